Source: an optimization exercise on an open RTL-to-GDS flow (aim: small area, a short achievable clock period and few clock cycles per item). Production flows keep margins and buffers that such runs may drop. The RTL was checked by simulation tests, not by an equivalence proof against the original design. Runs are listed by start time; runs that overlapped did not see each other's results, and the first one shown may already differ from the original design. The series may have gaps, and a smaller design here may also do less where the tests do not look. Power figures rest on the tool's default switching activity, not on a simulated workload.

### config.mk
export PLATFORM = sky130hd
export DESIGN_NAME = radix_n_signed_digit_alu_unit
export DESIGN_NICKNAME = radix_n_signed_digit_alu_unit
export VERILOG_FILES = /design/flow/design.v
export SDC_FILE = /design/flow/constraint.sdc
export NUM_CORES = 4
export LEC_CHECK = 0
export CAP_MARGIN = 20
export CORE_MARGIN = 2
export CORE_UTILIZATION = 40
export SLEW_MARGIN = 20
### constraint.sdc
create_clock -name core_clock -period 10.5 [get_ports {clock}]
set_input_delay 2.1000 -clock core_clock [delete_from_list [all_inputs] [get_ports {clock}]]
set_output_delay 2.1000 -clock core_clock [all_outputs]
set_load 0.01 [all_outputs]
### design.v
module rnsd_addsub #(
   parameter int ALU_W = 33
) (
   input  logic [ALU_W-1:0] a,
   input  logic [ALU_W-1:0] b,
   input  logic             sub,
   output logic [ALU_W:0]   y
);
   logic [ALU_W-1:0] b_eff;
   assign b_eff = sub ? ~b : b;
   assign y = {1'b0, a} + {1'b0, b_eff} + {{ALU_W{1'b0}}, sub};
endmodule
module radix_n_signed_digit_alu_unit (
   input  logic        clock,
   input  logic        reset,
   input  logic        start,
   output logic        busy,
   input  logic [67:0] req_data,
   output logic        rsp_valid,
   output logic [67:0] rsp_data,
   input  logic        csr_we,
   input  logic [4:0]  csr_wdata
);
   localparam int DIGITS       = 8;
   localparam int FIELD_DIGITS = 8;
   localparam int USED         = (DIGITS < FIELD_DIGITS) ? DIGITS : FIELD_DIGITS;
   localparam int IDX_W        = (USED > 1) ? $clog2(USED) : 1;
   localparam int MAG_W        = 32;
   localparam int ALU_W        = MAG_W + 1;
   localparam int STEP_W       = $clog2(MAG_W);
   localparam int RADIX_W      = 5;
   localparam logic [RADIX_W-1:0] RADIX_RESET = 5'd10;
   localparam logic [RADIX_W-1:0] RADIX_MIN   = 5'd2;
   localparam logic [RADIX_W-1:0] RADIX_MAX   = 5'd16;
   localparam logic [1:0] ACT_ADD = 2'd0;
   localparam logic [1:0] ACT_SUB = 2'd1;
   localparam logic [1:0] ACT_MUL = 2'd2;
   localparam logic [1:0] ACT_DIV = 2'd3;
   localparam logic [1:0] ST_OK           = 2'd0;
   localparam logic [1:0] ST_OVERFLOW     = 2'd1;
   localparam logic [1:0] ST_ZERO_BY_ZERO = 2'd2;
   localparam logic [1:0] ST_DIV_BY_ZERO  = 2'd3;
   localparam logic [3:0] S_IDLE    = 4'd0;
   localparam logic [3:0] S_DEC_A   = 4'd1;
   localparam logic [3:0] S_DEC_B   = 4'd2;
   localparam logic [3:0] S_ARITH   = 4'd3;
   localparam logic [3:0] S_MULDIV  = 4'd4;
   localparam logic [3:0] S_FIX     = 4'd5;
   localparam logic [3:0] S_ENC_RES = 4'd6;
   localparam logic [3:0] S_ENC_REM = 4'd7;
   localparam logic [3:0] S_DONE    = 4'd8;
   localparam logic [IDX_W-1:0]  LAST_IDX  = IDX_W'(USED - 1);
   localparam logic [STEP_W-1:0] LAST_STEP = STEP_W'(MAG_W - 1);
   localparam int                PRE_SHIFT = 4 * (FIELD_DIGITS - USED);
   logic [1:0]           req_action;
   logic                 req_a_negative, req_b_negative;
   logic [MAG_W-1:0]     req_a_digits, req_b_digits;
   assign req_action     = req_data[67:66];
   assign req_a_negative = req_data[65];
   assign req_a_digits   = req_data[64:33];
   assign req_b_negative = req_data[32];
   assign req_b_digits   = req_data[31:0];
   logic [3:0]           state_ff, state_in;
   logic [RADIX_W-1:0]   radix_ff;
   logic [IDX_W-1:0]     cnt_ff;
   logic [1:0]           bit_ff;
   logic [STEP_W-1:0]    step_ff;
   logic [1:0]           act_ff;
   logic                 a_neg_ff, b_neg_ff;
   logic [MAG_W-1:0]     a_sh_ff, b_sh_ff;
   logic [MAG_W-1:0]     ma_ff, mb_ff;
   logic [MAG_W:0]       pw_ff;
   logic [MAG_W-1:0]     pow_ff [USED];
   logic [MAG_W-1:0]     lim_ff;
   logic [MAG_W:0]       hi_ff;
   logic [MAG_W-1:0]     lo_ff;
   logic                 res_neg_ff;
   logic [MAG_W-1:0]     rem_mag_ff;
   logic [1:0]           status_ff;
   logic [MAG_W-1:0]     enc_v_ff;
   logic [MAG_W-1:0]     word_ff, res_word_ff, rem_word_ff;
   logic [3:0]           dig4;
   logic [RADIX_W-1:0]   dig_raw, dig_sat;
   logic [MAG_W-1:0]     dec_src;
   logic [MAG_W+4:0]     dec_prod;
   logic [MAG_W+5:0]     pw_prod;
   logic [ALU_W-1:0]     alu_a, alu_b;
   logic                 alu_sub;
   logic [ALU_W:0]       alu_y;
   logic [ALU_W-1:0]     rem_sh, trial;
   logic                 alu_ge;
   logic                 na, nb;
   logic signed [MAG_W+1:0] sa, sb, sr;
   logic [MAG_W:0]       rmag;
   logic [MAG_W-1:0]     q_fix, r_fix;
   logic                 fin_neg;
   logic [MAG_W-1:0]     fin_mag, fin_rem;
   logic [1:0]           fin_status;
   logic                 enc_end;
   logic [MAG_W-1:0]     word_nx;
   rnsd_addsub #(.ALU_W(ALU_W)) u_addsub (
      .a   (alu_a),
      .b   (alu_b),
      .sub (alu_sub),
      .y   (alu_y)
   );
   assign dig4    = (state_ff == S_DEC_A) ? a_sh_ff[MAG_W-1 -: 4] : b_sh_ff[MAG_W-1 -: 4];
   assign dig_raw = {1'b0, dig4};
   assign dig_sat = (dig_raw >= radix_ff) ? radix_ff - 5'd1 : dig_raw;
   assign dec_src = (state_ff == S_DEC_A) ? ma_ff : mb_ff;
   assign dec_prod = {5'b0, dec_src} * {{MAG_W{1'b0}}, radix_ff}
                   + {{MAG_W{1'b0}}, dig_sat};
   assign pw_prod = {5'b0, pw_ff} * {{(MAG_W+1){1'b0}}, radix_ff};
   assign rem_sh = {hi_ff[MAG_W-1:0], lo_ff[MAG_W-1]};
   assign trial  = {1'b0, pow_ff[cnt_ff]} << bit_ff;
   assign alu_ge = alu_y[ALU_W];
   always_comb begin
      alu_a   = '0;
      alu_b   = '0;
      alu_sub = 1'b0;
      case (state_ff)
         S_MULDIV: begin
            if (act_ff == ACT_MUL) begin
               alu_a = hi_ff;
               alu_b = {1'b0, ma_ff};
            end else begin
               alu_a   = rem_sh;
               alu_b   = {1'b0, mb_ff};
               alu_sub = 1'b1;
            end
         end
         S_ENC_RES, S_ENC_REM: begin
            alu_a   = {1'b0, enc_v_ff};
            alu_b   = trial;
            alu_sub = 1'b1;
         end
         default: begin
            alu_a   = '0;
         end
      endcase
   end
   assign na = a_neg_ff && (ma_ff != '0);
   assign nb = b_neg_ff && (mb_ff != '0);
   assign sa = na ? -$signed({2'b00, ma_ff}) : $signed({2'b00, ma_ff});
   assign sb = nb ? -$signed({2'b00, mb_ff}) : $signed({2'b00, mb_ff});
   assign sr = (act_ff == ACT_SUB) ? sa - sb : sa + sb;
   assign rmag = (sr < 0) ? MAG_W'(0) + (MAG_W+1)'(-sr) : (MAG_W+1)'(sr);
   always_comb begin
      q_fix = lo_ff;
      r_fix = hi_ff[MAG_W-1:0];
      if (na && (hi_ff[MAG_W-1:0] != '0)) begin
         q_fix = lo_ff + 32'd1;
         r_fix = mb_ff - hi_ff[MAG_W-1:0];
      end
   end
   always_comb begin
      fin_status = ST_OK;
      fin_neg    = 1'b0;
      fin_mag    = '0;
      fin_rem    = '0;
      case (act_ff)
         ACT_ADD, ACT_SUB: begin
            if (rmag > {1'b0, lim_ff}) begin
               fin_status = ST_OVERFLOW;
            end else begin
               fin_mag = rmag[MAG_W-1:0];
               fin_neg = (sr < 0);
            end
         end
         ACT_MUL: begin
            if ((hi_ff != '0) || (lo_ff > lim_ff)) begin
               fin_status = ST_OVERFLOW;
            end else begin
               fin_mag = lo_ff;
               fin_neg = (na ^ nb) && (lo_ff != '0);
            end
         end
         default: begin
            if (mb_ff == '0) begin
               fin_status = (ma_ff == '0) ? ST_ZERO_BY_ZERO : ST_DIV_BY_ZERO;
            end else if (q_fix > lim_ff) begin
               fin_status = ST_OVERFLOW;
            end else begin
               fin_mag = q_fix;
               fin_rem = r_fix;
               fin_neg = (na ^ nb) && (q_fix != '0);
            end
         end
      endcase
   end
   assign enc_end = (bit_ff == 2'd0) && (cnt_ff == '0);
   always_comb begin
      word_nx = word_ff;
      word_nx[{cnt_ff, bit_ff}] = alu_ge;
   end
   always_ff @(posedge clock) begin
      if (reset) begin
         state_ff <= S_IDLE;
         radix_ff <= RADIX_RESET;
      end else begin
         state_ff <= state_in;
         if (csr_we) begin
            if (csr_wdata < RADIX_MIN) begin
               radix_ff <= RADIX_MIN;
            end else if (csr_wdata > RADIX_MAX) begin
               radix_ff <= RADIX_MAX;
            end else begin
               radix_ff <= csr_wdata;
            end
         end
      end
   end
   always_comb begin
      state_in  = state_ff;
      busy      = (state_ff != S_IDLE);
      rsp_valid = (state_ff == S_DONE);
      case (state_ff)
         S_IDLE:    if (start) state_in = S_DEC_A;
         S_DEC_A:   if (cnt_ff == LAST_IDX) state_in = S_DEC_B;
         S_DEC_B:   if (cnt_ff == LAST_IDX) state_in = S_ARITH;
         S_ARITH: begin
            if ((act_ff == ACT_ADD) || (act_ff == ACT_SUB)) begin
               state_in = S_ENC_RES;
            end else begin
               state_in = S_MULDIV;
            end
         end
         S_MULDIV:  if (step_ff == LAST_STEP) state_in = S_FIX;
         S_FIX:     state_in = S_ENC_RES;
         S_ENC_RES: if (enc_end) state_in = S_ENC_REM;
         S_ENC_REM: if (enc_end) state_in = S_DONE;
         S_DONE:    state_in = S_IDLE;
         default:   state_in = S_IDLE;
      endcase
   end
   always_ff @(posedge clock) begin
      case (state_ff)
         S_IDLE: begin
            if (start) begin
               act_ff   <= req_action;
               a_neg_ff <= req_a_negative;
               b_neg_ff <= req_b_negative;
               a_sh_ff  <= req_a_digits << PRE_SHIFT;
               b_sh_ff  <= req_b_digits << PRE_SHIFT;
               ma_ff    <= '0;
               mb_ff    <= '0;
               pw_ff    <= (MAG_W+1)'(1);
               cnt_ff   <= '0;
            end
         end
         S_DEC_A: begin
            pow_ff[cnt_ff] <= pw_ff[MAG_W-1:0];
            pw_ff   <= pw_prod[MAG_W:0];
            ma_ff   <= dec_prod[MAG_W-1:0];
            a_sh_ff <= a_sh_ff << 4;
            cnt_ff  <= (cnt_ff == LAST_IDX) ? '0 : cnt_ff + 1'b1;
         end
         S_DEC_B: begin
            lim_ff  <= MAG_W'(pw_ff - (MAG_W+1)'(1));
            mb_ff   <= dec_prod[MAG_W-1:0];
            b_sh_ff <= b_sh_ff << 4;
            cnt_ff  <= (cnt_ff == LAST_IDX) ? '0 : cnt_ff + 1'b1;
         end
         S_ARITH: begin
            hi_ff      <= '0;
            lo_ff      <= (act_ff == ACT_MUL) ? mb_ff : ma_ff;
            step_ff    <= '0;
            res_neg_ff <= fin_neg;
            rem_mag_ff <= fin_rem;
            status_ff  <= fin_status;
            enc_v_ff   <= fin_mag;
            word_ff    <= '0;
            cnt_ff     <= LAST_IDX;
            bit_ff     <= 2'd3;
         end
         S_MULDIV: begin
            step_ff <= step_ff + 1'b1;
            if (act_ff == ACT_MUL) begin
               if (lo_ff[0]) begin
                  hi_ff <= {1'b0, alu_y[MAG_W:1]};
                  lo_ff <= {alu_y[0], lo_ff[MAG_W-1:1]};
               end else begin
                  hi_ff <= {1'b0, hi_ff[MAG_W:1]};
                  lo_ff <= {hi_ff[0], lo_ff[MAG_W-1:1]};
               end
            end else begin
               hi_ff <= alu_ge ? alu_y[MAG_W:0] : rem_sh;
               lo_ff <= {lo_ff[MAG_W-2:0], alu_ge};
            end
         end
         S_FIX: begin
            res_neg_ff <= fin_neg;
            rem_mag_ff <= fin_rem;
            status_ff  <= fin_status;
            enc_v_ff   <= fin_mag;
            word_ff    <= '0;
            cnt_ff     <= LAST_IDX;
            bit_ff     <= 2'd3;
         end
         S_ENC_RES, S_ENC_REM: begin
            if (enc_end) begin
               cnt_ff  <= LAST_IDX;
               bit_ff  <= 2'd3;
               word_ff <= '0;
               if (state_ff == S_ENC_RES) begin
                  res_word_ff <= word_nx;
                  enc_v_ff    <= rem_mag_ff;
               end else begin
                  rem_word_ff <= word_nx;
               end
            end else begin
               if (alu_ge) begin
                  enc_v_ff <= alu_y[MAG_W-1:0];
               end
               word_ff <= word_nx;
               if (bit_ff == 2'd0) begin
                  cnt_ff <= cnt_ff - 1'b1;
               end
               bit_ff <= bit_ff - 2'd1;
            end
         end
         default: begin
            step_ff <= step_ff;
         end
      endcase
   end
   assign rsp_data = {res_neg_ff, res_word_ff, 1'b0, rem_word_ff, status_ff};
endmodule
### run.sh
#!/bin/bash
# synth_recipe.tcl (not shown) runs the flow's synth.tcl, then flattens the netlist and writes it again
# the make line also repeats each setting of config.mk as NAME=value (left out here)
make -C /OpenROAD-flow-scripts/flow DESIGN_CONFIG=/design/flow/config.mk WORK_HOME=/design/flow/orfs CLKGATE_MAP_FILE= SYNTH_SCRIPT=/design/flow/synth_recipe.tcl finish
==> results.toml, run 1 <==
[placement]
dp_hpwl_mm = 133
place_inst = 7017
numPortBuffers = 145
gp_congestion = 0.999

[routing]
first_pass_iters = 6
post_drt_wl_per_cell_um = 24.4
drc_errors = 0
ant_nets = 0
drt_iter0_markers = 4464
num_vias = 41500
wirelength_mm = 175
vias_per_cell = 5.79

[grt]
grt_max_degree = 67
grt_pass1_wl_mm = 260
grt_usage = 0.256
grt_pass1_vias = 40000
antenna_found_initial = 2
grt-ovfl-total = 0

[timing]
fin_crit_ns = 9.91
max_freq_ghz = 0.101
min_period_over_period = 0.944
worst_pin_slew_ns = 1.10
fin_setup_tns_ns = 0
maxSlewViolCount = 0
hold_viol = 0
grt_setup_unrepaired = "no"
clock_skew_ns = 0.0552
slew_headroom = 0.264
setup_violations = 0

[clock_tree]
cts_sinks = 702
cts_tree = "built"
clockBufferDepth = 3
cts_made_buffers = 84
clkLatencyLatePin_ns = 0.73
root_buffer = "clkbuf_16"
post_cts_buffers = 0
path_clk_slew_ns = 0.06
h-tree-depth = 3

[synth]
synth_cells = 5294
synth_comb_area_leader = "simple AND/OR/NAND/NOR gates"
syn_area_um2 = 52700
synth_cell_types = 90
syn_nets = 5856
yosys.area_share.simple = 0.168
muxShareOfSynthArea = 0.0688
ys.warnings.count = 1
yosysTopAreaCell = "edfxtp_1"
yosys-top-cells-area = "edfxtp_1 39%, ha_1 7.4%, fa_1 6.6%"
ys_seq_elements = 702
synth-main-ff-cell = "edfxtp_1"
ys_seq_area_frac = 0.398
synth_top_area_frac = 0.393
synth_compound_area_frac = 0.128
synth_fa_ha_area_frac = 0.140
synth-xor-area-share = 0.0541
syn-mean-instance-area_um2 = 9.95
synth_edf_count = 690
async_flop_share = 0

[setup_path]
cp_max_fo = 33
critPathLaunchType = "register"
endpoint_kind = "register"
r2r_start = "mb_ff[0]"
crit_start = "mb_ff[0]"
crit_slowest_cell = "or4_1"
cp.required_ns = 10.92
path_class = "register to register"
crit_arrival_ns = 10.33
slowest_delay_ns = 0.62

[floorplan]
ioPinCount = 147
die_area_um2 = 135000
num_rows = 133
die_w_um = 367
core-area_um2 = 131000
die_h_um = 367
initial_core_util = 0.402

[worst_hold_path]
hold_path.startpoint = "b_sh_ff[14]"
hp-class = "register to register"

[final_layout]
instances_no_fill = 7175
num-fill-cells = 12600
syn_to_final_growth_pct = 12.3
layout.nets = 5910
drive_above_1_share = 0.0869

[status]
outcome = "timing/DRC/antenna clean"

[job]
drv_cap = 0
## logic make-up (layout without fill, tap and decap cells)
group | count (synthesis) | after routing
buf+inv | 605 | 729
other cells | 1 | 3
flops | 702 | 702
xor+xnor | 323 | 323
fa+ha+maj | 485 | 485
simple gates | 1897 | 1897
mux | 238 | 238
compound gates | 1043 | 1043
## Yosys cell counts (34+ instances only)
cell type and n:
a211oi_1 74, a21o_1 92, a21oi_1 286, a31oi_1 41
and2_1 174, buf_1 42, clkbuf_1 241, edfxtp_1 690
fa_1 173, ha_1 312, inv_1 302, mux2_2 34
mux2i_1 108, mux4_2 96, nand2_1 779, nand2b_1 48
nand3_1 67, nand4_1 54, nor2_1 429, nor2b_1 39
nor3_1 77, nor4_1 44, o21a_1 36, o21ai_0 247
or3_1 70, xnor2_1 189, xor2_1 131
## path summary, 6_finish.rpt
kind,slack [ns],cells past startpoint,endpoint
worst max-delay path,0.59,34,enc_v_ff[1]
worst max register to register,0.59,34,enc_v_ff[1]
worst min register to register,0.49,2,b_sh_ff[18]
worst min-delay path,0.49,2,b_sh_ff[18]
## stage by stage
step | instance area (um2) | hold WS, ns | utilization | setup slack [ns]
finish | 59100 | 0.490 | 0.451 | 0.587
global route | 59100 | 0.537 | 0.451 | 0.0736
CTS | 59100 | 0.496 | 0.451 | 0.369
detailed placement | 56300 | 0.497 | 0.430 | 0.418
global placement | 56300 | 0.489 | 0.429 | 0.575
floorplan | 52700 | 0.484 | - | 1.06
## worst max-delay path, delay by kind of cell, from the launching register on
kind	cells	cell delay [ns]
AOI/OAI and AO/OA	15	3.40
DFF	1	0.38
adders and majority gates	3	0.99
xor gates and xnor gates	3	0.89
muxes	1	0.09
buffers and inverters	2	0.36
and+or+nand+nor	10	3.45
## layer usage
metal	up-vias	global-route usage	part of all wire
met5	-	0	0.000074
met4	2	0.0996	0.041
met3	247	0.0386	0.074
met2	1553	0.384	0.43
met1	20600	0.370	0.45
li1	19100	-	-
## layout by cell type (no fill, tap or decap), types with 67 or more instances in the layout
cell | synthesis | routed
a21oi_1 | 286 | 285
a211oi_1 | 74 | 70
nand3_1 | 67 | 67
edfxtp_1 | 690 | 690
and2_1 | 174 | 174
xnor2_1 | 189 | 189
o21ai_0 | 247 | 246
clkbuf_16 | 0 | 84
xor2_1 | 131 | 131
or3_1 | 70 | 67
nor2_1 | 429 | 420
inv_1 | 302 | 301
buf_4 | 3 | 119
a21o_1 | 92 | 92
nor3_1 | 77 | 68
clkdlybuf4s50_1 | 0 | 145
nand2_1 | 779 | 777
fa_1 | 173 | 173
mux4_2 | 96 | 96
mux2i_1 | 108 | 107
ha_1 | 312 | 311
## sequential cells by signal, indices dropped and copies added (netlist names), 3 cells and up, named ones only
| name | cells |
|---|---|
| pow_ff | 256 |
| hi_ff | 33 |
| a_sh_ff | 32 |
| b_sh_ff | 32 |
| enc_v_ff | 32 |
| lim_ff | 32 |
| lo_ff | 32 |
| ma_ff | 32 |
| mb_ff | 32 |
| pw_ff | 32 |
| rem_mag_ff | 32 |
| rem_word_ff | 32 |
| res_word_ff | 32 |
| word_ff | 32 |
| radix_ff | 5 |
| step_ff | 5 |
| state_ff | 4 |
| cnt_ff | 3 |
## layout make-up
cell class	count	area, um2	share of cell area
clock buffer	99	2160	0.0365
timing repair buffer	266	2380	0.0403
clock inverter	57	633	0.0107
sequential	702	21000	0.355
antenna	2	5.00	0.0000846
inverter	307	1150	0.0195
tap	1755	2200	0.0371
multi-input combinational	3987	29600	0.501
## what timing repair did
item / 4_1_cts / 5_1_grt
gates resized for setup: 0 / 6
hold buffers: 0 / 0
endpoints found under the hold margin: 0 / 0
setup endpoints to repair: 0 / 33
Testbench counts, summed over its fixed seeds: cycles 285,940, items 2,880.
Power of run 1 is not shown: the default activity estimate is doubtful for this run.
==> run 2: changes to the inputs <==
==> design.v (replaced) <==
module rnsd_addsub (
   input  logic [35:0] x,
   input  logic [35:0] y,
   input  logic        sub,
   input  logic [3:0]  k,     
   input  logic [3:0]  rm,    
   output logic [35:0] z,
   output logic        co     
);
   logic [35:0] yb, yo;
   logic [36:0] s;
   logic [8:0]  c;
   always_comb begin
      for (int i = 0; i < 9; i++) begin
         yb[4*i +: 4] = y[4*i +: 4] + k;
      end
   end
   assign yo = sub ? ~y : yb;
   assign s  = {1'b0, x} + {1'b0, yo} + {36'd0, sub};
   assign co = s[36];
   always_comb begin
      for (int i = 0; i < 8; i++) begin
         c[i] = s[4*i+4] ^ x[4*i+4] ^ yo[4*i+4];
      end
      c[8] = s[36];
      for (int i = 0; i < 9; i++) begin
         z[4*i +: 4] = s[4*i +: 4] + (c[i] ? 4'd0 : rm);
      end
   end
endmodule
module radix_n_signed_digit_alu_unit (
   input  logic        clock,
   input  logic        reset,
   input  logic        start,
   output logic        busy,
   input  logic [67:0] req_data,
   output logic        rsp_valid,
   output logic [67:0] rsp_data,
   input  logic        csr_we,
   input  logic [4:0]  csr_wdata
);
   localparam logic [1:0] ACT_ADD = 2'd0;
   localparam logic [1:0] ACT_SUB = 2'd1;
   localparam logic [1:0] ACT_MUL = 2'd2;
   localparam logic [1:0] ACT_DIV = 2'd3;
   localparam logic [1:0] ST_OK           = 2'd0;
   localparam logic [1:0] ST_OVERFLOW     = 2'd1;
   localparam logic [1:0] ST_ZERO_BY_ZERO = 2'd2;
   localparam logic [1:0] ST_DIV_BY_ZERO  = 2'd3;
   localparam logic [2:0] S_IDLE = 3'd0;
   localparam logic [2:0] S_AS   = 3'd1;    
   localparam logic [2:0] S_SET1 = 3'd2;    
   localparam logic [2:0] S_SET2 = 3'd3;    
   localparam logic [2:0] S_DL   = 3'd4;    
   localparam logic [2:0] S_DH   = 3'd5;    
   localparam logic [2:0] S_DC   = 3'd6;    
   localparam logic [2:0] S_FIX  = 3'd7;    
   logic [4:0] radix_ff;
   logic [3:0] rmax_ff;    
   logic [3:0] k_ff;       
   logic       big_ff;     
   logic [4:0] csr_r;
   assign csr_r = (csr_wdata < 5'd2) ? 5'd2 : (csr_wdata > 5'd16) ? 5'd16 : csr_wdata;
   always_ff @(posedge clock) begin
      if (reset) begin
         radix_ff <= 5'd10;
         rmax_ff  <= 4'd9;
         k_ff     <= 4'd6;
         big_ff   <= 1'b1;
      end else if (csr_we) begin
         radix_ff <= csr_r;
         rmax_ff  <= 4'(csr_r - 5'd1);
         k_ff     <= 4'(5'd16 - csr_r);
         big_ff   <= (csr_r > 5'd8);
      end
   end
   logic [2:0]  st_ff;
   logic [1:0]  act_ff;
   logic        na_ff, nb_ff, anz_ff, bnz_ff;
   logic [31:0] a_ff, b_ff;
   logic [35:0] w_ff, m2_ff, m4_ff, m8_ff;
   logic        ov4_ff, ov8_ff, ovf_ff;
   logic [3:0]  cnt_ff;
   logic [1:0]  qhi_ff;
   logic        rsp_valid_ff, rsp_div_ff, neg_ff;
   logic [1:0]  status_ff;
   assign busy = !((st_ff == S_IDLE) || (st_ff == S_AS));
   logic acc;
   assign acc = start && !busy;
   logic [31:0] a_in, b_in;
   always_comb begin
      for (int i = 0; i < 8; i++) begin
         a_in[4*i +: 4] = (req_data[33+4*i +: 4] > rmax_ff) ? rmax_ff : req_data[33+4*i +: 4];
         b_in[4*i +: 4] = (req_data[4*i +: 4] > rmax_ff) ? rmax_ff : req_data[4*i +: 4];
      end
   end
   logic        is_div, is_mul;
   assign is_div = act_ff[0];    
   assign is_mul = !act_ff[0];
   logic [3:0]  at;
   logic [35:0] w9;
   logic        mul_hi;
   assign at     = a_ff[31:28];
   assign w9     = {w_ff[31:0], is_div ? at : 4'd0};
   assign mul_hi = (at[3:2] != 2'b00);
   logic        eff_sub, sbn;
   assign sbn     = nb_ff ^ act_ff[0];
   assign eff_sub = na_ff ^ sbn;
   logic [35:0] x1, y1, x2, y2, z1, z2;
   logic        s1, s2, co1, co2;
   logic        bit1, bit2, ovh, ovl, use_hi;
   assign use_hi = (st_ff == S_DH) || ((st_ff == S_DL) && is_mul && mul_hi);
   assign ovh    = use_hi ? ov8_ff : 1'b0;
   assign ovl    = use_hi ? ov4_ff : 1'b0;
   always_comb begin
      x1 = w9;
      y1 = use_hi ? m8_ff : m2_ff;
      s1 = is_div;
      s2 = is_div;
      y2 = use_hi ? m4_ff : {4'd0, b_ff};
      case (st_ff)
         S_SET1: begin
            x1 = {4'd0, b_ff};
            y1 = {4'd0, b_ff};
            s1 = 1'b0;
            s2 = 1'b0;
            y2 = z1;
         end
         S_SET2: begin
            x1 = m4_ff;
            y1 = m4_ff;
            s1 = 1'b0;
         end
         S_AS: begin
            x1 = {4'd0, a_ff};
            y1 = {4'd0, b_ff};
            s1 = eff_sub;
            s2 = 1'b1;
            y2 = {4'd0, a_ff};
         end
         S_FIX: begin
            x1 = {4'd0, a_ff};
            y1 = 36'd1;
            s1 = 1'b0;
            s2 = 1'b1;
            y2 = w_ff;
         end
         S_DC: begin
            x1 = w_ff;
         end
         default: ;
      endcase
   end
   rnsd_addsub u_add1 (.x(x1), .y(y1), .sub(s1), .k(k_ff), .rm(radix_ff[3:0]), .z(z1), .co(co1));
   always_comb begin
      if (is_div) begin
         bit1 = co1 && !ovh;
      end else begin
         bit1 = use_hi ? at[3] : at[1];
      end
      if ((st_ff == S_SET1)) bit1 = 1'b1;
      x2 = bit1 ? z1 : x1;
      if ((st_ff == S_AS) || (st_ff == S_FIX)) x2 = {4'd0, b_ff};
   end
   rnsd_addsub u_add2 (.x(x2), .y(y2), .sub(s2), .k(k_ff), .rm(radix_ff[3:0]), .z(z2), .co(co2));
   logic [35:0] wn;
   logic        ovf_step;
   always_comb begin
      if (is_div) begin
         bit2 = co2 && !ovl;
      end else begin
         bit2 = use_hi ? at[2] : at[0];
      end
      wn = bit2 ? z2 : x2;
      ovf_step = (bit1 && (co1 || ovh)) || (bit2 && (co2 || ovl)) || (wn[35:32] != 4'd0);
   end
   logic div_hi;
   assign div_hi = !ov4_ff && (w9 >= m4_ff);
   function automatic logic [3:0] lead_zeros(logic [31:0] v);
      logic [3:0] n;
      n = 4'd8;
      for (int i = 0; i < 8; i++) begin
         if (v[4*i +: 4] != 4'd0) n = 4'(7 - i);
      end
      lead_zeros = n;
   endfunction
   logic [4:0] lz_sum;
   assign lz_sum = {1'b0, lead_zeros(a_ff)} + {1'b0, lead_zeros(b_ff)};
   logic w_zero, top2_zero, top1_zero;
   assign w_zero    = (w_ff == 36'd0);
   assign top2_zero = (a_ff[31:24] == 8'd0);
   assign top1_zero = (a_ff[31:28] == 4'd0);
   logic [3:0] q_dig;
   assign q_dig = (st_ff == S_DC) ? {qhi_ff, bit1, bit2} : {2'b00, bit1, bit2};
   always_ff @(posedge clock) begin
      if (reset) begin
         st_ff        <= S_IDLE;
         rsp_valid_ff <= 1'b0;
      end else begin
         rsp_valid_ff <= 1'b0;
         case (st_ff)
            S_AS: begin
               rsp_valid_ff <= 1'b1;
               rsp_div_ff   <= 1'b0;
               if (!eff_sub) begin
                  w_ff      <= z1;
                  status_ff <= (z1[35:32] != 4'd0) ? ST_OVERFLOW : ST_OK;
                  neg_ff    <= na_ff;
               end else if (co1) begin
                  w_ff      <= z1;
                  status_ff <= ST_OK;
                  neg_ff    <= na_ff && (a_ff != b_ff);
               end else begin
                  w_ff      <= z2;
                  status_ff <= ST_OK;
                  neg_ff    <= sbn;
               end
               st_ff <= S_IDLE;
            end
            S_SET1: begin
               m2_ff  <= z1;
               m4_ff  <= z2;
               ov4_ff <= co2;
               ov8_ff <= !big_ff;
               ovf_ff <= 1'b0;
               w_ff   <= '0;
               if (!anz_ff || !bnz_ff || (is_mul && (lz_sum <= 5'd6))) begin
                  rsp_valid_ff <= 1'b1;
                  rsp_div_ff   <= is_div;
                  neg_ff       <= (na_ff ^ nb_ff) && anz_ff && bnz_ff;
                  if (is_div && !bnz_ff)
                     status_ff <= anz_ff ? ST_DIV_BY_ZERO : ST_ZERO_BY_ZERO;
                  else if (is_mul && anz_ff && bnz_ff)
                     status_ff <= ST_OVERFLOW;
                  else
                     status_ff <= ST_OK;
                  st_ff <= S_IDLE;
               end else begin
                  if (top2_zero) begin
                     a_ff   <= {a_ff[23:0], 8'd0};
                     cnt_ff <= 4'd6;
                  end else if (top1_zero) begin
                     a_ff   <= {a_ff[27:0], 4'd0};
                     cnt_ff <= 4'd7;
                  end else begin
                     cnt_ff <= 4'd8;
                  end
                  st_ff <= big_ff ? S_SET2 : S_DL;
               end
            end
            S_SET2: begin
               m8_ff  <= z1;
               ov8_ff <= ov4_ff || co1;
               if (top2_zero && (cnt_ff >= 4'd2)) begin
                  a_ff   <= {a_ff[23:0], 8'd0};
                  cnt_ff <= cnt_ff - 4'd2;
               end else if (top1_zero) begin
                  a_ff   <= {a_ff[27:0], 4'd0};
                  cnt_ff <= cnt_ff - 4'd1;
               end
               st_ff <= S_DL;
            end
            S_DL, S_DH, S_DC: begin
               if (ovf_ff) begin
                  rsp_valid_ff <= 1'b1;
                  rsp_div_ff   <= 1'b0;
                  status_ff    <= ST_OVERFLOW;
                  st_ff        <= S_IDLE;
               end else if ((st_ff == S_DL) && w_zero && top2_zero && (cnt_ff >= 4'd2)) begin
                  a_ff   <= {a_ff[23:0], 8'd0};
                  cnt_ff <= cnt_ff - 4'd2;
                  if (cnt_ff == 4'd2) begin
                     if (is_div && na_ff) begin
                        st_ff <= S_FIX;
                     end else begin
                        rsp_valid_ff <= 1'b1;
                        rsp_div_ff   <= is_div;
                        status_ff    <= ST_OK;
                        neg_ff       <= na_ff ^ nb_ff;
                        st_ff        <= S_IDLE;
                     end
                  end
               end else if ((st_ff == S_DL) && is_div && div_hi) begin
                  st_ff <= S_DH;
               end else if ((st_ff == S_DH) || ((st_ff == S_DL) && is_mul && mul_hi)) begin
                  w_ff   <= wn;
                  qhi_ff <= {bit1, bit2};
                  if (is_mul) ovf_ff <= ovf_step;
                  st_ff  <= S_DC;
               end else begin
                  w_ff   <= wn;
                  a_ff   <= {a_ff[27:0], is_div ? q_dig : 4'd0};
                  cnt_ff <= cnt_ff - 4'd1;
                  if (is_mul) ovf_ff <= ovf_step;
                  if (cnt_ff == 4'd1) begin
                     if (is_div && na_ff) begin
                        st_ff <= S_FIX;
                     end else begin
                        rsp_valid_ff <= 1'b1;
                        rsp_div_ff   <= is_div;
                        status_ff    <= (is_mul && ovf_step) ? ST_OVERFLOW : ST_OK;
                        neg_ff       <= na_ff ^ nb_ff;
                        st_ff        <= S_IDLE;
                     end
                  end else begin
                     st_ff <= S_DL;
                  end
               end
            end
            S_FIX: begin
               if (!w_zero) begin
                  a_ff <= z1[31:0];
                  w_ff <= z2;
               end
               rsp_valid_ff <= 1'b1;
               rsp_div_ff   <= 1'b1;
               status_ff    <= ST_OK;
               neg_ff       <= na_ff ^ nb_ff;
               st_ff        <= S_IDLE;
            end
            default: begin
               st_ff <= S_IDLE;
            end
         endcase
         if (acc) begin
            act_ff <= req_data[67:66];
            a_ff   <= a_in;
            b_ff   <= b_in;
            anz_ff <= (req_data[64:33] != 32'd0);
            bnz_ff <= (req_data[31:0] != 32'd0);
            na_ff  <= req_data[65] && (req_data[64:33] != 32'd0);
            nb_ff  <= req_data[32] && (req_data[31:0] != 32'd0);
            st_ff  <= req_data[67] ? S_SET1 : S_AS;
         end
      end
   end
   logic st_ok;
   assign st_ok     = (status_ff == ST_OK);
   assign rsp_valid = rsp_valid_ff;
   assign rsp_data  = {neg_ff && st_ok && (!rsp_div_ff || (a_ff != 32'd0)),
                       st_ok ? (rsp_div_ff ? a_ff : w_ff[31:0]) : 32'd0,
                       1'b0,
                       (st_ok && rsp_div_ff) ? w_ff[31:0] : 32'd0,
                       status_ff};
endmodule
==> run 2 against run 1 <==
The layout now fails its checks (negative setup slack). Register-to-register slack worse by 1.2 ns. Hold slack worse by 0.029 ns. Maximum frequency is 11% lower. Cell count is 25% lower. Count of clock-buffer cells in the layout is 60 lower. Synthesized cell count is 31% lower. Wire length is 12% lower. Clock skew is 0.035 ns lower. Synthesized area is 44% lower. Setup slack worse by 1.2 ns. First-iteration DRC count is 4.2% higher. Critical path type unchanged. Highest routed layer unchanged.
==> results.toml, run 2 <==
[floorplan]
ioPinCount = 147
core-area_um2 = 73200
initial_core_util = 0.405
die_h_um = 276
die_w_um = 276
die_area_um2 = 76300
num_rows = 99

[setup_path]
crit_slowest_cell = "fa_1"
crit-reg2reg-capture = "w_ff[27]"
critPathMostFrequentCell = "ha_1"
critPathLaunchType = "register"
cp_max_fo = 16
r2r_slack_ns = -0.62
cp.required_ns = 10.85
reg2reg_depth = 55
crit_arrival_ns = 11.47
path_class = "register to register"
slowest_delay_ns = 0.62
endpoint_kind = "register"
r2r_start = "a_ff[31]"

[status]
outcome = "finished with violations"
so_faults = "negative setup slack"

[grt]
grt_max_degree = 80
grt_pass1_vias = 30900
grt_pass1_wl_mm = 216
antenna_found_initial = 10
use_met3 = 0.103
use_met2 = 0.548
grt-ovfl-total = 0
grt.busiest_layer = "met2"
grtUsageMet1 = 0.493
grt_usage = 0.386

[synth]
syn_area_um2 = 29600
synth-main-ff-cell = "edfxtp_1"
syn_nets = 4042
synth_cell_types = 104
ys_seq_elements = 242
synth.most_common_cell = "a21oi_1"
ys_seq_area_frac = 0.240
synth_cells = 3635
yosysTopAreaCell = "edfxtp_1"
synth_top_area_frac = 0.229
async_flop_share = 0
synthTopCellsByCount = "369 x a21oi_1, 354 x nand2_1, 331 x nor2_1"
synth_edf_count = 226
yosys-top-cells-area = "edfxtp_1 23%, ha_1 12%, mux2i_1 6.9%"
ys.warnings.count = 2
syn-mean-instance-area_um2 = 8.16

[final_layout]
final_common_cell = "buf_4"
final_cell_mix = "768 x buf_4, 351 x nand2_1, 342 x a21oi_1"
drive_above_1_share = 0.246
layout.nets = 4782
syn_to_final_growth_pct = 33.8
instances_no_fill = 5361

[timing]
fin_crit_ns = 11.12
slew_headroom = 0.265
layout_setup_ws_ns = -0.622
max_freq_ghz = 0.0899
min_period_over_period = 1.06
maxSlewViolCount = 0
clock_skew_ns = 0.0197
worst_pin_slew_ns = 1.09
hold_viol = 0
setup_violations = 19
grt_setup_unrepaired = "yes"

[placement]
dp_hpwl_mm = 119
numPortBuffers = 145
place_inst = 5248
place_ws_ns = -0.733
gp_congestion = 1.10

[routing]
post_drt_wl_per_cell_um = 28.7
wirelength_mm = 154
drt_iter0_markers = 4652
ant_nets = 0
first_pass_iters = 9
vias_per_cell = 6.25
num_vias = 33500
drc_errors = 0

[clock_tree]
clockBufferDepth = 3
cts_hold_buf = 0
cts_made_buffers = 29
path_clk_slew_ns = 0.07
cts_tree = "built"
h-tree-depth = 1
clkLatencyLatePin_ns = 0.61
root_buffer = "clkbuf_16"
cts_sinks = 242

[worst_hold_path]
min_to = "rmax_ff[2]"
hp-class = "register to register"
hold_path.startpoint = "rmax_ff[2]"
hold_path_depth = 2

[job]
drv_cap = 0
-- run 2: critical path, delay by kind of cell, from the launching register on --
| family | cells | cell delay (ns) |
|---|---|---|
| buf+inv | 7 | 0.96 |
| compound gates | 17 | 3.12 |
| simple gates | 13 | 2.20 |
| fa+ha+maj | 7 | 2.23 |
| mux | 2 | 0.33 |
| flops | 1 | 0.42 |
| xor+xnor | 9 | 1.59 |
-- run 2: logic make-up after synthesis --
kind of cell,synth area share
compound gates,0.233
xor+xnor,0.0758
fa+ha+maj,0.150
buf+inv,0.0555
flops,0.240
mux,0.0745
other cells,0.000126
simple gates,0.172
-- run 2: timing repair --
action,in CTS,in global routing
gates resized for setup,36,152
setup buffers,19,35
endpoints found under the setup margin,22,55
pin swaps,34,123
hold endpoints to repair,0,0
-- run 2: worst max path at each step --
stage | from | end | slack [ns] | cells past startpoint
6_report | a_ff[31] | w_ff[27] | -0.62 | 55
5_1_grt | a_ff[31] | w_ff[27] | -1.20 | 54
4_1_cts | a_ff[31] | w_ff[27] | -0.35 | 54
3_5_place_dp | act_ff[0] | w_ff[35] | -0.73 | 53
3_3_place_gp | act_ff[0] | w_ff[35] | -0.64 | 53
2_1_floorplan | a_ff[31] | w_ff[27] | -0.12 | 55
-- run 2: area by class of cell --
| cell class | instances | area (um2) |
|---|---|---|
| well taps | 959 | 1200 |
| fillers | 6914 | 33500 |
| clock buffers | 39 | 836 |
| inverters | 186 | 698 |
| repair buffers | 941 | 7660 |
| multi-input cells | 2975 | 22000 |
| flip-flops and latches | 242 | 7120 |
| diodes | 4 | 10.0 |
| clock inverters | 15 | 139 |
-- run 2: metal layers --
metal / share of wire / up-vias
met5: 0.00022 / -
met4: 0.099 / 6
met3: 0.12 / 643
met2: 0.40 / 2342
met1: 0.38 / 15700
li1: - / 14800
-- run 2: per-stage QoR --
step	TNS (ns)	area [um2]	hold slack (ns)	util
2_1_floorplan	-0.125	30100	0.449	-
3_3_place_gp	-4.23	37400	0.449	0.511
3_5_place_dp	-6.23	37400	0.455	0.511
4_1_cts	-1.04	38700	0.463	0.528
5_1_grt	-16.96	39700	0.502	0.542
6_report	-3.93	39700	0.461	0.542
Testbench counts for the RTL of run 2, summed over its fixed seeds: cycles 12,434, items 2,880.
Power of run 2 is not shown: the default activity estimate is doubtful for this run.
==> run 3: changes to the inputs <==
==> design.v (replaced) <==
module rnsd_addsub (
   input  logic [35:0] x,
   input  logic [35:0] y,
   input  logic        sub,
   input  logic [3:0]  k,     
   input  logic [3:0]  rm,    
   output logic [35:0] z,
   output logic        co     
);
   logic [35:0] yb, yo;
   logic [36:0] s;
   logic [8:0]  c;
   always_comb begin
      for (int i = 0; i < 9; i++) begin
         yb[4*i +: 4] = y[4*i +: 4] + k;
      end
   end
   assign yo = sub ? ~y : yb;
   assign s  = {1'b0, x} + {1'b0, yo} + {36'd0, sub};
   assign co = s[36];
   always_comb begin
      for (int i = 0; i < 8; i++) begin
         c[i] = s[4*i+4] ^ x[4*i+4] ^ yo[4*i+4];
      end
      c[8] = s[36];
      for (int i = 0; i < 9; i++) begin
         z[4*i +: 4] = s[4*i +: 4] + (c[i] ? 4'd0 : rm);
      end
   end
endmodule
module radix_n_signed_digit_alu_unit (
   input  logic        clock,
   input  logic        reset,
   input  logic        start,
   output logic        busy,
   input  logic [67:0] req_data,
   output logic        rsp_valid,
   output logic [67:0] rsp_data,
   input  logic        csr_we,
   input  logic [4:0]  csr_wdata
);
   localparam logic [1:0] ST_OK           = 2'd0;
   localparam logic [1:0] ST_OVERFLOW     = 2'd1;
   localparam logic [1:0] ST_ZERO_BY_ZERO = 2'd2;
   localparam logic [1:0] ST_DIV_BY_ZERO  = 2'd3;
   localparam logic [2:0] S_IDLE = 3'd0;
   localparam logic [2:0] S_AS   = 3'd1;    
   localparam logic [2:0] S_SET  = 3'd2;    
   localparam logic [2:0] S_DIG  = 3'd3;    
   localparam logic [2:0] S_FIX1 = 3'd4;    
   localparam logic [2:0] S_FIX2 = 3'd5;    
   logic [4:0] radix_ff;
   logic [3:0] rmax_ff;    
   logic [3:0] k_ff;       
   logic [1:0] tb_ff;      
   logic [4:0] csr_r;
   assign csr_r = (csr_wdata < 5'd2) ? 5'd2 : (csr_wdata > 5'd16) ? 5'd16 : csr_wdata;
   always_ff @(posedge clock) begin
      if (reset) begin
         radix_ff <= 5'd10;
         rmax_ff  <= 4'd9;
         k_ff     <= 4'd6;
         tb_ff    <= 2'd3;
      end else if (csr_we) begin
         radix_ff <= csr_r;
         rmax_ff  <= 4'(csr_r - 5'd1);
         k_ff     <= 4'(5'd16 - csr_r);
         tb_ff    <= (csr_r > 5'd8) ? 2'd3 : (csr_r > 5'd4) ? 2'd2 : (csr_r > 5'd2) ? 2'd1 : 2'd0;
      end
   end
   logic [2:0]  st_ff;
   logic [1:0]  act_ff;
   logic        na_ff, nb_ff, anz_ff, bnz_ff, ge_ff, eq_ff;
   logic [31:0] a_ff, b_ff;
   logic [35:0] w_ff, m2_ff, m4_ff, m8_ff;
   logic        ov4_ff, ov8_ff, ovf_ff;
   logic [3:0]  cnt_ff;
   logic [1:0]  sp_ff;      
   logic        first_ff;   
   logic        fc_ff;      
   logic [1:0]  kb_ff;      
   logic [3:0]  qd_ff;      
   logic        rsp_valid_ff, rsp_div_ff, neg_ff;
   logic [1:0]  status_ff;
   assign busy = !((st_ff == S_IDLE) || (st_ff == S_AS));
   logic acc;
   assign acc = start && !busy;
   logic [31:0] a_in, b_in;
   always_comb begin
      for (int i = 0; i < 8; i++) begin
         a_in[4*i +: 4] = (req_data[33+4*i +: 4] > rmax_ff) ? rmax_ff : req_data[33+4*i +: 4];
         b_in[4*i +: 4] = (req_data[4*i +: 4] > rmax_ff) ? rmax_ff : req_data[4*i +: 4];
      end
   end
   logic is_div, is_mul;
   assign is_div = act_ff[0];    
   assign is_mul = !act_ff[0];
   logic [3:0]  at;
   logic [35:0] w9;
   assign at = a_ff[31:28];
   assign w9 = {w_ff[31:0], is_div ? at : 4'd0};
   logic eff_sub, sbn;
   assign sbn     = nb_ff ^ act_ff[0];
   assign eff_sub = na_ff ^ sbn;
   logic [3:0] mbits;
   logic [1:0] mk;
   logic [3:0] mrest;
   assign mbits = fc_ff ? at : qd_ff;
   always_comb begin
      mk = 2'd0;
      if (mbits[3]) mk = 2'd3;
      else if (mbits[2]) mk = 2'd2;
      else if (mbits[1]) mk = 2'd1;
      mrest = mbits;
      mrest[mk] = 1'b0;
   end
   logic [1:0] kk;
   assign kk = is_div ? (fc_ff ? tb_ff : kb_ff) : mk;
   logic [35:0] mult;
   logic        mult_ov;
   always_comb begin
      case (kk)
         2'd3:    begin mult = m8_ff;          mult_ov = ov8_ff; end
         2'd2:    begin mult = m4_ff;          mult_ov = ov4_ff; end
         2'd1:    begin mult = m2_ff;          mult_ov = 1'b0;   end
         default: begin mult = {4'd0, b_ff};   mult_ov = 1'b0;   end
      endcase
   end
   logic [35:0] xd, x, y, z;
   logic        s, co;
   assign xd = fc_ff ? w9 : w_ff;
   always_comb begin
      x = xd;
      y = mult;
      s = is_div;
      case (st_ff)
         S_AS: begin
            x = ge_ff ? {4'd0, a_ff} : {4'd0, b_ff};
            y = ge_ff ? {4'd0, b_ff} : {4'd0, a_ff};
            s = eff_sub;
         end
         S_SET: begin
            case (sp_ff)
               2'd0:    begin x = {4'd0, b_ff}; y = {4'd0, b_ff}; end
               2'd1:    begin x = m2_ff; y = m2_ff; end
               default: begin x = m4_ff; y = m4_ff; end
            endcase
            s = 1'b0;
         end
         S_FIX1: begin
            x = {4'd0, a_ff};
            y = 36'd1;
            s = 1'b0;
         end
         S_FIX2: begin
            x = {4'd0, b_ff};
            y = w_ff;
            s = 1'b1;
         end
         default: ;
      endcase
   end
   rnsd_addsub u_add (.x(x), .y(y), .sub(s), .k(k_ff), .rm(radix_ff[3:0]), .z(z), .co(co));
   logic        take;
   logic [35:0] wn;
   logic        ovf_step;
   assign take     = is_div ? (co && !mult_ov) : (mbits != 4'd0);
   assign wn       = take ? z : xd;
   assign ovf_step = (take && (co || mult_ov)) || (wn[35:32] != 4'd0);
   logic [35:0] w9c;
   logic        lt_b;
   assign w9c  = first_ff ? {32'd0, at} : w9;
   assign lt_b = (w9c < {4'd0, b_ff});
   function automatic logic [3:0] lead_zeros(logic [31:0] v);
      logic [3:0] n;
      n = 4'd8;
      for (int i = 0; i < 8; i++) begin
         if (v[4*i +: 4] != 4'd0) n = 4'(7 - i);
      end
      lead_zeros = n;
   endfunction
   logic [4:0] lz_sum;
   assign lz_sum = {1'b0, lead_zeros(a_ff)} + {1'b0, lead_zeros(b_ff)};
   logic w_zero, top2_zero, top1_zero;
   assign w_zero    = first_ff || (w_ff == 36'd0);
   assign top2_zero = (a_ff[31:24] == 8'd0);
   assign top1_zero = (a_ff[31:28] == 4'd0);
   logic [3:0] qd_now;
   always_comb begin
      qd_now = fc_ff ? 4'd0 : qd_ff;
      qd_now[kk] = take;
   end
   logic done_mul;    
   logic        pre_shift2, pre_shift1;
   assign pre_shift2 = w_zero && top2_zero && (cnt_ff >= 4'd2);
   assign pre_shift1 = (w_zero && top1_zero) || (is_div && lt_b);
   always_ff @(posedge clock) begin
      if (reset) begin
         st_ff        <= S_IDLE;
         rsp_valid_ff <= 1'b0;
      end else begin
         rsp_valid_ff <= 1'b0;
         case (st_ff)
            S_AS: begin
               w_ff <= z;
               if (!eff_sub)
      begin 
         rsp_valid_ff <= 1'b1; 
         rsp_div_ff   <= (1'b0); 
         status_ff    <= ((z[35:32] != 4'd0) ? ST_OVERFLOW : ST_OK); 
         neg_ff       <= (na_ff); 
         st_ff        <= S_IDLE; 
      end
               else if (ge_ff)
      begin 
         rsp_valid_ff <= 1'b1; 
         rsp_div_ff   <= (1'b0); 
         status_ff    <= (ST_OK); 
         neg_ff       <= (na_ff && !eq_ff); 
         st_ff        <= S_IDLE; 
      end
               else
      begin 
         rsp_valid_ff <= 1'b1; 
         rsp_div_ff   <= (1'b0); 
         status_ff    <= (ST_OK); 
         neg_ff       <= (sbn); 
         st_ff        <= S_IDLE; 
      end
            end
            S_SET: begin
               case (sp_ff)
                  2'd0: m2_ff <= z;
                  2'd1: begin m4_ff <= z; ov4_ff <= co; end
                  default: begin m8_ff <= z; ov8_ff <= co || ov4_ff; end
               endcase
               sp_ff    <= sp_ff + 2'd1;
               first_ff <= 1'b0;
               if (first_ff) begin
                  ovf_ff <= 1'b0;
                  ov4_ff <= 1'b1;
                  ov8_ff <= 1'b1;
                  w_ff   <= '0;
                  cnt_ff <= 4'd8;
               end
               if (first_ff && (!anz_ff || !bnz_ff || (is_mul && (lz_sum <= 5'd6)))) begin
                  if (is_div && !bnz_ff)
      begin 
         rsp_valid_ff <= 1'b1; 
         rsp_div_ff   <= (1'b1); 
         status_ff    <= (anz_ff ? ST_DIV_BY_ZERO : ST_ZERO_BY_ZERO); 
         neg_ff       <= (1'b0); 
         st_ff        <= S_IDLE; 
      end
                  else if (is_mul && anz_ff && bnz_ff)
      begin 
         rsp_valid_ff <= 1'b1; 
         rsp_div_ff   <= (1'b0); 
         status_ff    <= (ST_OVERFLOW); 
         neg_ff       <= (1'b0); 
         st_ff        <= S_IDLE; 
      end
                  else
      begin 
         rsp_valid_ff <= 1'b1; 
         rsp_div_ff   <= (is_div); 
         status_ff    <= (ST_OK); 
         neg_ff       <= (1'b0); 
         st_ff        <= S_IDLE; 
      end
               end else begin
                  if (pre_shift2) begin
                     a_ff   <= {a_ff[23:0], 8'd0};
                     cnt_ff <= (first_ff ? 4'd8 : cnt_ff) - 4'd2;
                  end else if (pre_shift1) begin
                     a_ff   <= {a_ff[27:0], 4'd0};
                     w_ff   <= w9c;
                     cnt_ff <= (first_ff ? 4'd8 : cnt_ff) - 4'd1;
                  end
                  if (sp_ff + 2'd1 >= tb_ff) begin
                     st_ff <= S_DIG;
                     fc_ff <= 1'b1;
                  end
               end
            end
            S_DIG: begin
               if (ovf_ff) begin
      begin 
         rsp_valid_ff <= 1'b1; 
         rsp_div_ff   <= (1'b0); 
         status_ff    <= (ST_OVERFLOW); 
         neg_ff       <= (1'b0); 
         st_ff        <= S_IDLE; 
      end
               end else if (fc_ff && w_zero && top2_zero && (cnt_ff >= 4'd2)) begin
                  a_ff   <= {a_ff[23:0], 8'd0};
                  cnt_ff <= cnt_ff - 4'd2;
                  if (cnt_ff == 4'd2) begin
                     if (is_div && na_ff) st_ff <= S_FIX1;    
                     else 
      begin 
         rsp_valid_ff <= 1'b1; 
         rsp_div_ff   <= (is_div); 
         status_ff    <= (ST_OK); 
         neg_ff       <= (na_ff ^ nb_ff); 
         st_ff        <= S_IDLE; 
      end
                  end
               end else begin
                  logic ddone;
                  logic [3:0] qfin;
                  if (is_div) begin
                     if (fc_ff && lt_b) begin
                        ddone = 1'b1;
                        qfin  = 4'd0;
                        w_ff  <= w9;
                     end else begin
                        ddone = (kk == 2'd0);
                        qfin  = qd_now;
                        w_ff  <= wn;
                        qd_ff <= qd_now;
                        kb_ff <= kk - 2'd1;
                     end
                  end else begin
                     ddone  = (mrest == 4'd0);
                     qfin   = 4'd0;
                     w_ff   <= wn;
                     qd_ff  <= mrest;
                     ovf_ff <= ovf_step;
                  end
                  fc_ff <= ddone;
                  if (ddone) begin
                     a_ff   <= {a_ff[27:0], qfin};
                     cnt_ff <= cnt_ff - 4'd1;
                     if (cnt_ff == 4'd1) begin
                        if (is_div && na_ff) st_ff <= S_FIX1;
                        else 
      begin 
         rsp_valid_ff <= 1'b1; 
         rsp_div_ff   <= (is_div); 
         status_ff    <= ((is_mul && ovf_step) ? ST_OVERFLOW : ST_OK); 
         neg_ff       <= (na_ff ^ nb_ff); 
         st_ff        <= S_IDLE; 
      end
                     end
                  end
               end
            end
            S_FIX1: begin
               if (w_zero) begin
      begin 
         rsp_valid_ff <= 1'b1; 
         rsp_div_ff   <= (1'b1); 
         status_ff    <= (ST_OK); 
         neg_ff       <= (na_ff ^ nb_ff); 
         st_ff        <= S_IDLE; 
      end
               end else begin
                  a_ff  <= z[31:0];
                  st_ff <= S_FIX2;
               end
            end
            S_FIX2: begin
               w_ff <= z;
      begin 
         rsp_valid_ff <= 1'b1; 
         rsp_div_ff   <= (1'b1); 
         status_ff    <= (ST_OK); 
         neg_ff       <= (na_ff ^ nb_ff); 
         st_ff        <= S_IDLE; 
      end
            end
            default: begin
               st_ff <= S_IDLE;
            end
         endcase
         if (acc) begin
            act_ff   <= req_data[67:66];
            a_ff     <= a_in;
            b_ff     <= b_in;
            ge_ff    <= (a_in >= b_in);
            eq_ff    <= (a_in == b_in);
            anz_ff   <= (req_data[64:33] != 32'd0);
            bnz_ff   <= (req_data[31:0] != 32'd0);
            na_ff    <= req_data[65] && (req_data[64:33] != 32'd0);
            nb_ff    <= req_data[32] && (req_data[31:0] != 32'd0);
            st_ff    <= req_data[67] ? S_SET : S_AS;
            sp_ff    <= 2'd0;
            first_ff <= 1'b1;
         end
      end
   end
   logic st_ok;
   assign st_ok     = (status_ff == ST_OK);
   assign rsp_valid = rsp_valid_ff;
   assign rsp_data  = {neg_ff && st_ok && (!rsp_div_ff || (a_ff != 32'd0)),
                       st_ok ? (rsp_div_ff ? a_ff : w_ff[31:0]) : 32'd0,
                       1'b0,
                       (st_ok && rsp_div_ff) ? w_ff[31:0] : 32'd0,
                       status_ff};
endmodule
==> run 3 against run 2 <==
The run now finishes clean. Maximum frequency rose by 15%. Setup slack better by 1.5 ns. Clock skew grew 0.021 ns. Register-to-register slack improved by 1.5 ns. Flip-flop and latch count is 11 higher. Critical path depth is 21 lower. Synthesized area is 15% lower. Die area fell by 14%. Non-clock buffer count down 724. Critical endpoint is now a_ff[27]. Largest cell class unchanged.
==> results.toml, run 3 <==
[status]
outcome = "timing/DRC/antenna clean"

[routing]
wl_met2_mm = 47.9
num_vias = 25400
topRoutingLayerUsed = "met5"
drt_iter0_markers = 3557
vias_per_cell = 6.65
first_pass_iters = 7
drc_errors = 0
wirelength_mm = 115
wl_met1_mm = 45.0
wl_met3_mm = 15.2
post_drt_wl_per_cell_um = 30.0
ant_nets = 0

[final_layout]
drive_above_1_share = 0.0786
layout.nets = 3283
syn_to_final_growth_pct = 13.9
num-fill-cells = 6092
final_cell_mix = "266 x nor2_1, 247 x a21oi_1, 241 x ha_1"
final_common_cell = "nor2_1"
fin_util = 0.459

[setup_path]
crit_start = "fc_ff"
crit_slowest_cell = "ha_1"
r2r_start = "fc_ff"
worstSetupEndpoint = "a_ff[27]"
crit-reg2reg-capture = "a_ff[27]"
crit_arrival_ns = 10.10
r2r_slack_ns = 0.84
cp_max_fo = 25
path_class = "register to register"
endpoint_kind = "register"
reg2reg_depth = 34
critPathMostFrequentCell = "xnor2_1"
critPathLaunchType = "register"
cp.required_ns = 10.94
slowest_delay_ns = 0.69

[clock_tree]
cts_sinks = 253
cts_made_buffers = 30
cts_resized = 0
post_cts_buffers = 0
path_clk_slew_ns = 0.07
h-tree-depth = 1
cts_tree = "built"
root_buffer = "clkbuf_16"
clockBufferDepth = 3
cts_hold_buf = 0
clkLatencyLatePin_ns = 0.62

[synth]
yosys.area_share.simple = 0.159
yosys-top-cells-area = "edfxtp_1 28%, ha_1 12%, mux2i_1 5.5%"
ys_seq_elements = 253
muxShareOfSynthArea = 0.0737
synthTopCellsByCount = "270 x nor2_1, 249 x a21oi_1, 243 x ha_1"
async_flop_share = 0
synth_cells = 2891
synth_cell_types = 95
synth_comb_area_leader = "compound AO/OA/AOI/OAI gates"
ys_seq_area_frac = 0.293
syn-mean-instance-area_um2 = 8.76
synth_edf_count = 236
synth_top_area_frac = 0.280
synth-xor-area-share = 0.0403
syn_nets = 3232
synth_compound_area_frac = 0.241
synth_fa_ha_area_frac = 0.137
synth.most_common_cell = "nor2_1"
synth-main-ff-cell = "edfxtp_1"
yosysTopAreaCell = "edfxtp_1"
syn_area_um2 = 25300
ys.warnings.count = 2

[placement]
numPortBuffers = 145
dp_hpwl_mm = 86.1
gp_congestion = 1.03

[timing]
grt_setup_unrepaired = "no"
fin_crit_ns = 9.66
fin_hold_ws_ns = 0.472
slew_headroom = 0.172
worst_pin_slew_ns = 1.24
max_freq_ghz = 0.104
clock_skew_ns = 0.0406
maxSlewViolCount = 0
min_period_over_period = 0.920
hold_viol = 0
setup_violations = 0
fin_setup_tns_ns = 0

[job]
drv_cap = 0

[floorplan]
die_area_um2 = 65300
die_h_um = 256
die_w_um = 256
initial_core_util = 0.403
num_rows = 92
ioPinCount = 147
core-area_um2 = 62900

[power_and_ir_drop]
ir_drop_mv = 0.172
power_density_nw_per_um2 = 250
p_leak_nw = 11.8

[grt]
grt_max_degree = 66
antenna_found_initial = 1
grt_pass1_vias = 24500
grt_usage = 0.337
grt_pass1_wl_mm = 166
grt-ovfl-total = 0

[worst_hold_path]
hp-class = "register to register"
==> run 3: cell count changes in the layout (fill, tap and decap cells not counted), moves of 31 or more <==
cell | previous run | this run
nor2_1 | 310 | 266
ha_1 | 272 | 241
nand2_1 | 351 | 229
a222oi_1 | 6 | 40
buf_4 | 768 | 72
xnor2_1 | 143 | 61
o22ai_1 | 46 | 15
a21o_1 | 89 | 43
mux2i_1 | 195 | 140
a21oi_1 | 342 | 247
a22oi_1 | 22 | 104
o21ai_0 | 243 | 160
nand3_1 | 82 | 24
==> run 3: final cells by class <==
| type | count | area (um2) | share of cell area |
|---|---|---|---|
| Tap cell | 846 | 1060 | 0.0367 |
| Antenna cell | 1 | 2.50 | 0.0000868 |
| Clock buffer | 35 | 779 | 0.0270 |
| Clock inverter | 21 | 395 | 0.0137 |
| Sequential cell | 253 | 7430 | 0.258 |
| Inverter | 160 | 601 | 0.0208 |
| Multi-Input combinational cell | 2280 | 16600 | 0.575 |
| Timing Repair Buffer | 217 | 1990 | 0.0691 |
==> run 3: how the worst min path moves through the flow <==
stage | startpoint | end | slack, ns | cells after the start
2_1_floorplan | rmax_ff[1] | rmax_ff[1] | 0.45 | 2
3_3_place_gp | rmax_ff[1] | rmax_ff[1] | 0.45 | 2
3_5_place_dp | rmax_ff[1] | rmax_ff[1] | 0.46 | 2
4_1_cts | rmax_ff[1] | rmax_ff[1] | 0.47 | 2
5_1_grt | rmax_ff[1] | rmax_ff[1] | 0.50 | 2
6_report | rmax_ff[1] | rmax_ff[1] | 0.47 | 2
==> run 3: metal layers <==
metal / track usage / up-vias
met5: 0 / -
li1: - / 10900
met1: 0.448 / 12200
met2: 0.502 / 1839
met4: 0.162 / 2
met3: 0.0970 / 355
==> run 3: worst max-delay path: cells and delay by family, from the launching register on <==
family                     cells  cell delay [ns]
xor gates and xnor gates       6             1.59
and+or+nand+nor                8             1.50
muxes                          3             1.22
buffers and inverters          3             0.93
AOI/OAI and AO/OA             10             2.14
DFF                            1             0.32
adders and majority gates      4             1.72
==> run 3: power breakdown <==
part           switching [mW]  internal (mW)
registers               0.141           1.54
logic                    2.89           1.36
clock network           0.489          0.781
total                    3.52           3.68
==> run 3: metrics by stage <==
step | setup slack [ns] | instance area, um2 | cells | power [mW]
3_3_place_gp | 1.49 | 27700 | 3756 | 5.64
3_5_place_dp | 1.18 | 27700 | 3756 | 5.73
2_1_floorplan | 2.58 | 25300 | 2891 | 4.13
5_1_grt | 0.420 | 28800 | 3812 | 7.47
6_report | 0.839 | 28800 | 3813 | 7.20
4_1_cts | 1.14 | 28800 | 3812 | 7.01
==> run 3: logic make-up (layout without fill, tap and decap cells) <==
logic type      Yosys count  count (layout)
mux                     180             180
xor+xnor                105             105
flops                   253             253
other cells               1               2
fa+ha+maj               264             264
compound gates          893             893
simple gates            837             837
buf+inv                 358             433
Testbench counts for the RTL of run 3, summed over its fixed seeds: cycles 14,374, items 2,880.
==> run 4: changes to the inputs <==
--- a/config.mk
+++ b/config.mk
@@ -10,2 +10,4 @@
 export CORE_UTILIZATION = 40
+export SETUP_SLACK_MARGIN = 5
 export SLEW_MARGIN = 20
+export TNS_END_PERCENT = 100
==> run 4 against run 3 <==
Non-clock buffer count up 194. Cell count up 5.3%. Total power up 44%. Clock power down 6%. Critical endpoint is now status_ff[0]. Largest cell class unchanged. Highest routed layer is now met4.
==> results.toml, run 4 <==
[status]
outcome = "timing/DRC/antenna clean"

[clock_tree]
cts_hold_buf = 0
root_buffer = "clkbuf_16"
cts_tree = "built"
clockBufferDepth = 3
cts_made_buffers = 34
path_clk_slew_ns = 0.06
cts_sinks = 253
clkLatencyLatePin_ns = 0.57
h-tree-depth = 2

[timing]
hold_viol = 0
maxSlewViolCount = 0
max_freq_ghz = 0.133
worst_pin_slew_ns = 1.15
setup_violations = 0
grt_setup_unrepaired = "yes"
slew_headroom = 0.230
min_period_over_period = 0.714
fin_setup_tns_ns = 0
fin_crit_ns = 7.49
clock_skew_ns = 0.0266

[floorplan]
num_rows = 92
die_w_um = 256
die_area_um2 = 65300
ioPinCount = 147
initial_core_util = 0.403
core-area_um2 = 62900
die_h_um = 256

[synth]
yosys-top-cells-area = "edfxtp_1 28%, ha_1 12%, mux2i_1 5.5%"
synth_top_area_frac = 0.280
syn_nets = 3232
ys_seq_elements = 253
ys_seq_area_frac = 0.293
synth-main-ff-cell = "edfxtp_1"
syn-mean-instance-area_um2 = 8.76
synth_cell_types = 95
synth.most_common_cell = "nor2_1"
async_flop_share = 0
yosysTopAreaCell = "edfxtp_1"
syn_area_um2 = 25300
synth_edf_count = 236
synthTopCellsByCount = "270 x nor2_1, 249 x a21oi_1, 243 x ha_1"
ys.warnings.count = 2
synth_cells = 2891

[routing]
drc_errors = 0
first_pass_iters = 8
post_drt_wl_per_cell_um = 31.5
ant_nets = 0
num_vias = 26700
wirelength_mm = 126
vias_per_cell = 6.64
drt_iter0_markers = 4571

[final_layout]
drive_above_1_share = 0.234
final_common_cell = "nor2_1"
syn_to_final_growth_pct = 30.2
final_cell_mix = "257 x nor2_1, 236 x edfxtp_1, 221 x nand2_1"
multi_input_area_um2 = 18800
num-fill-cells = 5722
regArea_um2 = 7430
layout.nets = 3483

[placement]
numPortBuffers = 145
gp_congestion = 1.02
dp_hpwl_mm = 90.5

[power_and_ir_drop]
p_total_mw = 10.4
power_density_nw_per_um2 = 315
p_leak_nw = 13.3
ir_drop_mv = 0.258

[setup_path]
endpoint_kind = "register"
crit_slowest_cell = "mux4_2"
crit_arrival_ns = 7.81
cp_max_fo = 8
cp.required_ns = 10.82
critPathLaunchType = "register"
slowest_delay_ns = 0.57
path_class = "register to register"
critPathMostFrequentCell = "a21oi_2"

[grt]
grt-ovfl-total = 0
grt_max_degree = 66
grt_pass1_vias = 25200
grt_usage = 0.368
antenna_found_initial = 2
grt_pass1_wl_mm = 178

[job]
drv_cap = 0

[worst_hold_path]
hp-class = "register to register"
[run 4: cell counts after synthesis]
No cell type changed its count.
[run 4: worst max-delay path: cells and delay by family (launching register included)]
family	cells	cell delay (ns)
multiplexers	3	1.00
AO/OA/AOI/OAI	14	2.56
XOR/XNOR	6	1.18
AND/OR/NAND/NOR	5	0.58
flip-flops	1	0.50
buffers and inverters	2	0.34
adder cells (fa/ha/maj)	4	1.04
[run 4: final timing paths]
path                            startpoint           end  slack, ns  cells after the start
worst min register to register  rmax_ff[1]    rmax_ff[1]       0.48                      2
worst max-delay path                 fc_ff  status_ff[0]       3.01                     34
worst max register to register       fc_ff  status_ff[0]       3.01                     34
worst min-delay path            rmax_ff[1]    rmax_ff[1]       0.48                      2
[run 4: area by class of cell]
class,count,share of cell area
repair buffers,411,0.121
flip-flops and latches,253,0.225
well taps,846,0.0321
clock buffers,40,0.0284
diodes,4,0.000303
multi-input cells,2282,0.569
clock inverters,20,0.00493
inverters,160,0.0189
[run 4: logic make-up after synthesis]
logic type,after synthesis,synth area share
other cells,1,0.000148
fa+ha+maj,264,0.137
xor+xnor,105,0.0403
buf+inv,358,0.0559
flops,253,0.293
mux,180,0.0737
compound gates,893,0.241
simple gates,837,0.159
[run 4: what timing repair did]
item	4_1_cts	5_1_grt
gates cloned	4	2
setup buffers	129	62
pin swaps	135	110
resized for setup	254	132
endpoints found under the setup margin	186	185
[run 4: per-stage QoR]
step,hold WS (ns),cell area [um2],std cells,worst slack (ns),utilization
5_1_grt,0.500,33000,4014,2.73,0.525
2_1_floorplan,0.445,26200,2891,3.54,-
3_5_place_dp,0.467,28400,3754,1.66,0.451
6_report,0.476,33000,4016,3.01,0.525
4_1_cts,0.476,31900,3947,3.22,0.507
3_3_place_gp,0.453,28400,3754,1.86,0.451
[run 4: per-layer routing]
metal  track usage  share of wire  wire length (um)  up-vias
li1              -              -                 -    11400
met1         0.507           0.40             50300    12900
met2         0.523           0.41             51400     2079
met3         0.110           0.14             17500      373
met4         0.179          0.058              7270        0
met5             0              0                 0        -
[run 4: where the power goes]
group,switching (mW),internal [mW],total (mW)
clock network,0.505,0.688,1.19
logic,4.12,3.39,7.51
registers,0.134,1.54,1.67
total,4.76,5.62,10.4
==> run 5: changes to the inputs <==
==> design.v (replaced) <==
module rnsd_addsub (
   input  logic [35:0] x,
   input  logic [35:0] y,
   input  logic        sub,
   input  logic [3:0]  k,     
   input  logic [3:0]  rm,    
   output logic [35:0] z,
   output logic        co     
);
   logic [35:0] yb, yo;
   logic [36:0] s;
   logic [8:0]  c;
   always_comb begin
      for (int i = 0; i < 9; i++) begin
         yb[4*i +: 4] = y[4*i +: 4] + k;
      end
   end
   assign yo = sub ? ~y : yb;
   assign s  = {1'b0, x} + {1'b0, yo} + {36'd0, sub};
   assign co = s[36];
   always_comb begin
      for (int i = 0; i < 8; i++) begin
         c[i] = s[4*i+4] ^ x[4*i+4] ^ yo[4*i+4];
      end
      c[8] = s[36];
      for (int i = 0; i < 9; i++) begin
         z[4*i +: 4] = s[4*i +: 4] + (c[i] ? 4'd0 : rm);
      end
   end
endmodule
module radix_n_signed_digit_alu_unit (
   input  logic        clock,
   input  logic        reset,
   input  logic        start,
   output logic        busy,
   input  logic [67:0] req_data,
   output logic        rsp_valid,
   output logic [67:0] rsp_data,
   input  logic        csr_we,
   input  logic [4:0]  csr_wdata
);
   localparam logic [1:0] ST_OK           = 2'd0;
   localparam logic [1:0] ST_OVERFLOW     = 2'd1;
   localparam logic [1:0] ST_ZERO_BY_ZERO = 2'd2;
   localparam logic [1:0] ST_DIV_BY_ZERO  = 2'd3;
   localparam logic [2:0] S_IDLE = 3'd0;
   localparam logic [2:0] S_AS   = 3'd1;    
   localparam logic [2:0] S_SET  = 3'd2;    
   localparam logic [2:0] S_DIG  = 3'd3;    
   localparam logic [2:0] S_FIX1 = 3'd4;    
   localparam logic [2:0] S_FIX2 = 3'd5;    
   logic [4:0] radix_ff;
   logic [3:0] rmax_ff;    
   logic [3:0] k_ff;       
   logic [1:0] hm_ff;      
   logic [1:0] lm_ff;      
   logic [4:0] csr_r;
   assign csr_r = (csr_wdata < 5'd2) ? 5'd2 : (csr_wdata > 5'd16) ? 5'd16 : csr_wdata;
   always_ff @(posedge clock) begin
      if (reset) begin
         radix_ff <= 5'd10;
         rmax_ff  <= 4'd9;
         k_ff     <= 4'd6;
         hm_ff    <= 2'd2;
         lm_ff    <= 2'd1;
      end else if (csr_we) begin
         radix_ff <= csr_r;
         rmax_ff  <= 4'(csr_r - 5'd1);
         k_ff     <= 4'(5'd16 - csr_r);
         hm_ff    <= 2'((csr_r - 5'd1) >> 2);
         lm_ff    <= 2'(csr_r - 5'd1);
      end
   end
   logic [2:0]  st_ff, st_n;
   logic [1:0]  act_ff;
   logic        na_ff, nb_ff, anz_ff, bnz_ff, ge_ff;
   logic [31:0] a_ff, a_n, b_ff;
   logic [35:0] w_ff, w_n, m2_ff, m2_n, m4_ff;
   logic        ov4_ff, ovf_ff, ovf_n;
   logic [3:0]  cnt_ff, cnt_n;
   logic [1:0]  sp_ff;      
   logic        first_ff;   
   logic        fc_ff, fc_n;   
   logic [1:0]  ph_ff, ph_n;   
   logic [3:0]  qd_ff, qd_n;   
   logic        rsp_valid_ff, rsp_div_ff, rsp_mul_ff, neg_ff;
   logic [1:0]  status_ff;
   logic        cpl;                        
   logic [1:0]  cpl_stat;
   logic        cpl_neg;
   logic acc;
   assign busy = !((st_ff == S_IDLE) || (st_ff == S_AS) || cpl);
   assign acc  = start && !busy;
   logic [31:0] a_in, b_in;
   always_comb begin
      for (int i = 0; i < 8; i++) begin
         a_in[4*i +: 4] = (req_data[33+4*i +: 4] > rmax_ff) ? rmax_ff : req_data[33+4*i +: 4];
         b_in[4*i +: 4] = (req_data[4*i +: 4] > rmax_ff) ? rmax_ff : req_data[4*i +: 4];
      end
   end
   logic is_div, is_mul;
   assign is_div = act_ff[0];    
   assign is_mul = !act_ff[0];
   logic [3:0]  at;
   logic [35:0] w9;
   assign at = a_ff[31:28];
   assign w9 = {w_ff[31:0], is_div ? at : 4'd0};
   logic eff_sub, sbn;
   assign sbn     = nb_ff ^ act_ff[0];
   assign eff_sub = na_ff ^ sbn;
   logic [3:0] mbits;
   logic [1:0] mk;
   logic [3:0] mrest;
   assign mbits = fc_ff ? at : qd_ff;
   always_comb begin
      if (mbits[3:2] != 2'd0) begin
         mk    = 2'd2;
         mrest = {mbits[3:2] - 2'd1, mbits[1:0]};
      end else if (mbits[1]) begin
         mk    = 2'd1;
         mrest = {3'd0, mbits[0]};
      end else begin
         mk    = 2'd0;
         mrest = 4'd0;
      end
   end
   logic [1:0] ph0;
   assign ph0 = (hm_ff != 2'd0) ? 2'd2 : (lm_ff != 2'd1) ? 2'd1 : 2'd0;
   logic [1:0] kk;
   assign kk = is_div ? (fc_ff ? ph0 : ph_ff) : mk;
   logic [35:0] mult;
   logic        mult_ov;
   always_comb begin
      case (kk)
         2'd2:    begin mult = m4_ff;          mult_ov = ov4_ff; end
         2'd1:    begin mult = m2_ff;          mult_ov = 1'b0;   end
         default: begin mult = {4'd0, b_ff};   mult_ov = 1'b0;   end
      endcase
   end
   logic [35:0] xd, x, y, z;
   logic        s, co;
   assign xd = fc_ff ? w9 : w_ff;
   always_comb begin
      x = xd;
      y = mult;
      s = is_div;
      case (st_ff)
         S_AS: begin
            x = ge_ff ? {4'd0, a_ff} : {4'd0, b_ff};
            y = ge_ff ? {4'd0, b_ff} : {4'd0, a_ff};
            s = eff_sub;
         end
         S_SET: begin
            if (sp_ff == 2'd0) begin
               x = {4'd0, b_ff};
               y = {4'd0, b_ff};
            end else begin
               x = m2_ff;
               y = m2_ff;
            end
            s = 1'b0;
         end
         S_FIX1: begin
            x = {4'd0, a_ff};
            y = 36'd1;
            s = 1'b0;
         end
         S_FIX2: begin
            x = {4'd0, b_ff};
            y = w_ff;
            s = 1'b1;
         end
         default: ;
      endcase
   end
   rnsd_addsub u_add (.x(x), .y(y), .sub(s), .k(k_ff), .rm(radix_ff[3:0]), .z(z), .co(co));
   logic        take;
   logic [35:0] wn;
   logic        ovf_step;
   assign take     = is_div ? (co && !mult_ov) : (mbits != 4'd0);
   assign wn       = take ? z : xd;
   assign ovf_step = (take && (co || mult_ov)) || (wn[35:32] != 4'd0);
   logic [35:0] w9c;
   logic        lt_b;
   assign w9c  = first_ff ? {32'd0, at} : w9;
   assign lt_b = (w9c < {4'd0, b_ff});
   function automatic logic [3:0] lead_zeros(logic [31:0] v);
      logic [3:0] n;
      n = 4'd8;
      for (int i = 0; i < 8; i++) begin
         if (v[4*i +: 4] != 4'd0) n = 4'(7 - i);
      end
      lead_zeros = n;
   endfunction
   logic [4:0] lz_sum;
   assign lz_sum = {1'b0, lead_zeros(a_ff)} + {1'b0, lead_zeros(b_ff)};
   logic w_zero, top2_zero, top1_zero;
   assign w_zero    = first_ff || (w_ff == 36'd0);
   assign top2_zero = (a_ff[31:24] == 8'd0);
   assign top1_zero = (a_ff[31:28] == 4'd0);
   logic [3:0] qd_now;
   logic [1:0] ph_next;
   logic       q_end;
   always_comb begin
      qd_now  = fc_ff ? 4'd0 : qd_ff;
      ph_next = 2'd0;
      q_end   = 1'b0;
      case (kk)
         2'd2: begin
            if (take) qd_now[3:2] = qd_now[3:2] + 2'd1;
            if (take && (qd_now[3:2] == hm_ff)) begin
               ph_next = (lm_ff >= 2'd2) ? 2'd1 : 2'd0;
            end else if (take) begin
               ph_next = 2'd2;
            end else begin
               ph_next = 2'd1;
            end
         end
         2'd1: begin
            qd_now[1] = take;
            ph_next   = 2'd0;
         end
         default: begin
            qd_now[0] = take;
            q_end     = 1'b1;
         end
      endcase
   end
   logic       pre_shift2, pre_shift1, set_exit, skip2, ddone, last_set;
   logic [3:0] cnt0, qfin;
   assign cnt0       = first_ff ? 4'd8 : cnt_ff;
   assign pre_shift2 = w_zero && top2_zero && (cnt0 >= 4'd2);
   assign pre_shift1 = (w_zero && top1_zero) || (is_div && lt_b);
   assign set_exit   = first_ff && (!anz_ff || !bnz_ff || (is_mul && (lz_sum <= 5'd6)));
   assign skip2      = fc_ff && w_zero && top2_zero && (cnt_ff >= 4'd2);
   assign last_set   = (sp_ff != 2'd0) || (hm_ff == 2'd0);
   always_comb begin
      st_n  = st_ff;
      a_n   = a_ff;
      w_n   = w_ff;
      m2_n  = m2_ff;
      cnt_n = cnt_ff;
      fc_n  = fc_ff;
      ph_n  = ph_ff;
      qd_n  = qd_ff;
      ovf_n = ovf_ff;
      cpl      = 1'b0;
      cpl_stat = ST_OK;
      cpl_neg  = na_ff ^ nb_ff;
      ddone = 1'b0;
      qfin  = 4'd0;
      case (st_ff)
         S_AS: begin
            w_n = z;
            st_n = S_IDLE;
         end
         S_SET: begin
            if (sp_ff == 2'd0) m2_n = z;
            if (first_ff) begin
               ovf_n = 1'b0;
               w_n   = '0;
               cnt_n = 4'd8;
            end
            if (set_exit) begin
               cpl     = 1'b1;
               cpl_neg = 1'b0;
               if (is_div && !bnz_ff)
                  cpl_stat = anz_ff ? ST_DIV_BY_ZERO : ST_ZERO_BY_ZERO;
               else if (is_mul && anz_ff && bnz_ff)
                  cpl_stat = ST_OVERFLOW;
            end else begin
               if (pre_shift2) begin
                  a_n   = {a_ff[23:0], 8'd0};
                  cnt_n = cnt0 - 4'd2;
               end else if (pre_shift1) begin
                  a_n   = {a_ff[27:0], 4'd0};
                  w_n   = w9c;
                  cnt_n = cnt0 - 4'd1;
               end
               if (last_set) begin
                  st_n = S_DIG;
                  fc_n = 1'b1;
               end
            end
         end
         S_DIG: begin
            if (ovf_ff) begin
               cpl      = 1'b1;
               cpl_stat = ST_OVERFLOW;
            end else if (skip2) begin
               a_n   = {a_ff[23:0], 8'd0};
               cnt_n = cnt_ff - 4'd2;
               if (cnt_ff == 4'd2) begin
                  if (is_div && na_ff) st_n = S_FIX1;    
                  else cpl = 1'b1;
               end
            end else begin
               if (is_div) begin
                  if (fc_ff && lt_b) begin
                     ddone = 1'b1;
                     w_n   = w9;
                  end else begin
                     ddone = q_end;
                     qfin  = qd_now;
                     w_n   = wn;
                     qd_n  = qd_now;
                     ph_n  = ph_next;
                  end
               end else begin
                  ddone = (mrest == 4'd0);
                  w_n   = wn;
                  qd_n  = mrest;
                  ovf_n = ovf_step;
               end
               fc_n = ddone;
               if (ddone) begin
                  a_n   = {a_ff[27:0], qfin};
                  cnt_n = cnt_ff - 4'd1;
                  if (cnt_ff == 4'd1) begin
                     if (is_div && na_ff) begin
                        st_n = S_FIX1;
                     end else begin
                        cpl = 1'b1;    
                     end
                  end
               end
            end
         end
         S_FIX1: begin
            if (w_zero) begin
               cpl = 1'b1;
            end else begin
               a_n  = z[31:0];
               st_n = S_FIX2;
            end
         end
         S_FIX2: begin
            w_n = z;
            cpl = 1'b1;
         end
         default: begin
            st_n = S_IDLE;
         end
      endcase
      if (cpl) begin
         st_n = S_IDLE;
         if (is_div) m2_n = {4'd0, a_n};
      end
   end
   always_ff @(posedge clock) begin
      a_ff   <= a_n;
      w_ff   <= w_n;
      m2_ff  <= m2_n;
      cnt_ff <= cnt_n;
      fc_ff  <= fc_n;
      ph_ff  <= ph_n;
      qd_ff  <= qd_n;
      ovf_ff <= ovf_n;
      if (st_ff == S_SET) begin
         if (first_ff) begin
            ov4_ff <= 1'b1;
         end
         if (sp_ff == 2'd1) begin
            m4_ff  <= z;
            ov4_ff <= co;
         end
         sp_ff    <= sp_ff + 2'd1;
         first_ff <= 1'b0;
      end
      if (reset) begin
         st_ff        <= S_IDLE;
         rsp_valid_ff <= 1'b0;
      end else begin
         st_ff        <= st_n;
         rsp_valid_ff <= cpl || (st_ff == S_AS);
         if (st_ff == S_AS) begin
            rsp_div_ff <= 1'b0;
            rsp_mul_ff <= 1'b0;
            if (!eff_sub) begin
               status_ff <= (z[35:32] != 4'd0) ? ST_OVERFLOW : ST_OK;
               neg_ff    <= na_ff;
            end else begin
               status_ff <= ST_OK;
               neg_ff    <= ge_ff ? na_ff : sbn;
            end
         end else if (cpl) begin
            rsp_div_ff <= is_div;
            rsp_mul_ff <= is_mul && (st_ff == S_DIG);
            status_ff  <= cpl_stat;
            neg_ff     <= cpl_neg;
         end
         if (acc) begin
            act_ff   <= req_data[67:66];
            a_ff     <= a_in;
            b_ff     <= b_in;
            ge_ff    <= (a_in >= b_in);
            anz_ff   <= (req_data[64:33] != 32'd0);
            bnz_ff   <= (req_data[31:0] != 32'd0);
            na_ff    <= req_data[65] && (req_data[64:33] != 32'd0);
            nb_ff    <= req_data[32] && (req_data[31:0] != 32'd0);
            st_ff    <= req_data[67] ? S_SET : S_AS;
            sp_ff    <= 2'd0;
            first_ff <= 1'b1;
         end
      end
   end
   logic        st_ok;
   logic [1:0]  status;
   logic [31:0] res;
   assign status    = {status_ff[1], status_ff[0] || (rsp_mul_ff && ovf_ff)};
   assign st_ok     = (status == ST_OK);
   assign res       = rsp_div_ff ? m2_ff[31:0] : w_ff[31:0];
   assign rsp_valid = rsp_valid_ff;
   assign rsp_data  = {neg_ff && st_ok && (res != 32'd0),
                       st_ok ? res : 32'd0,
                       1'b0,
                       (st_ok && rsp_div_ff) ? w_ff[31:0] : 32'd0,
                       status};
endmodule
==> run 5 against run 4 <==
Hold slack worse by 0.0078 ns. Cell count is 6.7% higher. Synthesized cell count is 7.2% higher. Non-clock buffer count is 123 higher. Still clean. Die area is 1.3% lower. Clock skew is 0.0084 ns higher. Synthesized area is 1.3% lower. Count of clock-buffer cells in the layout is 8 lower. Global-route usage is 3.8 points higher.
==> results.toml, run 5 <==
[status]
outcome = "timing/DRC/antenna clean"

[job]
drv_cap = 0

[floorplan]
ioPinCount = 147
core-area_um2 = 61700
num_rows = 91
die_w_um = 254
initial_core_util = 0.405
die_h_um = 254
die_area_um2 = 64500

[synth]
synth-xor-area-share = 0.0414
async_flop_share = 0
yosys-top-cells-area = "edfxtp_1 15%, ha_1 12%, mux2i_1 7.4%"
synth_edf_count = 128
ys_seq_area_frac = 0.223
synth_fa_ha_area_frac = 0.136
synth_cell_types = 101
synth_comb_area_leader = "compound AO/OA/AOI/OAI gates"
synth.most_common_cell = "a21oi_1"
ys_seq_elements = 214
synth_compound_area_frac = 0.262
syn_nets = 3435
ys.warnings.count = 2
synthTopCellsByCount = "301 x a21oi_1, 274 x nand2_1, 240 x nor2_1"
yosys.area_share.simple = 0.173
synth_top_area_frac = 0.154
syn-mean-instance-area_um2 = 8.06
syn_area_um2 = 25000
synth_cells = 3099
yosysTopAreaCell = "edfxtp_1"
synth-main-ff-cell = "edfxtp_1"
muxShareOfSynthArea = 0.0971

[placement]
gp_congestion = 1.01
numPortBuffers = 145
dp_hpwl_mm = 93.5

[grt]
grt_usage = 0.406
grtUsageMet1 = 0.521
grt_pass1_wl_mm = 190
grt-ovfl-total = 0
grt.busiest_layer = "met2"
antenna_found_initial = 3
grt_max_degree = 69
use_met3 = 0.108
grt_pass1_vias = 27100
use_met2 = 0.612

[timing]
hold_viol = 0
max_freq_ghz = 0.138
worst_pin_slew_ns = 1.11
min_period_over_period = 0.688
slew_headroom = 0.260
clock_skew_ns = 0.0350
fin_crit_ns = 7.23
maxSlewViolCount = 0
grt_setup_unrepaired = "yes"
fin_setup_tns_ns = 0
setup_violations = 0

[clock_tree]
cts_sinks = 214
cts_made_buffers = 28
root_buffer = "clkbuf_16"
path_clk_slew_ns = 0.06
clockBufferDepth = 3
h-tree-depth = 1
clkLatencyLatePin_ns = 0.61
cts_tree = "built"

[final_layout]
final_cell_mix = "273 x buf_4, 252 x nand2_1, 227 x a21oi_1"
fin_util = 0.545
drive_above_1_share = 0.268
syn_to_final_growth_pct = 34.5
final_common_cell = "buf_4"
layout.nets = 3761
reg_top3 = "m2_ff (36), m4_ff (36), w_ff (36)"

[setup_path]
cp.required_ns = 10.98
crit_arrival_ns = 7.71
slowest_delay_ns = 0.50
critPathLaunchType = "register"
endpoint_kind = "register"
crit_slowest_cell = "or4b_4"
path_class = "register to register"
cp_max_fo = 5

[worst_hold_path]
hp-class = "register to register"

[routing]
first_pass_iters = 7
drc_errors = 0
vias_per_cell = 6.66
num_vias = 28600
post_drt_wl_per_cell_um = 31.6
ant_nets = 0
wirelength_mm = 135
drt_iter0_markers = 4137
[run 5: cell types whose count changed after synthesis, moves of 30 or more]
| cell | delta |
|---|---|
| edfxtp_1 | -108 |
| dfxtp_1 | +69 |
| a22oi_1 | -53 |
| a21oi_1 | +52 |
| o21ai_0 | +47 |
| mux2i_1 | +44 |
| nand2_1 | +44 |
| a222oi_1 | -32 |
| nor2_1 | -30 |
[run 5: final timing paths]
kind | end | cells past startpoint | slack (ns) | start
max | a_ff[22] | 33 | 3.27 | fc_ff
min | sp_ff[1] | 2 | 0.47 | sp_ff[1]
max reg2reg | a_ff[22] | 33 | 3.27 | fc_ff
min reg2reg | sp_ff[1] | 2 | 0.47 | sp_ff[1]
[run 5: cells by family (layout without fill, tap and decap cells)]
group,after synthesis,count (layout)
XOR/XNOR,107,107
buffers and inverters,411,754
AO/OA/AOI/OAI,990,991
multiplexers,236,236
other,1,4
adder cells (fa/ha/maj),259,259
AND/OR/NAND/NOR,881,885
flip-flops,214,214
[run 5: area by class of cell]
class | count | area [um2]
antenna | 3 | 7.51
clock inverter | 20 | 149
timing repair buffer | 534 | 5220
clock buffer | 32 | 758
tap | 837 | 1050
fill | 5732 | 28100
inverter | 168 | 634
sequential | 214 | 5590
multi-input combinational | 2479 | 20200
[run 5: per-stage QoR]
stage / cells / hold slack, ns / setup WS, ns / cell area [um2]
2_1_floorplan: 3099 / 0.436 / 3.44 / 25600
3_3_place_gp: 3936 / 0.442 / 1.89 / 27800
3_5_place_dp: 3936 / 0.459 / 1.83 / 27800
4_1_cts: 4208 / 0.468 / 3.54 / 32400
5_1_grt: 4286 / 0.499 / 3.12 / 33600
6_report: 4287 / 0.468 / 3.27 / 33600
[run 5: critical path: cells and delay by family (launching register included)]
kind            cells  cell delay (ns)
compound gates     15             2.49
xor+xnor            3             0.77
fa+ha+maj           4             1.29
buf+inv             4             0.59
flops               1             0.44
mux                 2             0.44
simple gates        5             1.09
[run 5: metal layers]
layer	up-vias	part of all wire
met5	-	0
met4	0	0.073
met3	498	0.13
met2	2159	0.42
met1	13700	0.38
li1	12200	-
[run 5: what timing repair did]
item	in CTS	in global routing
setup endpoints to repair	151	151
resized for setup	421	126
setup buffers	209	73
hold buffers	0	0
cloned	11	3
pin swaps	139	119
Testbench counts for the RTL of run 5, summed over its fixed seeds: cycles 12,575, items 2,880.
Power of run 5 is not shown: default switching activity piles up to over one toggle a cycle in this logic, so the estimate is an artifact.
==> run 6: changes to the inputs <==
--- a/design.v
+++ b/design.v
@@ -186,2 +186,4 @@
    assign lt_b = (w9c < {4'd0, b_ff});
+   logic [35:0] w9c2;
+   assign w9c2  = {first_ff ? 28'd0 : w_ff[27:0], a_ff[31:24]};
    function automatic logic [3:0] lead_zeros(logic [31:0] v);
@@ -194,4 +196,7 @@
    endfunction
-   logic [4:0] lz_sum;
+   logic [4:0] lz_sum, ks_sum;
+   logic [3:0] ks_ff, ks_n, ksv;
    assign lz_sum = {1'b0, lead_zeros(a_ff)} + {1'b0, lead_zeros(b_ff)};
+   assign ks_sum = {1'b0, lead_zeros(a_ff)} + 5'd7 - {1'b0, lead_zeros(b_ff)};
+   assign ksv    = first_ff ? ((ks_sum > 5'd8) ? 4'd8 : ks_sum[3:0]) : ks_ff;
    logic w_zero, top2_zero, top1_zero;
@@ -231,6 +236,6 @@
    assign cnt0       = first_ff ? 4'd8 : cnt_ff;
-   assign pre_shift2 = w_zero && top2_zero && (cnt0 >= 4'd2);
+   assign pre_shift2 = (is_div ? (ksv >= 4'd2) : (w_zero && top2_zero)) && (cnt0 >= 4'd2);
    assign pre_shift1 = (w_zero && top1_zero) || (is_div && lt_b);
    assign set_exit   = first_ff && (!anz_ff || !bnz_ff || (is_mul && (lz_sum <= 5'd6)));
-   assign skip2      = fc_ff && w_zero && top2_zero && (cnt_ff >= 4'd2);
+   assign skip2      = fc_ff && (is_div ? (ksv >= 4'd2) : (w_zero && top2_zero)) && (cnt_ff >= 4'd2);
    assign last_set   = (sp_ff != 2'd0) || (hm_ff == 2'd0);
@@ -244,2 +249,3 @@
       ph_n  = ph_ff;
+      ks_n  = 4'd0;
       qd_n  = qd_ff;
@@ -273,3 +279,5 @@
                   a_n   = {a_ff[23:0], 8'd0};
+                  if (is_div) w_n = w9c2;
                   cnt_n = cnt0 - 4'd2;
+                  ks_n  = ksv - 4'd2;
                end else if (pre_shift1) begin
@@ -291,5 +299,7 @@
                a_n   = {a_ff[23:0], 8'd0};
+               if (is_div) w_n = w9c2;
                cnt_n = cnt_ff - 4'd2;
+               ks_n  = ksv - 4'd2;
                if (cnt_ff == 4'd2) begin
-                  if (is_div && na_ff) st_n = S_FIX1;    
+                  if (is_div && na_ff) st_n = S_FIX1;
                   else cpl = 1'b1;
@@ -356,2 +366,3 @@
       ph_ff  <= ph_n;
+      ks_ff  <= ks_n;
       qd_ff  <= qd_n;
==> run 6 against run 5 <==
Via count rose by 1.6%. Cell area fell by 1.7%. Wire length grew 8.3%. Maximum frequency is 3.9% lower. Sequential share of layout area grew 0.45 points. Cell count down 1.8%. Largest cell class unchanged. Highest routed layer is now met5.
==> results.toml, run 6 <==
[clock_tree]
root_buffer = "clkbuf_16"
cts_sinks = 217
path_clk_slew_ns = 0.06
h-tree-depth = 1
clkLatencyLatePin_ns = 0.62
cts_tree = "built"
cts_made_buffers = 29
clockBufferDepth = 3
cts_hold_buf = 0

[synth]
synth_cells = 3101
synth_edf_count = 128
syn_nets = 3445
yosysTopAreaCell = "edfxtp_1"
synth_cell_types = 97
syn-mean-instance-area_um2 = 8.00
synthTopCellsByCount = "293 x nand2_1, 266 x a21oi_1, 245 x ha_1"
async_flop_share = 0
synth-main-ff-cell = "edfxtp_1"
ys.warnings.count = 2
yosys-top-cells-area = "edfxtp_1 16%, ha_1 12%, dfxtp_1 7.2%"
ys_seq_elements = 217
synth.most_common_cell = "nand2_1"
synth_top_area_frac = 0.155
ys_seq_area_frac = 0.227
syn_area_um2 = 24800

[timing]
setup_violations = 0
maxSlewViolCount = 0
slew_headroom = 0.194
hold_viol = 0
min_period_over_period = 0.717
clock_skew_ns = 0.0205
max_freq_ghz = 0.133
fin_crit_ns = 7.52
worst_pin_slew_ns = 1.21
grt_setup_unrepaired = "yes"
fin_setup_tns_ns = 0
fin_hold_ws_ns = 0.473

[worst_hold_path]
hp-class = "register to register"

[setup_path]
crit_start = "ge_ff"
crit-reg2reg-capture = "status_ff[0]"
worstSetupEndpoint = "status_ff[0]"
critical_path_depth = 22
cp_max_fo = 36
crit_buf_inv = 2
slowest_delay_ns = 0.75
cp.required_ns = 10.87
crit_slowest_cell = "buf_4"
critPathLaunchType = "register"
crit_family = "compound AO/OA/AOI/OAI gates"
reg2reg_depth = 22
crit_arrival_ns = 7.89
r2r_start = "ge_ff"
path_cells = "buf_4 > nand3b_1 > a21oi_2 > buf_4 > a221oi_1 > mux2i_1 > ha_1 > a21oi_1 > o21ai_0 > or3_4 > o211a_4 > o211ai_1 > nand2_1 > xor2_2 > ha_1 > a21o_1 > a21oi_2 > xor2_1 > xnor2_1 > xnor2_2 > or4_4 > a32o_1"
path_class = "register to register"
endpoint_kind = "register"
r2r_slack_ns = 2.98

[grt]
grt-ovfl-total = 0
grt_usage = 0.439
grt_pass1_wl_mm = 201
grt_max_degree = 55
antenna_found_initial = 5
grt_pass1_vias = 26700

[final_layout]
num-fill-cells = 5630
multi_input_area_um2 = 19900
regArea_um2 = 5640
final_cell_mix = "283 x nand2_1, 244 x buf_4, 210 x a21oi_1"
reg_top3 = "m2_ff (36), m4_ff (36), w_ff (36)"
drive_above_1_share = 0.241
layout.nets = 3732
final_common_cell = "nand2_1"
syn_to_final_growth_pct = 33.3

[floorplan]
num_rows = 91
die_h_um = 253
die_area_um2 = 64000
initial_core_util = 0.403
core-area_um2 = 61500
die_w_um = 253
ioPinCount = 147

[routing]
vias_per_cell = 6.90
post_drt_wl_per_cell_um = 34.9
first_pass_iters = 9
ant_nets = 0
num_vias = 29000
wirelength_mm = 147
drt_iter0_markers = 4221
drc_errors = 0

[job]
drv_cap = 0

[placement]
numPortBuffers = 145
dp_hpwl_mm = 103
gp_congestion = 1.05

[status]
outcome = "timing/DRC/antenna clean"
==> run 6: changes by cell type after synthesis, sizes merged, moves of 22 or more <==
cell / before / now
a21oi: 301 / 268
a221o: 35 / 4
a221oi: 40 / 89
buf: 85 / 47
inv: 165 / 206
mux2i: 184 / 152
nor2: 241 / 217
o21a: 7 / 29
o221ai: 38 / 16
==> run 6: cell type report <==
cell class                 count  share of cell area
multi-input combinational   2461               0.603
inverter                     210              0.0243
clock buffer                  43              0.0280
clock inverter                11             0.00386
sequential                   217               0.171
timing repair buffer         469               0.140
antenna                        8            0.000606
tap                          790              0.0299
==> run 6: worst min-delay path by stage <==
stage / from / end / slack (ns) / cells after the start
after floorplan: sp_ff[1] / sp_ff[1] / 0.44 / 2
after global placement: sp_ff[1] / sp_ff[1] / 0.44 / 2
after detailed placement: sp_ff[1] / sp_ff[1] / 0.46 / 2
after CTS: sp_ff[1] / sp_ff[1] / 0.46 / 2
after global routing: m2_ff[34] / m2_ff[34] / 0.52 / 2
final: sp_ff[1] / sp_ff[1] / 0.47 / 2
==> run 6: through the flow <==
step	instances	utilization	setup WS (ns)	area [um2]
floorplan	3101	-	3.32	25400
global placement	3900	0.447	1.67	27500
detailed placement	3902	0.447	1.51	27500
CTS	4117	0.511	3.19	31400
global route	4201	0.537	2.78	33000
finish	4209	0.537	2.98	33000
==> run 6: cells by family after synthesis <==
| group | Yosys count | share of synthesized area |
|---|---|---|
| AO/OA/AOI/OAI | 989 | 0.268 |
| XOR/XNOR | 110 | 0.0422 |
| adder cells (fa/ha/maj) | 268 | 0.142 |
| buffers and inverters | 426 | 0.0673 |
| flip-flops | 217 | 0.227 |
| multiplexers | 186 | 0.0768 |
| other | 1 | 0.000151 |
| AND/OR/NAND/NOR | 904 | 0.176 |
==> run 6: worst register-to-register path: cells and delay by family, from the launching register on <==
kind                       cells  cell delay, ns
AOI/OAI and AO/OA              9            2.30
and+or+nand+nor                4            1.36
DFF                            1            0.35
buffers and inverters          2            1.27
xor gates and xnor gates       4            0.66
adders and majority gates      2            0.73
muxes                          1            0.62
==> run 6: per-layer routing <==
layer / up-vias / global-route usage / part of all wire
met1: 14000 / 0.568 / 0.38
li1: 12100 / - / -
met3: 551 / 0.142 / 0.14
met5: - / 0 / 0.00012
met2: 2355 / 0.630 / 0.40
met4: 2 / 0.270 / 0.082
==> run 6: what timing repair did <==
item | CTS | global route
gates cloned | 7 | 6
setup buffers | 154 | 78
pin swaps | 104 | 109
gates resized for setup | 289 | 191
endpoints found under the setup margin | 204 | 192
Testbench counts for the RTL of run 6, summed over its fixed seeds: cycles 11,466, items 2,880.
Power of run 6 is left out for the same reason.
==> run 7: changes to the inputs <==
--- a/design.v
+++ b/design.v
@@ -128,4 +128,7 @@
    assign ph0 = (hm_ff != 2'd0) ? 2'd2 : (lm_ff != 2'd1) ? 2'd1 : 2'd0;
-   logic [1:0] kk;
-   assign kk = is_div ? (fc_ff ? ph0 : ph_ff) : mk;
+   function automatic logic [1:0] mul_step(input logic [3:0] bits);
+      mul_step = (bits[3:2] != 2'd0) ? 2'd2 : bits[1] ? 2'd1 : 2'd0;
+   endfunction
+   logic [1:0] kk, kk_ff, kk_n;
+   assign kk = kk_ff;
    logic [35:0] mult;
@@ -359,2 +362,14 @@
    end
+   logic [3:0] nt;
+   always_comb begin
+      nt = a_ff[31:28];
+      if (((st_ff == S_SET) && !set_exit && pre_shift2) || ((st_ff == S_DIG) && !ovf_ff && skip2))
+         nt = a_ff[23:20];
+      else if (((st_ff == S_SET) && !set_exit && pre_shift1) || ((st_ff == S_DIG) && !ovf_ff && !skip2 && ddone))
+         nt = a_ff[27:24];
+      if (is_div)
+         kk_n = fc_n ? ph0 : ph_n;
+      else
+         kk_n = mul_step(fc_n ? nt : qd_n);
+   end
    always_ff @(posedge clock) begin
@@ -366,2 +381,3 @@
       ph_ff  <= ph_n;
+      kk_ff  <= kk_n;
       ks_ff  <= ks_n;
==> run 7 against run 6 <==
Cell area up 7.8%. Count of clock-buffer cells in the layout is 8 lower. Wire length increased by 1.7%. Largest cell class unchanged. Utilization is 2.7 points higher. Clock skew up 0.0020 ns.
==> results.toml, run 7 <==
[status]
outcome = "timing/DRC/antenna clean"

[setup_path]
crit_slowest_cell = "fa_1"
crit_arrival_ns = 4.79
slowest_delay_ns = 0.49
cp.required_ns = 8.40
path_cells = "nor4_4 > nand2_1 > a21oi_2 > nor2_2 > buf_6 > ha_4 > inv_4 > ha_4 > inv_2 > fa_1 > buf_4 > nand4b_1 > a211oi_2 > o32ai_4 > nor2_2 > nor3_4 > a211o_1 > a211oi_4 > buf_2"
endpoint_kind = "primary output"
crit_buf_inv = 5
cp_max_fo = 8
crit_family = "compound AO/OA/AOI/OAI gates"
path_class = "register to primary output"
critPathLaunchType = "register"

[final_layout]
syn_to_final_growth_pct = 39.4
final_common_cell = "buf_4"
layout.nets = 4025
drive_above_1_share = 0.275
reg_top3 = "m2_ff (36), m4_ff (36), w_ff (36)"
fin_util = 0.565
final_cell_mix = "324 x buf_4, 299 x nand2_1, 265 x nor2_1"
num-fill-cells = 5660

[synth]
synth_edf_count = 122
synth_top_area_frac = 0.143
ys_seq_elements = 219
synth-main-ff-cell = "edfxtp_1"
async_flop_share = 0
yosysTopAreaCell = "edfxtp_1"
ys_seq_area_frac = 0.219
syn_nets = 3644
synth_cells = 3299
ys.warnings.count = 2
synth_cell_types = 97
synth.most_common_cell = "nand2_1"
synthTopCellsByCount = "323 x nand2_1, 319 x a21oi_1, 288 x nor2_1"
syn_area_um2 = 25500
yosys-top-cells-area = "edfxtp_1 14%, ha_1 12%, dfxtp_1 7.6%"
syn-mean-instance-area_um2 = 7.74

[floorplan]
die_w_um = 257
core-area_um2 = 63100
ioPinCount = 147
num_rows = 92
initial_core_util = 0.405
die_h_um = 257
die_area_um2 = 65900

[timing]
fin_crit_ns = 6.89
grt_setup_unrepaired = "yes"
hold_viol = 0
setup_violations = 0
slew_headroom = 0.129
maxSlewViolCount = 0
fin_hold_ws_ns = 0.470
max_freq_ghz = 0.145
min_period_over_period = 0.657
fin_setup_tns_ns = 0
worst_pin_slew_ns = 1.30
clock_skew_ns = 0.0224

[grt]
grt-ovfl-total = 0
use_met3 = 0.223
grt_usage = 0.425
grt_max_degree = 67
use_met2 = 0.592
grt_pass1_wl_mm = 204
grt_pass1_vias = 28100
antenna_found_initial = 13
grt.busiest_layer = "met2"
grtUsageMet1 = 0.493

[routing]
wirelength_mm = 149
drt_iter0_markers = 5068
vias_per_cell = 6.82
post_drt_wl_per_cell_um = 32.7
ant_nets = 0
num_vias = 31200
first_pass_iters = 17
drc_errors = 0

[clock_tree]
clkLatencyLatePin_ns = 0.62
cts_tree = "built"
clockBufferDepth = 3
cts_sinks = 219
path_clk_slew_ns = 0.07
cts_hold_buf = 0
h-tree-depth = 1
root_buffer = "clkbuf_16"
cts_made_buffers = 28

[placement]
numPortBuffers = 145
dp_hpwl_mm = 96.9
gp_congestion = 1.10

[job]
drv_cap = 0

[worst_hold_path]
hp-class = "register to register"
==> run 7: cell types whose count changed after synthesis, sizes merged, moves of 20 or more <==
cell and change:
nand3 +20, a21oi +52, nor2 +72, inv -24, nand2 +31, a221oi -34, buf +25, o221ai +20
mux2i -26
==> run 7: final cells by class <==
class	instances	area (um2)	share of cell area
Inverter	186	718	0.0202
Clock buffer	35	768	0.0216
Multi-Input combinational cell	2649	21300	0.597
Antenna cell	19	47.5	0.00133
Clock inverter	16	145	0.00408
Timing Repair Buffer	596	5940	0.167
Sequential cell	219	5660	0.159
Tap cell	846	1060	0.0297
==> run 7: through the flow <==
step,setup slack (ns),cell area (um2),instances
2_1_floorplan,4.33,26100,3299
3_3_place_gp,2.61,28200,4130
3_5_place_dp,2.61,28200,4131
4_1_cts,3.64,33000,4410
5_1_grt,3.56,35600,4549
6_report,3.61,35600,4566
==> run 7: cells by family (layout without fill, tap and decap cells) <==
logic type / count (synthesis) / count (layout) / share of synthesized area
buffers and inverters: 435 / 833 / 0.0669
AO/OA/AOI/OAI: 1079 / 1081 / 0.278
AND/OR/NAND/NOR: 1017 / 1019 / 0.189
multiplexers: 164 / 164 / 0.0663
other: 1 / 20 / 0.000147
adder cells (fa/ha/maj): 270 / 270 / 0.139
XOR/XNOR: 114 / 114 / 0.0418
flip-flops: 219 / 219 / 0.219
==> run 7: repair_timing <==
item | in CTS | in global routing
pin swaps | 110 | 239
cloned | 16 | 3
setup buffers | 212 | 134
setup endpoints to repair | 238 | 215
gates resized for setup | 388 | 315
==> run 7: final timing paths <==
check | cells after the start | endpoint | from | slack, ns
max | 19 | busy | a_ff[0] | 3.61
min | 2 | ph_ff[0] | ph_ff[0] | 0.47
max reg2reg | 24 | w_ff[23] | fc_ff | 3.67
min reg2reg | 2 | ph_ff[0] | ph_ff[0] | 0.47
==> run 7: layer usage <==
layer	up-vias	part of all wire
met1	14400	0.34
li1	13000	-
met4	18	0.10
met5	-	0.0041
met3	905	0.16
met2	2846	0.39
==> run 7: tightest hold or removal path, stage by stage (launching register included) <==
cell	delay [ns]
dfxtp_1	0.30
nand2_1	0.06
o31ai_2	0.07
Testbench counts for the RTL of run 7, summed over its fixed seeds: cycles 11,466, items 2,880.
Power of run 7 is left out for the same reason.
==> run 8: changes to the inputs <==
--- a/design.v
+++ b/design.v
@@ -100,2 +100,21 @@
    end
+   function automatic logic [3:0] lead_zeros(logic [31:0] v);
+      logic [3:0] n;
+      n = 4'd8;
+      for (int i = 0; i < 8; i++) begin
+         if (v[4*i +: 4] != 4'd0) n = 4'(7 - i);
+      end
+      lead_zeros = n;
+   endfunction
+   logic        swap_in;
+   logic [31:0] a_cap, b_cap;
+   logic [3:0]  lz_ai, lz_bi;
+   logic [4:0]  lz_sum_in, ks_in;
+   assign lz_ai   = lead_zeros(req_data[64:33]);
+   assign lz_bi   = lead_zeros(req_data[31:0]);
+   assign swap_in = (req_data[67:66] == 2'd2) && (lz_bi > lz_ai);
+   assign lz_sum_in = {1'b0, lz_ai} + {1'b0, lz_bi};
+   assign ks_in     = {1'b0, lz_ai} + 5'd7 - {1'b0, lz_bi};
+   assign a_cap   = swap_in ? b_in : a_in;
+   assign b_cap   = swap_in ? a_in : b_in;
    logic is_div, is_mul;
@@ -145,34 +164,11 @@
    assign xd = fc_ff ? w9 : w_ff;
+   logic [4:0] xs_ff, xs_n;    
+   logic [5:0] ys_ff, ys_n;    
+   logic       s_ff, s_n;
    always_comb begin
-      x = xd;
-      y = mult;
-      s = is_div;
-      case (st_ff)
-         S_AS: begin
-            x = ge_ff ? {4'd0, a_ff} : {4'd0, b_ff};
-            y = ge_ff ? {4'd0, b_ff} : {4'd0, a_ff};
-            s = eff_sub;
-         end
-         S_SET: begin
-            if (sp_ff == 2'd0) begin
-               x = {4'd0, b_ff};
-               y = {4'd0, b_ff};
-            end else begin
-               x = m2_ff;
-               y = m2_ff;
-            end
-            s = 1'b0;
-         end
-         S_FIX1: begin
-            x = {4'd0, a_ff};
-            y = 36'd1;
-            s = 1'b0;
-         end
-         S_FIX2: begin
-            x = {4'd0, b_ff};
-            y = w_ff;
-            s = 1'b1;
-         end
-         default: ;
-      endcase
+      x = ({36{xs_ff[0]}} & w9) | ({36{xs_ff[1]}} & w_ff) | ({36{xs_ff[2]}} & {4'd0, a_ff})
+        | ({36{xs_ff[3]}} & {4'd0, b_ff}) | ({36{xs_ff[4]}} & m2_ff);
+      y = ({36{ys_ff[0]}} & {4'd0, b_ff}) | ({36{ys_ff[1]}} & m2_ff) | ({36{ys_ff[2]}} & m4_ff)
+        | ({36{ys_ff[3]}} & {4'd0, a_ff}) | ({36{ys_ff[4]}} & 36'd1) | ({36{ys_ff[5]}} & w_ff);
+      s = s_ff;
    end
@@ -185,21 +181,12 @@
    assign ovf_step = (take && (co || mult_ov)) || (wn[35:32] != 4'd0);
-   logic [35:0] w9c;
+   logic [35:0] w9c, xc;
    logic        lt_b;
    assign w9c  = first_ff ? {32'd0, at} : w9;
-   assign lt_b = (w9c < {4'd0, b_ff});
+   assign xc   = ((st_ff == S_DIG) && !fc_ff) ? w_ff : w9c;
+   assign lt_b = (xc < {4'd0, b_ff});
    logic [35:0] w9c2;
    assign w9c2  = {first_ff ? 28'd0 : w_ff[27:0], a_ff[31:24]};
-   function automatic logic [3:0] lead_zeros(logic [31:0] v);
-      logic [3:0] n;
-      n = 4'd8;
-      for (int i = 0; i < 8; i++) begin
-         if (v[4*i +: 4] != 4'd0) n = 4'(7 - i);
-      end
-      lead_zeros = n;
-   endfunction
-   logic [4:0] lz_sum, ks_sum;
    logic [3:0] ks_ff, ks_n, ksv;
-   assign lz_sum = {1'b0, lead_zeros(a_ff)} + {1'b0, lead_zeros(b_ff)};
-   assign ks_sum = {1'b0, lead_zeros(a_ff)} + 5'd7 - {1'b0, lead_zeros(b_ff)};
-   assign ksv    = first_ff ? ((ks_sum > 5'd8) ? 4'd8 : ks_sum[3:0]) : ks_ff;
+   logic       big_ff;
+   assign ksv = ks_ff;
    logic w_zero, top2_zero, top1_zero;
@@ -241,3 +228,3 @@
    assign pre_shift1 = (w_zero && top1_zero) || (is_div && lt_b);
-   assign set_exit   = first_ff && (!anz_ff || !bnz_ff || (is_mul && (lz_sum <= 5'd6)));
+   assign set_exit   = first_ff && (!anz_ff || !bnz_ff || (is_mul && big_ff));
    assign skip2      = fc_ff && (is_div ? (ksv >= 4'd2) : (w_zero && top2_zero)) && (cnt_ff >= 4'd2);
@@ -315,3 +302,3 @@
                   end else begin
-                     ddone = q_end;
+                     ddone = q_end || (!fc_ff && lt_b);
                      qfin  = qd_now;
@@ -374,2 +361,48 @@
    end
+   logic [2:0] st_nx;
+   logic [1:0] sp_nx;
+   logic       ge_nx, div_nx, esub_nx;
+   always_comb begin
+      st_nx   = st_n;
+      sp_nx   = (st_ff == S_SET) ? sp_ff + 2'd1 : sp_ff;
+      ge_nx   = ge_ff;
+      div_nx  = act_ff[0];
+      esub_nx = eff_sub;
+      if (acc) begin
+         st_nx   = req_data[67] ? S_SET : S_AS;
+         sp_nx   = 2'd0;
+         ge_nx   = (a_in >= b_in);
+         div_nx  = req_data[66];
+         esub_nx = (req_data[65] && (req_data[64:33] != 32'd0))
+                 ^ (req_data[32] && (req_data[31:0] != 32'd0)) ^ req_data[66];
+      end
+      xs_n = 5'd0;
+      ys_n = 6'd0;
+      s_n  = 1'b0;
+      case (st_nx)
+         S_AS: begin
+            xs_n = ge_nx ? 5'b00100 : 5'b01000;
+            ys_n = ge_nx ? 6'b000001 : 6'b001000;
+            s_n  = esub_nx;
+         end
+         S_SET: begin
+            xs_n = (sp_nx == 2'd0) ? 5'b01000 : 5'b10000;
+            ys_n = (sp_nx == 2'd0) ? 6'b000001 : 6'b000010;
+         end
+         S_FIX1: begin
+            xs_n = 5'b00100;
+            ys_n = 6'b010000;
+         end
+         S_FIX2: begin
+            xs_n = 5'b01000;
+            ys_n = 6'b100000;
+            s_n  = 1'b1;
+         end
+         default: begin
+            xs_n = fc_n ? 5'b00001 : 5'b00010;
+            ys_n = (kk_n == 2'd2) ? 6'b000100 : (kk_n == 2'd1) ? 6'b000010 : 6'b000001;
+            s_n  = div_nx;
+         end
+      endcase
+   end
    always_ff @(posedge clock) begin
@@ -382,2 +415,5 @@
       kk_ff  <= kk_n;
+      xs_ff  <= xs_n;
+      ys_ff  <= ys_n;
+      s_ff   <= s_n;
       ks_ff  <= ks_n;
@@ -420,4 +456,6 @@
             act_ff   <= req_data[67:66];
-            a_ff     <= a_in;
-            b_ff     <= b_in;
+            a_ff     <= a_cap;
+            big_ff   <= (lz_sum_in <= 5'd6);
+            ks_ff    <= (ks_in > 5'd8) ? 4'd8 : ks_in[3:0];
+            b_ff     <= b_cap;
             ge_ff    <= (a_in >= b_in);
==> run 8 against run 7 <==
Cell area decreased by 11%. Still clean on timing, DRC and antenna. Critical path type is now register to register. Highest routed layer unchanged. Synthesized cell count fell by 1.7%. Via count decreased by 6.6%. Flip-flop and latch count up 13.
==> results.toml, run 8 <==
[clock_tree]
cts_made_buffers = 28
path_clk_slew_ns = 0.07
cts_sinks = 232
clockBufferDepth = 3
root_buffer = "clkbuf_16"
h-tree-depth = 1
cts_tree = "built"
clkLatencyLatePin_ns = 0.59

[setup_path]
r2r_slack_ns = 3.89
critPathMostFrequentCell = "a211oi_2"
crit_arrival_ns = 7.08
crit_slowest_cell = "a311oi_2"
path_class = "register to register"
slowest_delay_ns = 0.46
cp_max_fo = 19
critPathLaunchType = "register"
endpoint_kind = "register"
cp.required_ns = 10.97

[final_layout]
drive_above_1_share = 0.182
stdcell_area_um2 = 31800
final_common_cell = "nand2_1"
final_cell_mix = "343 x nand2_1, 303 x nor2_1, 242 x a21oi_1"
num-fill-cells = 5901
reg_top3 = "m2_ff (36), m4_ff (36), w_ff (36)"
syn_to_final_growth_pct = 27.1
layout.nets = 3803

[timing]
max_freq_ghz = 0.151
maxSlewViolCount = 0
worst_pin_slew_ns = 1.28
min_period_over_period = 0.629
fin_crit_ns = 6.61
hold_viol = 0
clock_skew_ns = 0.0191
slew_headroom = 0.141
fin_setup_tns_ns = 0
grt_setup_unrepaired = "yes"
setup_violations = 0

[floorplan]
die_w_um = 254
initial_core_util = 0.405
ioPinCount = 147
num_rows = 91
die_area_um2 = 64500
die_h_um = 254
core-area_um2 = 61700

[power_and_ir_drop]
p_int_mw = 5.43
p_leak_nw = 13.5
pwr-share-seq = 0.147
clkPwrFrac = 0.095
switching_share = 0.527
ir_drop_mv = 0.354
switchingPower_mw = 6.05
p_comb_frac = 0.758
power_density_nw_per_um2 = 361
p_total_mw = 11.5

[synth]
synth_top_area_frac = 0.148
syn_area_um2 = 25000
ys_seq_area_frac = 0.235
synthTopCellsByCount = "349 x nand2_1, 316 x nor2_1, 299 x a21oi_1"
syn_nets = 3590
yosysTopAreaCell = "edfxtp_1"
syn-mean-instance-area_um2 = 7.71
yosys-top-cells-area = "edfxtp_1 15%, ha_1 12%, dfxtp_1 8.7%"
synth_cells = 3244
ys_seq_elements = 232
synth-main-ff-cell = "edfxtp_1"
synth.most_common_cell = "nand2_1"
synth_cell_types = 87
ys.warnings.count = 2
async_flop_share = 0
synth_edf_count = 123

[grt]
grt-ovfl-total = 0
grt_pass1_wl_mm = 192
grt_pass1_vias = 27400
grt_usage = 0.409
antenna_found_initial = 8
grt_max_degree = 60

[routing]
num_vias = 29100
drt_iter0_markers = 4693
ant_nets = 0
first_pass_iters = 13
post_drt_wl_per_cell_um = 31.7
wirelength_mm = 137
drc_errors = 0
vias_per_cell = 6.73

[worst_hold_path]
hp-class = "register to register"

[status]
outcome = "timing/DRC/antenna clean"

[placement]
dpl-instance-area_um2 = 27600
numPortBuffers = 145
dp_hpwl_mm = 98.0
gp_congestion = 1.05

[job]
drv_cap = 0
## run 8: changes by cell type in the layout (fill, tap and decap cells not counted), moves of 38 or more
cell / before / now
buf_4: 324 / 226
a222oi_1: 21 / 77
buf_6: 66 / 18
nand2_1: 299 / 343
mux2i_1: 121 / 80
nor2_1: 265 / 303
## run 8: metal layers
layer / vias up / routed length [um] / global-route usage / part of all wire
met4: 4 / 13900 / 0.337 / 0.10
met1: 13800 / 50400 / 0.493 / 0.37
met3: 599 / 15600 / 0.107 / 0.11
met2: 2169 / 57100 / 0.610 / 0.42
met5: - / 32 / 0 / 0.00023
li1: 12500 / - / - / -
## run 8: power groups by stage
stage	registers (mW)	logic, mW	clock network, mW
2_1_floorplan	1.43	3.61	0
3_3_place_gp	1.67	6.17	0
3_5_place_dp	1.67	6.28	0
4_1_cts	1.65	7.73	1.09
5_1_grt	1.67	8.92	1.12
6_report	1.69	8.70	1.09
## run 8: repair_timing
item / CTS / global route
pin swaps: 78 / 80
cloned: 4 / 2
setup buffers: 103 / 53
gates resized for setup: 258 / 152
hold buffers: 0 / 0
endpoints found under the setup margin: 218 / 181
## run 8: logic make-up (layout without fill, tap and decap cells)
family          count (synthesis)  count (layout)  share of synthesized area
fa+ha+maj                     271             271                      0.142
flops                         232             232                      0.235
compound gates               1074            1074                      0.288
other cells                     1               9                   0.000150
xor+xnor                      113             113                     0.0412
buf+inv                       423             657                     0.0651
simple gates                 1039            1040                      0.192
mux                            91              91                     0.0370
## run 8: final timing paths
path,cells past startpoint,from,end
max reg2reg,28,ys_ff[1],a_ff[19]
min reg2reg,2,k_ff[0],k_ff[0]
max,28,ys_ff[1],a_ff[19]
min,2,k_ff[0],k_ff[0]
## run 8: worst max-delay path, delay by kind of cell, from the launching register on
family / cells / cell delay, ns
xor gates and xnor gates: 5 / 0.96
buffers and inverters: 1 / 0.26
adders and majority gates: 3 / 0.70
muxes: 1 / 0.27
and+or+nand+nor: 6 / 0.70
AOI/OAI and AO/OA: 12 / 3.12
DFF: 1 / 0.44
## run 8: final cells by class
cell class	count	area (um2)	share of cell area
Sequential cell	232	5910	0.186
Inverter	191	722	0.0227
Multi-Input combinational cell	2590	19100	0.603
Clock inverter	15	155	0.00488
Antenna cell	8	20.0	0.000630
Tap cell	837	1050	0.0330
Timing Repair Buffer	414	3910	0.123
Clock buffer	37	860	0.0271
## run 8: metrics by stage
stage	setup WS [ns]	std cells	util	hold slack (ns)
after global routing	3.67	4317	0.514	0.508
after detailed placement	2.93	4102	0.448	0.471
after global placement	3.14	4101	0.448	0.456
final	3.89	4324	0.515	0.473
after CTS	4.00	4261	0.497	0.480
after floorplan	4.74	3244	-	0.437
Testbench counts for the RTL of run 8, summed over its fixed seeds: cycles 10,586, items 2,880.
==> run 9: changes to the inputs <==
--- a/config.mk
+++ b/config.mk
@@ -10,3 +10,3 @@
 export CORE_UTILIZATION = 40
-export SETUP_SLACK_MARGIN = 5
+export SETUP_SLACK_MARGIN = 4
 export SLEW_MARGIN = 20
==> run 9 against run 8 <==
Critical endpoint unchanged. Clock power barely moved. First-iteration DRC count rose by 0.98%. Register-to-register slack got worse by 0.06 ns. Flip-flop and latch count did not move. Die area did not move. Cell area fell by 6.3%. Sequential power barely moved. Largest cell class unchanged. Largest power group unchanged. Still clean.
==> results.toml, run 9 <==
[floorplan]
die_w_um = 254
die_area_um2 = 64500
num_rows = 91
initial_core_util = 0.405
die_h_um = 254
core-area_um2 = 61700
ioPinCount = 147

[final_layout]
drive_above_1_share = 0.108
syn_to_final_growth_pct = 19.1
reg_top3 = "m2_ff (36), m4_ff (36), w_ff (36)"
final_cell_mix = "345 x nand2_1, 311 x nor2_1, 290 x a21oi_1"
layout.nets = 3706
final_common_cell = "nand2_1"

[placement]
dp_hpwl_mm = 94.5
gp_congestion = 1.03
place_ws_ns = 2.80
numPortBuffers = 145

[setup_path]
crit_start = "w_ff[5]"
slowest_delay_ns = 0.44
reg2reg_depth = 29
crit_arrival_ns = 7.16
endpoint_kind = "register"
path_class = "register to register"
crit-reg2reg-capture = "a_ff[19]"
cp_max_fo = 14
critPathLaunchType = "register"
critPathMostFrequentCell = "a21oi_2"
cp.required_ns = 10.99
crit_slowest_cell = "a222oi_1"
r2r_slack_ns = 3.83
r2r_start = "w_ff[5]"

[timing]
min_period_over_period = 0.635
grt_setup_unrepaired = "yes"
slew_headroom = 0.176
layout_setup_ws_ns = 3.83
fin_hold_ws_ns = 0.484
fin_crit_ns = 6.67
max_freq_ghz = 0.150
maxSlewViolCount = 0
worst_pin_slew_ns = 1.23
clock_skew_ns = 0.0209
fin_setup_tns_ns = 0
setup_violations = 0
hold_viol = 0

[power_and_ir_drop]
power_density_nw_per_um2 = 341
ir_drop_mv = 0.334
p_leak_nw = 12.6
p_total_mw = 10.1

[job]
drv_cap = 0

[clock_tree]
cts_made_buffers = 28
clkLatencyLatePin_ns = 0.62
root_buffer = "clkbuf_16"
cts_hold_buf = 0
cts_tree = "built"
path_clk_slew_ns = 0.07
h-tree-depth = 1
cts_sinks = 232
clockBufferDepth = 3

[synth]
async_flop_share = 0
syn_nets = 3590
synth_fa_ha_area_frac = 0.142
yosys.area_share.simple = 0.192
synth-main-ff-cell = "edfxtp_1"
ys.warnings.count = 2
synth_cell_types = 87
muxShareOfSynthArea = 0.0370
ys_seq_area_frac = 0.235
synth_compound_area_frac = 0.288
synth_comb_area_leader = "compound AO/OA/AOI/OAI gates"
synth_cells = 3244
syn-mean-instance-area_um2 = 7.71
synth_top_area_frac = 0.148
syn_area_um2 = 25000
synthTopCellsByCount = "349 x nand2_1, 316 x nor2_1, 299 x a21oi_1"
synth_edf_count = 123
synth-xor-area-share = 0.0412
ys_seq_elements = 232
synth.most_common_cell = "nand2_1"
yosysTopAreaCell = "edfxtp_1"
yosys-top-cells-area = "edfxtp_1 15%, ha_1 12%, dfxtp_1 8.7%"

[grt]
grt-ovfl-total = 0
grt_pass1_vias = 26500
grt_max_degree = 87
antenna_found_initial = 5
use_met3 = 0.126
grt_pass1_wl_mm = 183
grt_usage = 0.387
grt.busiest_layer = "met2"
use_met2 = 0.579
grtUsageMet1 = 0.462

[worst_hold_path]
min_to = "ks_ff[1]"
hp-class = "register to register"
hold_path.startpoint = "ks_ff[1]"
hold_path_depth = 1

[routing]
drt_iter0_markers = 4739
first_pass_iters = 14
post_drt_wl_per_cell_um = 30.8
ant_nets = 0
num_vias = 28300
drc_errors = 0
vias_per_cell = 6.70
wirelength_mm = 130

[status]
outcome = "timing/DRC/antenna clean"
-- run 9: cell counts after synthesis --
Identical to the previous run, type by type.
-- run 9: logic make-up after synthesis --
| kind of cell | after synthesis |
|---|---|
| AO/OA/AOI/OAI | 1074 |
| XOR/XNOR | 113 |
| adder cells (fa/ha/maj) | 271 |
| buffers and inverters | 423 |
| flip-flops | 232 |
| multiplexers | 91 |
| other | 1 |
| AND/OR/NAND/NOR | 1039 |
-- run 9: where the power goes --
part           switching [mW]  internal [mW]  total, mW
clock                   0.469          0.588       1.06
combinational            4.77           2.64       7.42
sequential              0.378           1.30       1.67
-- run 9: metrics by stage --
step	util	instances	area, um2
after global placement	0.444	4096	27400
after floorplan	-	3244	25000
after global routing	0.482	4220	29800
after detailed placement	0.444	4096	27400
final	0.482	4223	29800
after CTS	0.471	4184	29000
-- run 9: critical path, delay by kind of cell (launching register included) --
| kind | cells | cell delay, ns |
|---|---|---|
| buffers and inverters | 1 | 0.20 |
| adders and majority gates | 3 | 0.81 |
| xor gates and xnor gates | 5 | 1.00 |
| and+or+nand+nor | 6 | 0.79 |
| muxes | 1 | 0.27 |
| DFF | 1 | 0.38 |
| AOI/OAI and AO/OA | 13 | 3.08 |
-- run 9: how the worst max path moves through the flow --
stage / endpoint / slack [ns] / cells after the start
6_report: a_ff[19] / 3.83 / 29
5_1_grt: a_ff[19] / 3.51 / 29
4_1_cts: busy / 3.82 / 11
3_5_place_dp: a_ff[19] / 2.80 / 26
3_3_place_gp: busy / 2.97 / 11
2_1_floorplan: a_ff[19] / 4.02 / 29
-- run 9: repair_timing --
| item | in CTS | in global routing |
|---|---|---|
| setup endpoints to repair | 76 | 80 |
| setup buffers | 35 | 29 |
| hold endpoints to repair | 0 | 0 |
| pin swaps | 32 | 60 |
| cloned | 1 | 3 |
| gates resized for setup | 86 | 82 |
-- run 9: layout make-up --
type | instances | area [um2]
Sequential cell | 232 | 5910
Clock buffer | 37 | 797
Clock inverter | 15 | 159
Inverter | 191 | 726
Fill cell | 6061 | 31900
Timing Repair Buffer | 317 | 2930
Antenna cell | 4 | 10.0
Tap cell | 837 | 1050
Multi-Input combinational cell | 2590 | 18200
-- run 9: layer usage --
| metal | share of wire | routed length (um) | up-vias |
|---|---|---|---|
| met2 | 0.41 | 53500 | 2075 |
| met5 | 0.00020 | 26 | - |
| met3 | 0.13 | 16600 | 596 |
| met1 | 0.36 | 47500 | 13300 |
| li1 | - | - | 12300 |
| met4 | 0.097 | 12600 | 4 |

==> what the ideal ports hide <==
The flow's constraints put no driver on any port. The routed layouts listed below were extracted and timed again, unchanged, in two steps.
Step 1: set_driving_cell puts a clkbuf_16 on clock and a buf_2 on each other input, an assumption about the parent block.
Step 2 times the ports against the registers' clock, not the clock port: input delays grow and output delays shrink by t, the midpoint of the rising clock arrivals with the driver on.
Three values: ideal, step 1, step 2; two values: the first two.
run | shift t [ns] | setup WS [ns] | hold slack, ns | latest minus earliest clock arrival (ns)
run 1 | 0.770 | 0.587 / 0.587 / 0.587 | 0.490 / 0.490 / 0.490 | 0.056 / 0.056
run 2 | 0.671 | -0.622 / -0.622 / -0.622 | 0.461 / 0.461 / 0.461 | 0.019 / 0.020
run 3 | 0.667 | 0.839 / 0.839 / 0.839 | 0.472 / 0.472 / 0.472 | 0.041 / 0.040
run 4 | 0.617 | 3.008 / 3.008 / 3.008 | 0.476 / 0.476 / 0.476 | 0.027 / 0.027
run 5 | 0.653 | 3.271 / 3.271 / 3.271 | 0.468 / 0.468 / 0.468 | 0.035 / 0.035
run 6 | 0.673 | 2.975 / 2.975 / 2.975 | 0.473 / 0.473 / 0.473 | 0.021 / 0.021
run 7 | 0.671 | 3.605 / 3.541 / 3.673 | 0.470 / 0.470 / 0.470 | 0.022 / 0.023
run 8 | 0.643 | 3.890 / 3.890 / 3.890 | 0.473 / 0.473 / 0.473 | 0.019 / 0.019
run 9 | 0.667 | 3.832 / 3.832 / 3.568 | 0.484 / 0.484 / 0.484 | 0.021 / 0.021
For run 9, which loses most, drivers alone change the setup slack by 0.000 ns; drivers and shift together by -0.264 ns.
